From an optimization exercise on the open Yosys and OpenROAD flow, aimed at small area, a short achievable clock period and few clock cycles; shortcuts taken in it are not production practice.
Function was checked by simulation only, so behaviour that the tests miss may differ from the original.
The runs stand in the order in which they began. Some may have run side by side, so a run need not build on the results above it, and the first need not be the original design.
The series may have gaps, and a smaller design here may also do less where the tests do not look.
Power and IR drop assume default switching activity.

`flow/run.sh`:
```
#!/bin/bash
# synth_recipe.tcl (not shown) runs the flow's synth.tcl, then flattens the netlist and writes it again
# the make line also repeats each setting of config.mk as NAME=value (left out here)
make -C /OpenROAD-flow-scripts/flow DESIGN_CONFIG=/design/flow/config.mk WORK_HOME=/design/flow/orfs CLKGATE_MAP_FILE= SYNTH_SCRIPT=/design/flow/synth_recipe.tcl finish
```
`flow/config.mk`:
```
export PLATFORM = sky130hd
export DESIGN_NAME = rv32_core
export DESIGN_NICKNAME = rv32_core
export VERILOG_FILES = /design/flow/design.v
export SDC_FILE = /design/flow/constraint.sdc
export NUM_CORES = 4
export LEC_CHECK = 0
export CAP_MARGIN = 20
export CORE_MARGIN = 2
export CORE_UTILIZATION = 40
export SLEW_MARGIN = 20
```
`flow/constraint.sdc`:
```
create_clock -name core_clock -period 7.5 [get_ports {clk}]
set_input_delay 1.5000 -clock core_clock [delete_from_list [all_inputs] [get_ports {clk}]]
set_output_delay 1.5000 -clock core_clock [all_outputs]
set_load 0.01 [all_outputs]
```
`flow/design.v`:
```
`default_nettype none
package core_pkg;
	typedef logic [32-1:0]       word_t;        
	typedef logic [5-1:0] reg_addr_t;    
	typedef enum logic [6:0] {
		OP_REG    = 7'b0110011,    
		OP_IMM    = 7'b0010011,    
		OP_LOAD   = 7'b0000011,    
		OP_STORE  = 7'b0100011,    
		OP_BRANCH = 7'b1100011     
	} opcode_e;
	typedef enum logic [2:0] {
		ALU_ADD,                   
		ALU_SUB,
		ALU_AND,
		ALU_OR,
		ALU_XOR,
		ALU_SLT                    
	} alu_op_e;
	typedef struct packed {
		alu_op_e alu_op;
		logic    use_imm;          
		logic    reg_write;
		logic    mem_read;
		logic    mem_write;
		logic    is_branch;
		logic    branch_ne;        
	} ctrl_t;
	typedef struct packed {
		logic      valid;
		word_t     pc;
		reg_addr_t rs1;
		reg_addr_t rs2;
		reg_addr_t rd;
		word_t     rs1_data;
		word_t     rs2_data;
		word_t     imm;
		ctrl_t     ctrl;
	} id_ex_t;
	typedef struct packed {
		logic      valid;
		reg_addr_t rd;
		word_t     alu_result;     
		word_t     store_data;
		ctrl_t     ctrl;
	} ex_mem_t;
	typedef struct packed {
		logic      valid;
		reg_addr_t rd;
		logic      reg_write;
		word_t     write_data;
	} mem_wb_t;
	typedef struct packed {
		logic  cyc;
		logic  stb;
		logic  we;
		word_t adr;
		word_t dat_w;
	} wb_req_t;
	typedef struct packed {
		logic  ack;
		word_t dat_r;              
	} wb_rsp_t;
endpackage
`default_nettype wire
`timescale 1ns/1ps
`default_nettype none
module fetch_unit (
	input  logic  clk,
	input  logic  rst_n,
	input  logic  hold,           
	input  logic  redirect,       
	input  core_pkg::word_t redirect_pc,
	input  core_pkg::word_t instr,          
	output core_pkg::word_t pc,
	output core_pkg::word_t fd_instr,
	output core_pkg::word_t fd_pc,
	output logic  fd_valid
);
core_pkg::word_t fd_instr_q;            
always_ff @(posedge clk or negedge rst_n) begin
	if (!rst_n) begin
		pc <= 32'h0000_0000;
	end else if (redirect) begin
		pc <= redirect_pc;        
	end else if (!hold) begin
		pc <= pc + core_pkg::word_t'(4);    
	end
end
always_ff @(posedge clk or negedge rst_n) begin
	if (!rst_n) begin
		fd_valid <= 1'b0;
	end else if (redirect) begin
		fd_valid <= 1'b0;         
	end else if (!hold) begin
		fd_valid <= 1'b1;
	end
end
always_ff @(posedge clk) begin
	if (!hold) begin
		fd_instr_q <= instr;
		fd_pc      <= pc;
	end
end
assign fd_instr = fd_valid ? fd_instr_q : 32'h0000_0013;
endmodule
`default_nettype wire
`timescale 1ns/1ps
`default_nettype none
module decoder (
	input  core_pkg::word_t     instr,
	input  core_pkg::word_t     pc,
	input  core_pkg::word_t     rs1_data,       
	input  core_pkg::word_t     rs2_data,
	output core_pkg::reg_addr_t rs1,
	output core_pkg::reg_addr_t rs2,
	output core_pkg::id_ex_t    decoded
);
core_pkg::opcode_e   opcode;
core_pkg::reg_addr_t rd;
logic [2:0] funct3;
logic      funct7_b5;                
core_pkg::word_t     imm_i;
core_pkg::word_t     imm_s;
core_pkg::word_t     imm_b;
core_pkg::word_t     imm;
core_pkg::ctrl_t     ctrl;
assign opcode    = core_pkg::opcode_e'(instr[6:0]);
assign rd        = instr[11:7];
assign funct3    = instr[14:12];
assign rs1       = instr[19:15];
assign rs2       = instr[24:20];
assign funct7_b5 = instr[30];
assign imm_i = {{(32-12){instr[31]}}, instr[31:20]};
assign imm_s = {{(32-12){instr[31]}}, instr[31:25], instr[11:7]};
assign imm_b = {{(32-13){instr[31]}}, instr[31], instr[7], instr[30:25], instr[11:8], 1'b0};
always_comb begin
	ctrl = '0;                       
	imm  = '0;
	case (opcode)
		core_pkg::OP_REG: begin
			ctrl.reg_write = 1'b1;
			case ({funct7_b5, funct3})
				4'b0_000: ctrl.alu_op = core_pkg::ALU_ADD;
				4'b1_000: ctrl.alu_op = core_pkg::ALU_SUB;
				4'b0_111: ctrl.alu_op = core_pkg::ALU_AND;
				4'b0_110: ctrl.alu_op = core_pkg::ALU_OR;
				4'b0_100: ctrl.alu_op = core_pkg::ALU_XOR;
				4'b0_010: ctrl.alu_op = core_pkg::ALU_SLT;
				default:  ctrl = '0;
			endcase
		end
		core_pkg::OP_IMM: if (funct3 == 3'b000) begin    
			ctrl.reg_write = 1'b1;
			ctrl.use_imm   = 1'b1;
			imm            = imm_i;
		end
		core_pkg::OP_LOAD: if (funct3 == 3'b010) begin   
			ctrl.reg_write = 1'b1;
			ctrl.mem_read  = 1'b1;
			ctrl.use_imm   = 1'b1;
			imm            = imm_i;
		end
		core_pkg::OP_STORE: if (funct3 == 3'b010) begin  
			ctrl.mem_write = 1'b1;
			ctrl.use_imm   = 1'b1;
			imm            = imm_s;
		end
		core_pkg::OP_BRANCH: if (funct3[2:1] == 2'b00) begin
			ctrl.is_branch = 1'b1;
			ctrl.branch_ne = funct3[0];    
			imm            = imm_b;
		end
		default: ctrl = '0;
	endcase
end
always_comb begin
	decoded          = '0;
	decoded.valid    = 1'b0;         
	decoded.pc       = pc;
	decoded.rs1      = rs1;
	decoded.rs2      = rs2;
	decoded.rd       = rd;
	decoded.rs1_data = rs1_data;
	decoded.rs2_data = rs2_data;
	decoded.imm      = imm;
	decoded.ctrl     = ctrl;
end
endmodule
`default_nettype wire
`timescale 1ns/1ps
`default_nettype none
module regfile (
	input  logic                   clk,
	input  logic [5-1:0] rs1,
	input  logic [5-1:0] rs2,
	output logic [32-1:0]       rs1_data,
	output logic [32-1:0]       rs2_data,
	input  logic                   we,
	input  logic [5-1:0] rd,
	input  logic [32-1:0]       wdata
);
logic [32-1:0] regs [2**5];
always_ff @(posedge clk) begin
	if (we) regs[rd] <= wdata;       
end
assign rs1_data = (rs1 == '0) ? '0 : (we && rd == rs1) ? wdata : regs[rs1];
assign rs2_data = (rs2 == '0) ? '0 : (we && rd == rs2) ? wdata : regs[rs2];
endmodule
`default_nettype wire
`timescale 1ns/1ps
`default_nettype none
module execute_stage (
	input  core_pkg::id_ex_t  id_ex,
	input  core_pkg::ex_mem_t ex_mem,           
	input  core_pkg::mem_wb_t mem_wb,           
	output core_pkg::ex_mem_t result,
	output logic    redirect,
	output core_pkg::word_t   redirect_pc
);
core_pkg::word_t op_a;
core_pkg::word_t op_b_reg;                      
core_pkg::word_t op_b;
core_pkg::word_t alu_y;
logic  equal;
function automatic core_pkg::word_t bypass(input core_pkg::reg_addr_t rs, input core_pkg::word_t reg_data,
		input core_pkg::ex_mem_t em, input core_pkg::mem_wb_t mw);
	core_pkg::word_t val;
	if (rs != '0 && em.valid && em.ctrl.reg_write && !em.ctrl.mem_read && em.rd == rs)
		val = em.alu_result;          
	else if (rs != '0 && mw.valid && mw.reg_write && mw.rd == rs)
		val = mw.write_data;
	else
		val = reg_data;
	bypass = val;
endfunction
always_comb begin
	op_a     = bypass(id_ex.rs1, id_ex.rs1_data, ex_mem, mem_wb);
	op_b_reg = bypass(id_ex.rs2, id_ex.rs2_data, ex_mem, mem_wb);
	op_b     = id_ex.ctrl.use_imm ? id_ex.imm : op_b_reg;
end
always_comb begin
	case (id_ex.ctrl.alu_op)
		core_pkg::ALU_ADD: alu_y = op_a + op_b;    
		core_pkg::ALU_SUB: alu_y = op_a - op_b;
		core_pkg::ALU_AND: alu_y = op_a & op_b;
		core_pkg::ALU_OR:  alu_y = op_a | op_b;
		core_pkg::ALU_XOR: alu_y = op_a ^ op_b;
		core_pkg::ALU_SLT: alu_y = {{(32-1){1'b0}}, $signed(op_a) < $signed(op_b)};
		default: alu_y = op_a + op_b;
	endcase
end
assign equal       = (op_a == op_b_reg);
assign redirect    = id_ex.valid & id_ex.ctrl.is_branch & (equal ^ id_ex.ctrl.branch_ne);
assign redirect_pc = id_ex.pc + id_ex.imm;      
always_comb begin
	result            = '0;
	result.valid      = id_ex.valid;
	result.rd         = id_ex.rd;
	result.alu_result = alu_y;
	result.store_data = op_b_reg;
	result.ctrl       = id_ex.ctrl;
end
endmodule
`default_nettype wire
`timescale 1ns/1ps
`default_nettype none
module mem_stage (
	input  logic    clk,
	input  logic    rst_n,
	input  core_pkg::ex_mem_t ex_mem,
	output core_pkg::wb_req_t dmem_req,
	input  core_pkg::wb_rsp_t dmem_rsp,
	output core_pkg::mem_wb_t result,
	output logic    mem_busy         
);
logic access;                        
logic ack_q;                         
logic acked;
assign access = ex_mem.valid & (ex_mem.ctrl.mem_read | ex_mem.ctrl.mem_write);
assign acked  = dmem_req.stb & dmem_rsp.ack;
always_comb begin
	dmem_req       = '0;
	dmem_req.cyc   = access & ~ack_q;        
	dmem_req.stb   = access & ~ack_q;
	dmem_req.we    = ex_mem.ctrl.mem_write;
	dmem_req.adr   = ex_mem.alu_result;
	dmem_req.dat_w = ex_mem.store_data;
end
always_ff @(posedge clk or negedge rst_n) begin
	if (!rst_n) begin
		ack_q <= 1'b0;
	end else begin
		ack_q <= acked;               
	end
end
assign mem_busy = access & ~acked;
always_comb begin
	result            = '0;
	result.valid      = ex_mem.valid;
	result.rd         = ex_mem.rd;
	result.reg_write  = ex_mem.ctrl.reg_write;
	result.write_data = ex_mem.ctrl.mem_read ? dmem_rsp.dat_r : ex_mem.alu_result;
end
endmodule
`default_nettype wire
`timescale 1ns/1ps
`default_nettype none
module data_path (
	input  logic    clk,
	input  logic    rst_n,
	output core_pkg::word_t   instr_addr,
	input  core_pkg::word_t   instr,
	output core_pkg::wb_req_t dmem_req,
	input  core_pkg::wb_rsp_t dmem_rsp
);
core_pkg::word_t     pc;
core_pkg::word_t     fd_instr;
core_pkg::word_t     fd_pc;
logic      fd_valid;
logic      hold;                   
logic      flush;                  
logic      load_use;
logic      mem_busy;
logic      redirect;
core_pkg::word_t     redirect_pc;
core_pkg::reg_addr_t rs1;
core_pkg::reg_addr_t rs2;
core_pkg::word_t     rs1_data;
core_pkg::word_t     rs2_data;
core_pkg::id_ex_t    decoded;
core_pkg::id_ex_t    id_ex_d;
core_pkg::id_ex_t    id_ex_q;
core_pkg::ex_mem_t   ex_result;
core_pkg::ex_mem_t   ex_mem_q;
core_pkg::mem_wb_t   mem_result;
core_pkg::mem_wb_t   mem_wb_q;
assign instr_addr = pc;
assign hold       = mem_busy | load_use;
assign flush      = redirect & ~mem_busy;    
fetch_unit u_fetch_unit (
	.clk(clk),
	.rst_n(rst_n),
	.hold(hold),
	.redirect(flush),
	.redirect_pc(redirect_pc),
	.instr(instr),
	.pc(pc),
	.fd_instr(fd_instr),
	.fd_pc(fd_pc),
	.fd_valid(fd_valid)
);
decoder u_decoder (
	.instr(fd_instr),
	.pc(fd_pc),
	.rs1_data(rs1_data),
	.rs2_data(rs2_data),
	.rs1(rs1),
	.rs2(rs2),
	.decoded(decoded)
);
regfile u_regfile (
	.clk(clk),
	.rs1(rs1),
	.rs2(rs2),
	.rs1_data(rs1_data),
	.rs2_data(rs2_data),
	.we(mem_wb_q.valid & mem_wb_q.reg_write),   
	.rd(mem_wb_q.rd),
	.wdata(mem_wb_q.write_data)
);
assign load_use = id_ex_q.valid & id_ex_q.ctrl.mem_read & (id_ex_q.rd != '0)
	& ((id_ex_q.rd == rs1) | (id_ex_q.rd == rs2));
always_comb begin
	id_ex_d       = decoded;
	id_ex_d.valid = fd_valid & ~flush & ~load_use;    
end
execute_stage u_execute_stage (
	.id_ex(id_ex_q),
	.ex_mem(ex_mem_q),
	.mem_wb(mem_wb_q),
	.result(ex_result),
	.redirect(redirect),
	.redirect_pc(redirect_pc)
);
mem_stage u_mem_stage (
	.clk(clk),
	.rst_n(rst_n),
	.ex_mem(ex_mem_q),
	.dmem_req(dmem_req),
	.dmem_rsp(dmem_rsp),
	.result(mem_result),
	.mem_busy(mem_busy)
);
always_ff @(posedge clk or negedge rst_n) begin
	if (!rst_n) begin
		id_ex_q  <= '0;
		ex_mem_q <= '0;
		mem_wb_q <= '0;
	end else if (!mem_busy) begin
		id_ex_q  <= id_ex_d;
		ex_mem_q <= ex_result;
		mem_wb_q <= mem_result;      
	end
end
endmodule
`default_nettype wire
`timescale 1ns/1ps
`default_nettype none
module rv32_core (
	input  wire        clk,
	input  wire        rst_n,
	output wire [31:0] instr_addr,
	input  wire [31:0] instr,
	output wire        dmem_cyc,
	output wire        dmem_stb,
	output wire        dmem_we,
	output wire [31:0] dmem_adr,
	output wire [31:0] dmem_dat_w,
	input  wire        dmem_ack,
	input  wire [31:0] dmem_dat_r
);
core_pkg::wb_req_t dmem_req;
core_pkg::wb_rsp_t dmem_rsp;
assign dmem_rsp.ack   = dmem_ack;
assign dmem_rsp.dat_r = dmem_dat_r;
assign dmem_cyc   = dmem_req.cyc;
assign dmem_stb   = dmem_req.stb;
assign dmem_we    = dmem_req.we;
assign dmem_adr   = dmem_req.adr;
assign dmem_dat_w = dmem_req.dat_w;
data_path u_data_path (
	.clk(clk),
	.rst_n(rst_n),
	.instr_addr(instr_addr),
	.instr(instr),
	.dmem_req(dmem_req),
	.dmem_rsp(dmem_rsp)
);
endmodule
`default_nettype wire
```
==> out/results.env, run 1 <==
WORST-SETUP-PATH-TYPE='flip-flop to flip-flop'
HOLDBUFCOUNTCTS=0
TIMING_WORST_SLEW_PIN_VALUE_NS=1.09
CTS_ROOT_BUFFER='clkbuf_16'
CTS.REPAIR.RESIZED=0
P_TOTAL_mW=20.6
WIRE_PER_INST_UM=30.3
SYN_AREA_PER_CELL_UM2=13.5
FIN_SETUP_TNS_NS=0
CLKSLEWWORSTSETUPHOLDPATHS_NS=0.06
GRT_SETUP_UNREPAIRED='no'
FINAL_CORE_UTIL_PCT=45.3
CTS_BUFFERS=153
HOLD_PATH_DEPTH=2
FIN_CRIT_SH_PCT=85.4
MAXCLOCKFREQUENCY_GHz=0.156
NUM-FILL-CELLS=15700
DIE_WIDTH_UM=426
DIE_AREA_UM2=182000
SEQUENTIAL_POWER_SHARE_PCT=46.8
DETAILROUTE.VIA_COUNT=48400
SYNTHMUXAREASHARE_PCT=19.6
POWER.SWITCHING_FRACTION_PCT=29.4
RELSLEWSLACK_PCT=25.2
XOR_XNOR_SHARE_OF_THE_SYNTHESIZED_AREA_PCT=1.79
WORST_EP_ARRIVAL_TIME_NS=7.13
OVERFLOW=0
ROWS=155
MAIN_COMBINATIONAL_CELL_FAMILY_BY_AREA_AFTER_SYNTHESIS='multiplexers'
GRT_START_MAX_NET_PINS=142
GP_CONGESTION=0.892
START_UTIL_PCT=40.1
FINAL_NET_COUNT=5500
P_SW_mW=6.06
FIN_AREA_UM2=80600
POWER_DENSITY_nW_PER_UM2=256
CTS_SETUP_BUFFERS=0
SYNTH.YOSYS.SEQ_AREA_SHARE_PCT=55.6
CLOCK-SKEW-FINAL_NS=0.0546
DP_HPWL_UM=144000
POST-PLACE-WS_NS=1.17
IOS=166
YOSYS_MOST_USED_DFF='edfxtp_1'
CLOCK_SINKS=1368
SYNTH_COMPOUND_GATE_AREA_SHARE_PCT=7.55
AREA_INSIDE_THE_CORE_BOUNDARY_UM2=178000
PWR-SHARE-COMB_PCT=16.6
DRTPASS1ITERATIONS=6
DR_DRC_COUNT=0
DETAIL_ROUTE.VIAS_PER_CELL=6.21
POWER_FRAC_CLOCK_PCT=36.7
SYNTH_ADDER_AREA_SHARE_PCT=2.33
ENDPOINT_KIND='flip-flop'
SYNTH_CELLS=5287
R2R-END='u_data_path.ex_mem_q[68]'
MAXCAPVIOLCOUNT=0
CRIT-REG2REG-LAUNCH='u_data_path.id_ex_q[111]'
YOSYS.AREA_SHARE.SIMPLE_PCT=9.70
FIRST_GLOBAL_VIAS=48000
DRIVE_ABOVE_1_SHARE_PCT=19.7
HOLD_PATH.CLASS='flip-flop to flip-flop'
SYNTH-EDFF-COUNT=1088
INTERNAL-POWER_mW=14.6
CLOCK_LATENCY_NS=0.84
DRT_ITER0_DRC=6150
STARTPOINT='u_data_path.id_ex_q[111]'
HOLD_PATH.STARTPOINT='u_data_path.u_fetch_unit.fd_pc[5]'
FLOORPLAN.DIE.HEIGHT_UM=426
WORST_HOLD_ENDPOINT='u_data_path.id_ex_q[125]'
CTSLONGESTPATHBUFFERS=3
IO_BUFFERS=165
NUMBER_OF_ANTENNA_VIOLATIONS_AT_THE_FIRST_CHECK_IN_GLOBAL_ROUTING=10
CP-START-KIND='flip-flop'
TIMING.CRITICAL_PATH.FANOUT_MAX=29
POST_SYNTH_INSTANCE_AREA_UM2=71400
POST_DP_CELL_AREA_UM2=75500
FINAL_CRITICAL_PATH_TIME_INCLUDING_I_O_DELAYS_AND_SETUP_NS=6.40
TOTAL_LEAKAGE_POWER_nW=27.7
AREA_GROWTH_PCT=13.0
REPORT.FINAL.SLEW_VIOL_COUNT=0
YOSYS_WARNINGS=6
SYNTH-SEQ-CELLS=1368
ANT_NETS=0
HOLD_VIOL_FINAL=0
RUN_STATUS='timing/DRC/antenna clean'
SYNTH_ASYNC_SR_FLOP_SHARE_PCT=20.5
TRITONCTS='built'
POWER.IR.VDD_WORST_mV=0.231
TOTALWIRELENGTH_UM=236000
POSTLAYOUTSETUPSLACKWORST_NS=1.10
H-TREE-DEPTH=4
REG2REGPATHDEPTH=19
TIMING.REG2REG.SETUP_SLACK_NS=1.10
GRT_USAGE_PCT=25.9
SYNTH_CELL_TYPE_COUNT=82
SETUP-VIOLATIONS-FINAL=0
GRT_PASS1_WL_UM=340000
CRITPATHREQUIREDTIME_NS=8.22
==> cells in the final DEF (no fill, tap or decap), types with 17 or more instances in the layout <==
cell / n
ha_1: 128
buf_4: 131
mux2i_1: 80
nor2_4: 32
or3_1: 17
nand2_1: 747
xor2_1: 49
o31ai_1: 21
and3_1: 42
o22ai_1: 17
o21ai_0: 373
dfrtp_1: 273
clkbuf_16: 153
mux4_2: 578
a31oi_1: 61
nor2_1: 132
clkinv_2: 27
and2_1: 136
a22oi_1: 21
a311oi_1: 33
xnor2_1: 97
nor3_1: 83
clkinv_1: 28
edfxtp_1: 1088
nand3_1: 236
clkbuf_1: 35
a21oi_1: 127
nand4_1: 19
clkdlybuf4s50_1: 164
inv_1: 129
a31o_2: 25
==> power by group through the flow <==
stage | logic, mW | clock network [mW] | registers, mW
after floorplan | 1.74 | 0 | 9.81
after global placement | 3.32 | 0 | 9.77
after detailed placement | 3.36 | 0 | 9.77
after CTS | 3.37 | 7.68 | 9.62
after global routing | 3.65 | 8.00 | 9.66
final | 3.42 | 7.57 | 9.65
==> Yosys cell counts, drive strengths merged (25+ instances only) <==
cell | number | area [um^2]
inv | 129 | 484
xor2 | 49 | 429
clkbuf | 282 | 1060
edfxtp | 1088 | 32700
nand2 | 758 | 2850
a31oi | 75 | 557
and3 | 42 | 263
a311oi | 33 | 289
nor3 | 83 | 415
mux4 | 578 | 13000
and2 | 141 | 882
ha | 128 | 1600
a21oi | 129 | 657
o21ai | 391 | 1960
a31o | 25 | 219
nand3 | 237 | 1190
mux2i | 80 | 801
dfrtp | 280 | 7010
buf | 165 | 933
nor2 | 164 | 616
xnor2 | 97 | 850
==> layout make-up <==
class                   instances  area [um^2]  share of cell area, %
well taps                    2355         2950                   3.65
flip-flops and latches       1368        39700                   49.2
clock buffers                 199         4110                   5.10
clock inverters                87          975                   1.21
repair buffers                307         2860                   3.55
multi-input cells            3340        29600                   36.7
diodes                          1         2.50                0.00310
inverters                     132          495                  0.614
==> flip-flops by register name (all words and copies together) (netlist names) <==
| register | flops |
|---|---|
| u_data_path.u_fetch_unit.pc | 32 |
| u_data_path.ex_mem_q | 73 |
| u_data_path.id_ex_q | 134 |
| u_data_path.u_regfile.regs | 1024 |
| u_data_path.mem_wb_q | 39 |
| u_data_path.u_mem_stage.ack_q | 1 |
| u_data_path.u_fetch_unit.fd_instr_q | 32 |
| u_data_path.u_fetch_unit.fd_valid | 1 |
| u_data_path.u_fetch_unit.fd_pc | 32 |
==> logic make-up after synthesis <==
family / after synthesis
xor+xnor: 146
flops: 1368
mux: 670
simple gates: 1528
buf+inv: 579
compound gates: 865
fa+ha+maj: 131
==> critical path, cell delays in order (launching register included) <==
cell and delay (ns):
dfrtp_1 0.43, or4_1 0.63, o211a_1 0.24, buf_4 0.23, nand2_1 0.24, mux2_2 0.38, mux2i_1 0.25, o21ai_0 0.19
ha_1 0.37, o21bai_1 0.17, a21oi_1 0.14, o21ai_0 0.39, a31oi_1 0.33, o211ai_1 0.40, a2111oi_0 0.18, buf_4 0.18
o41ai_1 0.93, mux2i_1 0.28, a211oi_1 0.09, a211o_1 0.24
==> metal layers <==
layer  share of wire, %  vias up  global-route usage [%]
li1                   -    20300                       -
met1                 39    24900                    34.4
met2                 48     2633                    41.8
met3                9.9      453                    5.35
met4                3.7        2                    9.65
met5             0.0047        -                       0
==> how the worst max path moves through the flow <==
stage	depth (start not counted)	slack [ns]	end
6_report	19	1.10	u_data_path.ex_mem_q[68]
5_1_grt	18	0.74	u_data_path.ex_mem_q[70]
4_1_cts	19	1.14	u_data_path.ex_mem_q[68]
3_5_place_dp	19	1.17	u_data_path.ex_mem_q[68]
3_3_place_gp	18	1.29	u_data_path.ex_mem_q[68]
2_1_floorplan	20	2.40	u_data_path.ex_mem_q[71]
==> through the flow <==
step           hold WS [ns]  cells
2_1_floorplan         0.422   5287
3_3_place_gp          0.426   7502
3_5_place_dp          0.430   7502
4_1_cts               0.443   7788
5_1_grt               0.454   7788
6_report              0.440   7789
Testbench counts, summed over its fixed seeds: cycles 37,452.
==> run 2, diff against run 1 <==
==> flow/design.v (replaced) <==
`default_nettype none
package core_pkg;
	typedef logic [32-1:0]       word_t;        
	typedef logic [5-1:0] reg_addr_t;    
	typedef enum logic [6:0] {
		OP_REG    = 7'b0110011,    
		OP_IMM    = 7'b0010011,    
		OP_LOAD   = 7'b0000011,    
		OP_STORE  = 7'b0100011,    
		OP_BRANCH = 7'b1100011     
	} opcode_e;
	typedef enum logic [2:0] {
		ALU_ADD,                   
		ALU_SUB,
		ALU_AND,
		ALU_OR,
		ALU_XOR,
		ALU_SLT                    
	} alu_op_e;
	typedef struct packed {
		alu_op_e alu_op;
		logic    use_imm;          
		logic    reg_write;
		logic    mem_read;
		logic    mem_write;
		logic    is_branch;
		logic    branch_ne;        
	} ctrl_t;
	typedef struct packed {
		logic      valid;
		word_t     pc;
		reg_addr_t rs1;
		reg_addr_t rs2;
		reg_addr_t rd;
		word_t     rs1_data;
		word_t     rs2_data;
		word_t     imm;
		ctrl_t     ctrl;
	} id_ex_t;
	typedef struct packed {
		logic      valid;
		reg_addr_t rd;
		word_t     alu_result;     
		word_t     store_data;
		ctrl_t     ctrl;
	} ex_mem_t;
	typedef struct packed {
		logic      valid;
		reg_addr_t rd;
		logic      reg_write;
		word_t     write_data;
	} mem_wb_t;
	typedef struct packed {
		logic  cyc;
		logic  stb;
		logic  we;
		word_t adr;
		word_t dat_w;
	} wb_req_t;
	typedef struct packed {
		logic  ack;
		word_t dat_r;              
	} wb_rsp_t;
endpackage
`default_nettype wire
`timescale 1ns/1ps
`default_nettype none
module fetch_unit (
	input  wire [31:0] instr,       
	input  wire [9:0]  pc,
	output wire        pred,        
	output wire [9:0]  next_pc      
);
wire       is_br  = (instr[6:0] == 7'b1100011) & (instr[14:13] == 2'b00);
wire       same   = (instr[19:15] == instr[24:20]);
assign pred = is_br & (instr[31] | (same & ~instr[12]));
wire [9:0] off    = {instr[7], instr[30:25], instr[11:9]};
wire [9:0] target = pc + off;
wire [9:0] seq    = pc + 10'd1;
assign next_pc = pred ? target : seq;
endmodule
`default_nettype wire
`timescale 1ns/1ps
`default_nettype none
module decoder (
	input  wire [31:0] instr,
	input  wire        valid,
	output wire        wr,          
	output wire        ld,          
	output wire        st,          
	output wire        br,          
	output wire        use1,        
	output wire        use2,        
	output wire        use_imm,
	output wire [11:0] imm,         
	output wire        sub,         
	output wire        s_arith,     
	output wire        s_and,
	output wire        s_or,
	output wire        s_xor,
	output wire        s_slt
);
wire [6:0] op  = instr[6:0];
wire [2:0] f3  = instr[14:12];
wire [3:0] rf  = {instr[30], f3};
wire       rd0 = (instr[11:7] == 5'd0);
wire o_reg = valid & (op == 7'b0110011);
wire r_add = o_reg & (rf == 4'b0000);
wire r_sub = o_reg & (rf == 4'b1000);
wire r_and = o_reg & (rf == 4'b0111);
wire r_or  = o_reg & (rf == 4'b0110);
wire r_xor = o_reg & (rf == 4'b0100);
wire r_slt = o_reg & (rf == 4'b0010);
wire r_any = r_add | r_sub | r_and | r_or | r_xor | r_slt;
wire addi  = valid & (op == 7'b0010011) & (f3 == 3'b000);
wire lw    = valid & (op == 7'b0000011) & (f3 == 3'b010);
wire sw    = valid & (op == 7'b0100011) & (f3 == 3'b010);
wire b     = valid & (op == 7'b1100011) & (f3[2:1] == 2'b00);
assign wr      = (r_any | addi | lw) & ~rd0;
assign ld      = lw;
assign st      = sw;
assign br      = b;
assign use1    = r_any | addi | lw | sw | b;
assign use2    = r_any | sw | b;
assign use_imm = ~o_reg;
assign imm     = (op[5] & ~op[4]) ? {instr[31:25], instr[11:7]} : instr[31:20];
assign sub     = r_sub | r_slt;
assign s_arith = ~(r_and | r_or | r_xor | r_slt);
assign s_and   = r_and;
assign s_or    = r_or;
assign s_xor   = r_xor;
assign s_slt   = r_slt;
endmodule
`default_nettype wire
`timescale 1ns/1ps
`default_nettype none
module regfile (
	input  wire        clk,
	input  wire [4:0]  rs1,
	input  wire [4:0]  rs2,
	output wire [31:0] rs1_data,
	output wire [31:0] rs2_data,
	input  wire        we,          
	input  wire [4:0]  rd,
	input  wire [31:0] wdata
);
reg  [31:0] regs [1:31];
wire [31:0] sel1;
wire [31:0] sel2;
wire [31:0] wsel;
genvar i;
generate
	for (i = 1; i < 32; i = i + 1) begin : g_reg
		assign sel1[i] = (rs1 == i);
		assign sel2[i] = (rs2 == i);
		assign wsel[i] = we & (rd == i);
		always @(posedge clk) begin
			if (wsel[i]) regs[i] <= wdata;
		end
	end
endgenerate
assign sel1[0] = 1'b0;
assign sel2[0] = 1'b0;
assign wsel[0] = 1'b0;
reg [31:0] r1;
reg [31:0] r2;
integer k;
always @(*) begin
	r1 = 32'd0;
	r2 = 32'd0;
	for (k = 1; k < 32; k = k + 1) begin
		r1 = r1 | ({32{sel1[k]}} & regs[k]);
		r2 = r2 | ({32{sel2[k]}} & regs[k]);
	end
end
assign rs1_data = r1;
assign rs2_data = r2;
endmodule
`default_nettype wire
`timescale 1ns/1ps
`default_nettype none
module execute_stage (
	input  wire [31:0] a,
	input  wire [31:0] b_reg,       
	input  wire [31:0] b,           
	input  wire        sub,
	input  wire        s_arith,
	input  wire        s_and,
	input  wire        s_or,
	input  wire        s_xor,
	input  wire        s_slt,
	output wire [31:0] y,
	output wire        equal
);
wire [31:0] bx  = b ^ {32{sub}};
wire [31:0] sum = a + bx + {31'd0, sub};
wire        lt  = (a[31] ^ b[31]) ? a[31] : sum[31];
assign y = ({32{s_arith}} & sum)
         | ({32{s_and}} & (a & b))
         | ({32{s_or}}  & (a | b))
         | ({32{s_xor}} & (a ^ b))
         | {31'd0, s_slt & lt};
assign equal = (a == b_reg);
endmodule
`default_nettype wire
`timescale 1ns/1ps
`default_nettype none
module mem_stage (
	input  wire        ld,
	input  wire [31:0] res,
	input  wire [31:0] dat_r,
	output wire [31:0] wdata
);
assign wdata = ld ? dat_r : res;
endmodule
`default_nettype wire
`timescale 1ns/1ps
`default_nettype none
module data_path (
	input  wire        clk,
	input  wire        rst_n,
	output wire [31:0] instr_addr,
	input  wire [31:0] instr,
	output wire        dmem_cyc,
	output wire        dmem_stb,
	output wire        dmem_we,
	output wire [31:0] dmem_adr,
	output wire [31:0] dmem_dat_w,
	input  wire        dmem_ack,
	input  wire [31:0] dmem_dat_r
);
reg  [9:0]  pc;
reg         d_valid;
reg  [31:0] d_instr;
reg  [9:0]  d_pc;
reg         d_pred;
reg         e_wr;
reg         e_ld;
reg         e_st;
reg         e_br;
reg         e_bne;
reg         e_pred;
reg  [9:0]  e_alt;                
reg  [4:0]  e_rd;
reg  [31:0] e_rs1v;
reg  [31:0] e_rs2v;
reg         e_fwd1;
reg         e_fwd2;
reg         e_use_imm;
reg  [11:0] e_imm;
reg         e_sub;
reg         e_s_arith;
reg         e_s_and;
reg         e_s_or;
reg         e_s_xor;
reg         e_s_slt;
reg         m_stb;
reg         m_we;
reg         m_wr;
reg         m_ld;
reg  [4:0]  m_rd;
reg  [31:0] m_res;
reg  [31:0] m_sd;
wire adv = ~(m_stb & ~dmem_ack);    
wire       f_pred;
wire [9:0] f_next;
fetch_unit u_fetch_unit (
	.instr(instr),
	.pc(pc),
	.pred(f_pred),
	.next_pc(f_next)
);
assign instr_addr = {20'd0, pc, 2'b00};
wire        d_wr, d_ld, d_st, d_br, d_use1, d_use2, d_use_imm;
wire [11:0] d_imm;
wire        d_sub, d_s_arith, d_s_and, d_s_or, d_s_xor, d_s_slt;
wire [4:0]  rs1 = d_instr[19:15];
wire [4:0]  rs2 = d_instr[24:20];
decoder u_decoder (
	.instr(d_instr),
	.valid(d_valid),
	.wr(d_wr),
	.ld(d_ld),
	.st(d_st),
	.br(d_br),
	.use1(d_use1),
	.use2(d_use2),
	.use_imm(d_use_imm),
	.imm(d_imm),
	.sub(d_sub),
	.s_arith(d_s_arith),
	.s_and(d_s_and),
	.s_or(d_s_or),
	.s_xor(d_s_xor),
	.s_slt(d_s_slt)
);
wire [31:0] wdata;
wire [31:0] rf1;
wire [31:0] rf2;
regfile u_regfile (
	.clk(clk),
	.rs1(rs1),
	.rs2(rs2),
	.rs1_data(rf1),
	.rs2_data(rf2),
	.we(m_wr & adv),
	.rd(m_rd),
	.wdata(wdata)
);
wire [31:0] d_rs1v = (m_wr & (m_rd == rs1)) ? wdata : rf1;
wire [31:0] d_rs2v = (m_wr & (m_rd == rs2)) ? wdata : rf2;
wire hit1 = e_wr & (e_rd == rs1);
wire hit2 = e_wr & (e_rd == rs2);
wire load_use = e_ld & ((hit1 & d_use1) | (hit2 & d_use2));
wire [9:0] d_boff = {d_instr[7], d_instr[30:25], d_instr[11:9]};
wire [9:0] d_alt  = d_pc + (d_pred ? 10'd1 : d_boff);
wire [31:0] ea  = e_fwd1 ? m_res : e_rs1v;
wire [31:0] eb2 = e_fwd2 ? m_res : e_rs2v;
wire [31:0] eb  = e_use_imm ? {{20{e_imm[11]}}, e_imm} : eb2;
wire [31:0] ey;
wire        eq;
execute_stage u_execute_stage (
	.a(ea),
	.b_reg(eb2),
	.b(eb),
	.sub(e_sub),
	.s_arith(e_s_arith),
	.s_and(e_s_and),
	.s_or(e_s_or),
	.s_xor(e_s_xor),
	.s_slt(e_s_slt),
	.y(ey),
	.equal(eq)
);
wire redirect = e_br & ((eq ^ e_bne) ^ e_pred);
mem_stage u_mem_stage (
	.ld(m_ld),
	.res(m_res),
	.dat_r(dmem_dat_r),
	.wdata(wdata)
);
assign dmem_cyc   = m_stb;
assign dmem_stb   = m_stb;
assign dmem_we    = m_we;
assign dmem_adr   = m_res;
assign dmem_dat_w = m_sd;
wire d_go = ~redirect & ~load_use;     
wire e_in = d_valid & d_go;
always @(posedge clk or negedge rst_n) begin
	if (!rst_n) begin
		pc      <= 10'd0;
		d_valid <= 1'b0;
		e_wr    <= 1'b0;
		e_ld    <= 1'b0;
		e_st    <= 1'b0;
		e_br    <= 1'b0;
		m_stb   <= 1'b0;
		m_wr    <= 1'b0;
	end else if (adv) begin
		if (redirect) begin
			pc      <= e_alt;
			d_valid <= 1'b0;
		end else if (!load_use) begin
			pc      <= f_next;
			d_valid <= 1'b1;
		end
		e_wr  <= e_in & d_wr;
		e_ld  <= e_in & d_ld;
		e_st  <= e_in & d_st;
		e_br  <= e_in & d_br;
		m_stb <= e_ld | e_st;
		m_wr  <= e_wr;
	end
end
always @(posedge clk) begin
	if (adv) begin
		if (d_go) begin
			d_instr <= instr;
			d_pc    <= pc;
			d_pred  <= f_pred;
		end
		if (d_go) begin
			e_bne     <= d_instr[12];
			e_pred    <= d_pred;
			e_alt     <= d_alt;
			e_rd      <= d_instr[11:7];
			e_rs1v    <= d_rs1v;
			e_rs2v    <= d_rs2v;
			e_fwd1    <= hit1 & ~e_ld;
			e_fwd2    <= hit2 & ~e_ld;
			e_use_imm <= d_use_imm;
			e_imm     <= d_imm;
			e_sub     <= d_sub;
			e_s_arith <= d_s_arith;
			e_s_and   <= d_s_and;
			e_s_or    <= d_s_or;
			e_s_xor   <= d_s_xor;
			e_s_slt   <= d_s_slt;
		end
		m_we  <= e_st;
		m_ld  <= e_ld;
		m_rd  <= e_rd;
		m_res <= ey;
		m_sd  <= eb2;
	end
end
endmodule
`default_nettype wire
`timescale 1ns/1ps
`default_nettype none
module rv32_core (
	input  wire        clk,
	input  wire        rst_n,
	output wire [31:0] instr_addr,
	input  wire [31:0] instr,
	output wire        dmem_cyc,
	output wire        dmem_stb,
	output wire        dmem_we,
	output wire [31:0] dmem_adr,
	output wire [31:0] dmem_dat_w,
	input  wire        dmem_ack,
	input  wire [31:0] dmem_dat_r
);
data_path u_data_path (
	.clk(clk),
	.rst_n(rst_n),
	.instr_addr(instr_addr),
	.instr(instr),
	.dmem_cyc(dmem_cyc),
	.dmem_stb(dmem_stb),
	.dmem_we(dmem_we),
	.dmem_adr(dmem_adr),
	.dmem_dat_w(dmem_dat_w),
	.dmem_ack(dmem_ack),
	.dmem_dat_r(dmem_dat_r)
);
endmodule
`default_nettype wire
==> out/results.env, run 2 <==
DIE_AREA_UM2=143000  # -21%
HOLD_PATH.CLASS='flip-flop to flip-flop'
IOS=166  # unchanged
WORST-SETUP-PATH-TYPE='flip-flop to flip-flop'
P_SW_mW=5.21  # -14%
DETAIL_ROUTE.VIAS_PER_CELL=7.49  # +21%
POST_SYNTH_INSTANCE_AREA_UM2=56000  # -22%
SYNTH.YOSYS.SEQ_AREA_SHARE_PCT=65.6  # +10 points
POWER_FRAC_CLOCK_PCT=34.4  # -2.3 points
GRT_PASS1_WL_UM=346000  # +1.8%
DRTPASS1ITERATIONS=15  # +9
POWER_DENSITY_nW_PER_UM2=282  # +10%
AREA_GROWTH_PCT=15.3
AREA_INSIDE_THE_CORE_BOUNDARY_UM2=139000  # -22%
INTERNAL-POWER_mW=13.0  # -11%
GRT_START_MAX_NET_PINS=83  # -42%
SYNTH_MOST_COMMON_CELL='edfxtp_1'
SYNTH_CELLS=3869  # -27%
START_UTIL_PCT=40.2  # +0.070 points
LARGEST_REGISTER='u_data_path.u_regfile.regs'
DR_DRC_COUNT=0  # unchanged
DP_HPWL_UM=149000  # +3.8%
SEQUENTIAL_POWER_SHARE_PCT=49.4  # +2.6 points
LAYOUT.CELLS.MOST_COMMON='edfxtp_1'
CP-START-KIND='flip-flop'
TIMING_WORST_SLEW_PIN_VALUE_NS=1.33  # +0.241 ns
CTSLONGESTPATHBUFFERS=3  # unchanged
GRT_USAGE_PCT=35.1  # +9.3 points
FLOORPLAN.DIE.HEIGHT_UM=378  # -11%
CLKSLEWWORSTSETUPHOLDPATHS_NS=0.06  # about the same
POWER.SWITCHING_FRACTION_PCT=28.6  # -0.78 points
DRIVE_ABOVE_1_SHARE_PCT=12.0  # -7.7 points
RELSLEWSLACK_PCT=10.8  # -14 points
RUN_STATUS='timing/DRC/antenna clean'
SYNTH_ASYNC_SR_FLOP_SHARE_PCT=1.39  # -19 points
ENDPOINT_KIND='flip-flop'
FIN_CRIT_SH_PCT=72.8  # -13 points
MOSTFREQUENTLAYOUTCELLS='edfxtp_1 (1208), a221oi_1 (451), a22o_1 (448)'
CTS_BUFFERS=121  # -21%
DETAILROUTE.VIA_COUNT=45000  # -7.0%
ROWS=137  # -12%
FIRST_GLOBAL_VIAS=41800  # -13%
HOLDBUFCOUNTCTS=0  # unchanged
TOTALWIRELENGTH_UM=259000  # +9.7%
SYNTH-EDFF-COUNT=1208  # +11%
TRITONCTS='built'
NETLIST.TOP_CELL.BY_AREA='edfxtp_1'
SETUP-VIOLATIONS-FINAL=0  # unchanged
POWER.IR.VDD_WORST_mV=0.216  # -6.5%
FINAL_CELL_COUNT_NO_FILL=6007  # -23%
TIMING.CRITICAL_PATH.FANOUT_MAX=82  # +180%
SYN_AREA_PER_CELL_UM2=14.5  # +7.1%
MAXCAPVIOLCOUNT=0  # unchanged
REPORT.FINAL.SLEW_VIOL_COUNT=0  # unchanged
FIN_SETUP_TNS_NS=0  # unchanged
LARGEST_REG_FLOPS=992  # -3.1%
ANT_NETS=0  # unchanged
IO_BUFFERS=143  # -13%
DIE_WIDTH_UM=378  # -11%
POST_SYNTH_MAIN_AREA_CONTRIBUTORS='edfxtp_1 (65%), a221oi_1 (7.1%), a22o_1 (7.0%)'
FINAL_NET_COUNT=4200  # -24%
CTS_ROOT_BUFFER='clkbuf_16'
YOSYS_WARNINGS=3  # -3
P_TOTAL_mW=18.2  # -12%
CLOCK_LATENCY_NS=0.79  # -0.05 ns
WIRE_PER_INST_UM=43.1  # +42%
GRT_SETUP_UNREPAIRED='no'
CLOCK_SINKS=1225  # -10%
CTS_SETUP_BUFFERS=0  # unchanged
FINAL_CRITICAL_PATH_TIME_INCLUDING_I_O_DELAYS_AND_SETUP_NS=5.46  # -0.940 ns
PWR-SHARE-COMB_PCT=16.2  # -0.4 points
DP.CELLS=5769  # -23%
H-TREE-DEPTH=3  # -1
TOTAL_LEAKAGE_POWER_nW=21.3  # -23%
CLOCK-SKEW-FINAL_NS=0.0374  # -0.0172 ns
CTS.REPAIR.RESIZED=0  # unchanged
MAXCLOCKFREQUENCY_GHz=0.183  # +17%
CRITPATHREQUIREDTIME_NS=7.91  # -0.31 ns
SYNTH-SEQ-CELLS=1225  # -10%
DRT_ITER0_DRC=10700  # +73%
TIMING.REG2REG.SETUP_SLACK_NS=2.04  # +0.94 ns
SYNTH_CELL_TYPE_COUNT=75  # -8.5%
YOSYS_MOST_USED_DFF='edfxtp_1'
GP_CONGESTION=1.03  # +15%
OVERFLOW=0  # unchanged
WORST_EP_ARRIVAL_TIME_NS=5.87  # -1.26 ns
HOLD_VIOL_FINAL=0  # unchanged
SYNTH.TOP_CELLS.BY_COUNT='edfxtp_1 (1208), a221oi_1 (451), a22o_1 (448), clkbuf_1 (235), nand4_1 (138)'
NETLIST.AREA_LEADER.SHARE_PCT=64.8  # +19 points
NUMBER_OF_ANTENNA_VIOLATIONS_AT_THE_FIRST_CHECK_IN_GLOBAL_ROUTING=17  # +7
==> run 2: cell types whose count changed after synthesis, sizes merged, moves of 63 or more <==
cell    previous run  this run
nand2            758        66
mux4             578         0
a221oi             9       452
a22o               7       448
o21ai            391        82
dfrtp            280        17
nand3            237        18
and2             141         8
edfxtp          1088      1208
nand4             19       138
buf              165        52
a31oi             75         6
a222oi             1        64
==> run 2: cell type report <==
type / count / area, um^2
Sequential cell: 1225 / 36700
Fill cell: 12100 / 74700
Clock buffer: 137 / 3130
Timing Repair Buffer: 292 / 2560
Antenna cell: 11 / 27.5
Multi-Input combinational cell: 2247 / 18400
Tap cell: 1876 / 2350
Inverter: 131 / 498
Clock inverter: 88 / 880
==> run 2: power groups by stage <==
stage / Combinational [mW] / Sequential, mW / Clock, mW
final: 2.95 / 8.99 / 6.27
after global routing: 3.09 / 9.02 / 6.50
after CTS: 2.79 / 8.98 / 6.25
after detailed placement: 2.78 / 9.13 / 0
after global placement: 2.76 / 9.13 / 0
after floorplan: 1.49 / 8.97 / 0
==> run 2: worst paths after layout <==
path,from,end,cells after the start
worst max-delay path,u_data_path.e_fwd2,u_data_path.d_instr[16],11
worst min-delay path,u_data_path.d_instr[31],u_data_path.e_imm[11],0
worst max register to register,u_data_path.e_fwd2,u_data_path.d_instr[16],11
worst min register to register,u_data_path.d_instr[31],u_data_path.e_imm[11],0
max in group asynchronous,rst_n,u_data_path.m_wr,1
min in group asynchronous,rst_n,u_data_path.pc[7],1
==> run 2: metrics by stage <==
stage          area (um^2)  hold slack, ns  setup slack, ns  util, %
6_report             64500           0.449             2.04     46.3
3_5_place_dp         60400           0.441             2.09     43.4
3_3_place_gp         60400           0.453             2.14     43.4
5_1_grt              64500           0.465             1.80     46.3
2_1_floorplan        56000           0.400             1.77        -
4_1_cts              64500           0.454             2.09     46.3
==> run 2: kinds of logic after synthesis <==
| kind of cell | after synthesis | share of synthesized area (%) |
|---|---|---|
| AO/OA/AOI/OAI | 1286 | 18.8 |
| XOR/XNOR | 172 | 2.72 |
| adder cells (fa/ha/maj) | 115 | 2.61 |
| buffers and inverters | 418 | 3.03 |
| flip-flops | 1225 | 65.6 |
| multiplexers | 113 | 2.12 |
| other | 1 | 0.00670 |
| AND/OR/NAND/NOR | 539 | 5.09 |
==> run 2: worst max-delay path, cell delays in order (launching register included) <==
cell,delay [ns]
edfxtp_1,0.69
buf_4,0.51
mux2_2,0.43
xnor2_1,0.15
nand4_1,0.17
o41a_1,0.53
nor4_2,0.57
nand3_1,0.20
nand3b_1,0.17
nand2_1,0.39
inv_6,0.68
buf_4,0.52
==> run 2: layer usage <==
metal	GRT usage [%]	wire length, um	vias to the layer above
li1	-	-	16500
met1	41.8	84500	21800
met2	50.3	106000	5153
met3	16.4	45400	1567
met4	23.9	23200	24
met5	1.54	513	-
Testbench counts for the RTL of run 2, summed over its fixed seeds: cycles 29,310.
==> run 3, diff against run 2 <==
--- a/flow/design.v
+++ b/flow/design.v
@@ -70,13 +70,26 @@
 	input  wire [9:0]  pc,
 	output wire        pred,        
-	output wire [9:0]  next_pc      
+	output wire [9:0]  next_pc,     
+	output wire [9:0]  alt_pc       
 );
 wire       is_br  = (instr[6:0] == 7'b1100011) & (instr[14:13] == 2'b00);
 wire       same   = (instr[19:15] == instr[24:20]);
-assign pred = is_br & (instr[31] | (same & ~instr[12]));
+wire       bne    = instr[12];
+assign pred = is_br & (same ? ~bne : (bne | instr[31]));
 wire [9:0] off    = {instr[7], instr[30:25], instr[11:9]};
 wire [9:0] target = pc + off;
-wire [9:0] seq    = pc + 10'd1;
+wire [9:0] seq;
+genvar i;
+generate
+	for (i = 0; i < 10; i = i + 1) begin : g_inc
+		if (i == 0) begin : g0
+			assign seq[0] = ~pc[0];
+		end else begin : gi
+			assign seq[i] = pc[i] ^ (&pc[i-1:0]);
+		end
+	end
+endgenerate
 assign next_pc = pred ? target : seq;
+assign alt_pc  = pred ? seq : target;
 endmodule
 `default_nettype wire
@@ -194,5 +207,6 @@
 );
 wire [31:0] bx  = b ^ {32{sub}};
-wire [31:0] sum = a + bx + {31'd0, sub};
+wire [32:0] s33 = {a, 1'b1} + {bx, sub};
+wire [31:0] sum = s33[32:1];
 wire        lt  = (a[31] ^ b[31]) ? a[31] : sum[31];
 assign y = ({32{s_arith}} & sum)
@@ -231,8 +245,4 @@
 );
 reg  [9:0]  pc;
-reg         d_valid;
-reg  [31:0] d_instr;
-reg  [9:0]  d_pc;
-reg         d_pred;
 reg         e_wr;
 reg         e_ld;
@@ -265,9 +275,11 @@
 wire       f_pred;
 wire [9:0] f_next;
+wire [9:0] d_alt;
 fetch_unit u_fetch_unit (
 	.instr(instr),
 	.pc(pc),
 	.pred(f_pred),
-	.next_pc(f_next)
+	.next_pc(f_next),
+	.alt_pc(d_alt)
 );
 assign instr_addr = {20'd0, pc, 2'b00};
@@ -275,9 +287,9 @@
 wire [11:0] d_imm;
 wire        d_sub, d_s_arith, d_s_and, d_s_or, d_s_xor, d_s_slt;
-wire [4:0]  rs1 = d_instr[19:15];
-wire [4:0]  rs2 = d_instr[24:20];
+wire [4:0]  rs1 = instr[19:15];
+wire [4:0]  rs2 = instr[24:20];
 decoder u_decoder (
-	.instr(d_instr),
-	.valid(d_valid),
+	.instr(instr),
+	.valid(1'b1),
 	.wr(d_wr),
 	.ld(d_ld),
@@ -313,6 +325,4 @@
 wire hit2 = e_wr & (e_rd == rs2);
 wire load_use = e_ld & ((hit1 & d_use1) | (hit2 & d_use2));
-wire [9:0] d_boff = {d_instr[7], d_instr[30:25], d_instr[11:9]};
-wire [9:0] d_alt  = d_pc + (d_pred ? 10'd1 : d_boff);
 wire [31:0] ea  = e_fwd1 ? m_res : e_rs1v;
 wire [31:0] eb2 = e_fwd2 ? m_res : e_rs2v;
@@ -345,10 +355,8 @@
 assign dmem_adr   = m_res;
 assign dmem_dat_w = m_sd;
-wire d_go = ~redirect & ~load_use;     
-wire e_in = d_valid & d_go;
+wire e_in = ~redirect & ~load_use;     
 always @(posedge clk or negedge rst_n) begin
 	if (!rst_n) begin
 		pc      <= 10'd0;
-		d_valid <= 1'b0;
 		e_wr    <= 1'b0;
 		e_ld    <= 1'b0;
@@ -358,11 +366,8 @@
 		m_wr    <= 1'b0;
 	end else if (adv) begin
-		if (redirect) begin
-			pc      <= e_alt;
-			d_valid <= 1'b0;
-		end else if (!load_use) begin
-			pc      <= f_next;
-			d_valid <= 1'b1;
-		end
+		if (redirect)
+			pc <= e_alt;
+		else if (!load_use)
+			pc <= f_next;
 		e_wr  <= e_in & d_wr;
 		e_ld  <= e_in & d_ld;
@@ -375,14 +380,9 @@
 always @(posedge clk) begin
 	if (adv) begin
-		if (d_go) begin
-			d_instr <= instr;
-			d_pc    <= pc;
-			d_pred  <= f_pred;
-		end
-		if (d_go) begin
-			e_bne     <= d_instr[12];
-			e_pred    <= d_pred;
+		begin                            
+			e_bne     <= instr[12];
+			e_pred    <= f_pred;
 			e_alt     <= d_alt;
-			e_rd      <= d_instr[11:7];
+			e_rd      <= instr[11:7];
 			e_rs1v    <= d_rs1v;
 			e_rs2v    <= d_rs2v;
--- a/flow/config.mk
+++ b/flow/config.mk
@@ -6,6 +6,9 @@
 export NUM_CORES = 4
 export LEC_CHECK = 0
+export ABC_CLOCK_PERIOD_IN_PS = 2500
 export CAP_MARGIN = 20
 export CORE_MARGIN = 2
-export CORE_UTILIZATION = 40
+export CORE_UTILIZATION = 50
+export SETUP_SLACK_MARGIN = 4.3
 export SLEW_MARGIN = 20
+export TNS_END_PERCENT = 5
==> out/results.env, run 3 <==
POST_DP_CELL_AREA_UM2=59300  # -1.9%
ROWS=121  # -12%
WORST_EP_ARRIVAL_TIME_NS=4.47  # -1.40 ns
OVERFLOW=0  # unchanged
WORST_HOLD_ENDPOINT='u_data_path.m_we'
FINAL_CRITICAL_PATH_TIME_INCLUDING_I_O_DELAYS_AND_SETUP_NS=3.97  # -1.49 ns
MOSTFREQUENTLAYOUTCELLS='edfxtp_1 (1165), a221oi_1 (457), a22o_1 (453)'
IOS=166  # unchanged
DP_HPWL_UM=147000  # -1.5%
GRT_START_MAX_NET_PINS=66  # -20%
POST_SYNTH_INSTANCE_AREA_UM2=54800  # -2.0%
TOTALWIRELENGTH_UM=261000  # +0.57%
TRITONCTS='built'
GRT_USAGE_PCT=45.3  # +10 points
DRT_ITER0_DRC=11900  # +11%
FIN_AREA_UM2=66400  # +3.0%
CRIT-REG2REG-LAUNCH='u_data_path.e_fwd2'
GP_CONGESTION=0.961  # -6.3%
TIMING.REG2REG.SETUP_SLACK_NS=3.53  # +1.49 ns
CLOCK_SINKS=1181  # -3.6%
SYNTH.TOP_CELLS.BY_COUNT='edfxtp_1 (1165), a221oi_1 (463), a22o_1 (453), clkbuf_1 (232), nand4_1 (134)'
REG2REGPATHDEPTH=15  # +4
NETLIST.AREA_LEADER.SHARE_PCT=63.8  # -1.0 points
FINAL_CELL_COUNT_NO_FILL=5795  # -3.5%
RELSLEWSLACK_PCT=12.8  # +2.0 points
SYN_AREA_PER_CELL_UM2=14.1  # -2.3%
CLKSLEWWORSTSETUPHOLDPATHS_NS=0.06  # about the same
CRITPATHREQUIREDTIME_NS=8.00  # +0.09 ns
NUMBER_OF_ANTENNA_VIOLATIONS_AT_THE_FIRST_CHECK_IN_GLOBAL_ROUTING=10  # -7
H-TREE-DEPTH=4  # +1
CLOCK_LATENCY_NS=0.76  # -0.03 ns
DIE_AREA_UM2=112000  # -21%
FLOORPLAN.DIE.HEIGHT_UM=335  # -11%
NETLIST.TOP_CELL.BY_AREA='edfxtp_1'
POSTLAYOUTSETUPSLACKWORST_NS=3.53  # +1.49 ns
FINAL_CORE_UTIL_PCT=61.0  # +15 points
MAXCLOCKFREQUENCY_GHz=0.252  # +37%
P_TOTAL_mW=18.1  # -0.65%
TOTAL_LEAKAGE_POWER_nW=22.6  # +6.2%
HOLD_PATH.STARTPOINT='u_data_path.e_st'
FIRST_GLOBAL_VIAS=42800  # +2.5%
LARGEST_REG_FLOPS=992  # unchanged
CLOCK-SKEW-FINAL_NS=0.0336  # -0.00380 ns
DR_DRC_COUNT=0  # unchanged
DIE_WIDTH_UM=335  # -11%
DP.CELLS=5349  # -7.3%
FIN_CRIT_SH_PCT=53.0  # -20 points
AREA_INSIDE_THE_CORE_BOUNDARY_UM2=109000  # -22%
HOLD_PATH.CLASS='flip-flop to flip-flop'
CTS_ROOT_BUFFER='clkbuf_16'
WIRE_PER_INST_UM=45.0  # +4.3%
CTSLONGESTPATHBUFFERS=3  # unchanged
CP-START-KIND='flip-flop'
SYNTH_MOST_COMMON_CELL='edfxtp_1'
RUN_STATUS='timing/DRC/antenna clean'
ANT_NETS=0  # unchanged
POST_SYNTH_MAIN_AREA_CONTRIBUTORS='edfxtp_1 (64%), a221oi_1 (7.4%), a22o_1 (7.2%)'
CTS_BUFFERS=130  # +7.4%
SYNTH.YOSYS.SEQ_AREA_SHARE_PCT=64.5  # -1.1 points
HOLD_PATH_DEPTH=0  # unchanged
FINAL_NET_COUNT=4455  # +6.1%
DETAILROUTE.VIA_COUNT=46800  # +4.0%
HOLD_VIOL_FINAL=0  # unchanged
SYNTH-SEQ-CELLS=1181  # -3.6%
LARGEST_REGISTER='u_data_path.u_regfile.regs'
START_UTIL_PCT=50.4  # +10 points
YOSYS_WARNINGS=3  # unchanged
HOLD-WORST-SLACK_NS=0.514  # +0.0647 ns
MAXCAPVIOLCOUNT=0  # unchanged
AREA_GROWTH_PCT=21.1
GRT_PASS1_WL_UM=349000  # +0.80%
LAYOUT.CELLS.MOST_COMMON='edfxtp_1'
SYNTH_ASYNC_SR_FLOP_SHARE_PCT=1.35  # -0.033 points
SYNTH-EDFF-COUNT=1165  # -3.6%
POST-PLACE-WS_NS=2.05  # -0.0455 ns
ENDPOINT_KIND='flip-flop'
DRIVE_ABOVE_1_SHARE_PCT=19.8  # +7.8 points
SETUP-VIOLATIONS-FINAL=0  # unchanged
POWER_DENSITY_nW_PER_UM2=272  # -3.5%
POWER.IR.VDD_WORST_mV=0.218  # +1.1%
R2R-END='u_data_path.m_res[31]'
REPORT.FINAL.SLEW_VIOL_COUNT=0  # unchanged
DETAIL_ROUTE.VIAS_PER_CELL=8.07  # +7.8%
TIMING.CRITICAL_PATH.FANOUT_MAX=6  # -93%
LAYOUT.AREA.SEQ_UM2=35400  # -3.6%
WORST-SETUP-PATH-TYPE='flip-flop to flip-flop'
YOSYS_MOST_USED_DFF='edfxtp_1'
DRTPASS1ITERATIONS=15  # unchanged
TIMING_WORST_SLEW_PIN_VALUE_NS=1.27  # -0.0634 ns
GRT_SETUP_UNREPAIRED='yes'
MULTI_INPUT_COMB_AREA_UM2=19400  # +5.5%
FIN_SETUP_TNS_NS=0  # unchanged
SYNTH_CELL_TYPE_COUNT=76  # +1.3%
SYNTH_CELLS=3880  # +0.28%
IO_BUFFERS=143  # unchanged
NUM-FILL-CELLS=8260  # -32%
-- run 3: cell types whose count changed after synthesis, moves of 9 or more --
cell,before,now
edfxtp_1,1208,1165
o221a_1,9,0
nand2b_1,27,16
a221oi_1,451,463
a221o_1,7,20
xor2_1,69,43
nand2_1,66,106
mux2_2,34,43
buf_1,19,28
o21ai_0,80,90
a21oi_1,117,126
a21o_1,23,12
-- run 3: timing repair --
action / 4_1_cts / 5_1_grt
endpoints found under the setup margin: 1267 / 1333
resized for setup: 212 / 78
endpoints found under the hold margin: 0 / 0
hold buffers: 0 / 0
setup buffers: 161 / 41
cloned: 6 / 3
pin swaps: 76 / 27
-- run 3: worst max path at each step --
stage / startpoint / endpoint / slack [ns] / cells after the start
finish: u_data_path.e_fwd2 / u_data_path.m_res[31] / 3.53 / 15
CTS: u_data_path.e_fwd2 / u_data_path.m_res[31] / 3.54 / 15
global route: u_data_path.e_fwd2 / u_data_path.m_res[0] / 3.36 / 17
global placement: u_data_path.e_fwd2 / u_data_path.pc[9] / 1.90 / 10
detailed placement: u_data_path.e_fwd1 / u_data_path.m_res[31] / 2.05 / 14
floorplan: dmem_ack / u_data_path.u_regfile.regs[30][0] / 1.93 / 6
-- run 3: cells by family after synthesis --
logic type,count (synthesis),synth area share [%]
AOI/OAI and AO/OA,1338,19.9
xor gates and xnor gates,137,2.19
adders and majority gates,109,2.50
buffers and inverters,434,3.25
DFF,1181,64.5
muxes,131,2.56
other,1,0.00684
and+or+nand+nor,549,5.06
-- run 3: layer usage --
| layer | part of all wire (%) | wire, um | GRT usage (%) | vias up |
|---|---|---|---|---|
| met5 | 0.092 | 239 | 1.04 | - |
| met4 | 9.3 | 24400 | 29.6 | 16 |
| met3 | 18 | 47200 | 23.3 | 1783 |
| met2 | 40 | 105000 | 63.5 | 5458 |
| met1 | 32 | 84300 | 54.3 | 22400 |
| li1 | - | - | - | 17100 |
-- run 3: worst max-delay path, stage by stage, from the launching register on --
cell and delay, ns:
edfxtp_1 0.44, buf_12 0.18, buf_8 0.13, mux2_4 0.32
o21ai_4 0.18, xnor2_1 0.09, ha_1 0.34, inv_2 0.06
or3_4 0.39, nand4b_1 0.25, o2111ai_4 0.23, a32oi_2 0.20
o31ai_2 0.27, nand2_2 0.14, a21bo_2 0.21, a311o_1 0.27
-- run 3: layout make-up --
cell class	count	area share, %
Sequential cell	1181	53.3
Multi-Input combinational cell	2289	29.2
Timing Repair Buffer	544	7.85
Clock buffer	155	5.20
Tap cell	1414	2.66
Clock inverter	66	1.03
Inverter	133	0.776
Antenna cell	13	0.0490
-- run 3: power breakdown --
group / internal (mW) / switching, mW
registers: 8.24 / 0.373
clock network: 3.72 / 2.69
logic: 1.07 / 2.00
total: 13.0 / 5.06
Testbench counts for the RTL of run 3, summed over its fixed seeds: cycles 27,442.
==> run 4, diff against run 3 <==
--- a/flow/design.v
+++ b/flow/design.v
@@ -71,5 +71,6 @@
 	output wire        pred,        
 	output wire [9:0]  next_pc,     
-	output wire [9:0]  alt_pc       
+	output wire [9:0]  alt_pc,      
+	output wire [9:0]  seq_pc       
 );
 wire       is_br  = (instr[6:0] == 7'b1100011) & (instr[14:13] == 2'b00);
@@ -92,4 +93,5 @@
 assign next_pc = pred ? target : seq;
 assign alt_pc  = pred ? seq : target;
+assign seq_pc  = seq;
 endmodule
 `default_nettype wire
@@ -255,6 +257,4 @@
 reg  [31:0] e_rs1v;
 reg  [31:0] e_rs2v;
-reg         e_fwd1;
-reg         e_fwd2;
 reg         e_use_imm;
 reg  [11:0] e_imm;
@@ -265,4 +265,6 @@
 reg         e_s_xor;
 reg         e_s_slt;
+reg  [9:0]  e_seq;                
+reg  [9:0]  m_seq;                
 reg         m_stb;
 reg         m_we;
@@ -272,8 +274,10 @@
 reg  [31:0] m_res;
 reg  [31:0] m_sd;
-wire adv = ~(m_stb & ~dmem_ack);    
+wire wait_ack = m_stb & ~dmem_ack;
+wire adv      = ~wait_ack;
 wire       f_pred;
 wire [9:0] f_next;
 wire [9:0] d_alt;
+wire [9:0] d_seq;
 fetch_unit u_fetch_unit (
 	.instr(instr),
@@ -281,5 +285,6 @@
 	.pred(f_pred),
 	.next_pc(f_next),
-	.alt_pc(d_alt)
+	.alt_pc(d_alt),
+	.seq_pc(d_seq)
 );
 assign instr_addr = {20'd0, pc, 2'b00};
@@ -325,6 +330,6 @@
 wire hit2 = e_wr & (e_rd == rs2);
 wire load_use = e_ld & ((hit1 & d_use1) | (hit2 & d_use2));
-wire [31:0] ea  = e_fwd1 ? m_res : e_rs1v;
-wire [31:0] eb2 = e_fwd2 ? m_res : e_rs2v;
+wire [31:0] ea  = e_rs1v;
+wire [31:0] eb2 = e_rs2v;
 wire [31:0] eb  = e_use_imm ? {{20{e_imm[11]}}, e_imm} : eb2;
 wire [31:0] ey;
@@ -365,37 +370,41 @@
 		m_stb   <= 1'b0;
 		m_wr    <= 1'b0;
-	end else if (adv) begin
-		if (redirect)
+	end else begin
+		if (wait_ack)
+			pc <= m_seq;
+		else if (redirect)
 			pc <= e_alt;
 		else if (!load_use)
 			pc <= f_next;
-		e_wr  <= e_in & d_wr;
-		e_ld  <= e_in & d_ld;
-		e_st  <= e_in & d_st;
-		e_br  <= e_in & d_br;
-		m_stb <= e_ld | e_st;
-		m_wr  <= e_wr;
+		e_wr  <= adv & e_in & d_wr;
+		e_ld  <= adv & e_in & d_ld;
+		e_st  <= adv & e_in & d_st;
+		e_br  <= adv & e_in & d_br;
+		if (adv) begin
+			m_stb <= e_ld | e_st;
+			m_wr  <= e_wr;
+		end
 	end
 end
 always @(posedge clk) begin
+	e_seq     <= d_seq;
+	e_bne     <= instr[12];
+	e_pred    <= f_pred;
+	e_alt     <= d_alt;
+	e_rd      <= instr[11:7];
+	e_rs1v    <= hit1 ? ey : d_rs1v;    
+	e_rs2v    <= hit2 ? ey : d_rs2v;
+	e_use_imm <= d_use_imm;
+	e_imm     <= d_imm;
+	e_sub     <= d_sub;
+	e_s_arith <= d_s_arith;
+	e_s_and   <= d_s_and;
+	e_s_or    <= d_s_or;
+	e_s_xor   <= d_s_xor;
+	e_s_slt   <= d_s_slt;
+end
+always @(posedge clk) begin
 	if (adv) begin
-		begin                            
-			e_bne     <= instr[12];
-			e_pred    <= f_pred;
-			e_alt     <= d_alt;
-			e_rd      <= instr[11:7];
-			e_rs1v    <= d_rs1v;
-			e_rs2v    <= d_rs2v;
-			e_fwd1    <= hit1 & ~e_ld;
-			e_fwd2    <= hit2 & ~e_ld;
-			e_use_imm <= d_use_imm;
-			e_imm     <= d_imm;
-			e_sub     <= d_sub;
-			e_s_arith <= d_s_arith;
-			e_s_and   <= d_s_and;
-			e_s_or    <= d_s_or;
-			e_s_xor   <= d_s_xor;
-			e_s_slt   <= d_s_slt;
-		end
+		m_seq <= e_seq;
 		m_we  <= e_st;
 		m_ld  <= e_ld;
--- a/flow/config.mk
+++ b/flow/config.mk
@@ -6,5 +6,4 @@
 export NUM_CORES = 4
 export LEC_CHECK = 0
-export ABC_CLOCK_PERIOD_IN_PS = 2500
 export CAP_MARGIN = 20
 export CORE_MARGIN = 2
@@ -12,3 +11,3 @@
 export SETUP_SLACK_MARGIN = 4.3
 export SLEW_MARGIN = 20
-export TNS_END_PERCENT = 5
+export TNS_END_PERCENT = 100
==> out/results.env, run 4 <==
RUN_STATUS='timing/DRC/antenna clean'
FIN_AREA_UM2=67500  # +1.6%
DRIVE_ABOVE_1_SHARE_PCT=21.9  # +2.0 points
START_UTIL_PCT=50.6  # +0.19 points
FIN_CRIT_SH_PCT=48.6  # -4.4 points
FIRST_GLOBAL_VIAS=43600  # +1.8%
TOTAL_LEAKAGE_POWER_nW=24.2  # +6.9%
FLOORPLAN.DIE.HEIGHT_UM=334  # -0.43%
REPORT.FINAL.SLEW_VIOL_COUNT=0  # unchanged
MAXCLOCKFREQUENCY_GHz=0.274  # +9.0%
DIE_AREA_UM2=111000  # -0.85%
MAXCAPVIOLCOUNT=0  # unchanged
DP.CELLS=5676  # +6.1%
TIMING_WORST_SLEW_PIN_VALUE_NS=1.25  # -0.0193 ns
DRTPASS1ITERATIONS=22  # +7
SYNTH.YOSYS.SEQ_AREA_SHARE_PCT=64.0  # -0.47 points
NETLIST.TOP_CELL.BY_AREA='edfxtp_1'
IOS=166  # unchanged
POST_SYNTH_INSTANCE_AREA_UM2=54400  # -0.87%
AREA_INSIDE_THE_CORE_BOUNDARY_UM2=108000  # -1.2%
LARGEST_REGISTER='u_data_path.u_regfile.regs'
HOLDBUFCOUNTCTS=0  # unchanged
ANT_NETS=0  # unchanged
SYNTH-EDFF-COUNT=1073  # -7.9%
WORST_EP_ARRIVAL_TIME_NS=4.13  # -0.34 ns
SYNTH_CELL_TYPE_COUNT=85  # +12%
YOSYS_MOST_USED_DFF='edfxtp_1'
CLOCK_SINKS=1199  # +1.5%
FINAL_NET_COUNT=4852  # +8.9%
TRITONCTS='built'
DETAIL_ROUTE.VIAS_PER_CELL=7.76  # -3.9%
CRITPATHREQUIREDTIME_NS=7.99  # about the same
AREA_GROWTH_PCT=24.1
ROWS=120  # -0.83%
LARGEST_REG_FLOPS=992  # unchanged
GRT_START_MAX_NET_PINS=68  # +3.0%
CLOCK_LATENCY_NS=0.76  # about the same
HOLD_VIOL_FINAL=0  # unchanged
SYNTH_MOST_COMMON_CELL='edfxtp_1'
SYNTH-SEQ-CELLS=1199  # +1.5%
SETUP-VIOLATIONS-FINAL=0  # unchanged
DRT_ITER0_DRC=12100  # +2.2%
POWER_DENSITY_nW_PER_UM2=272  # -0.19%
RELSLEWSLACK_PCT=16.6  # +3.7 points
DIE_WIDTH_UM=334  # -0.43%
TIMING.CRITICAL_PATH.FANOUT_MAX=8  # +2
NETLIST.AREA_LEADER.SHARE_PCT=59.3  # -4.5 points
GRT_PASS1_WL_UM=365000  # +4.5%
TOTALWIRELENGTH_UM=276000  # +5.9%
IO_BUFFERS=143  # unchanged
SYNTH_ASYNC_SR_FLOP_SHARE_PCT=1.33  # -0.020 points
DP_HPWL_UM=152000  # +3.4%
CLKSLEWWORSTSETUPHOLDPATHS_NS=0.07  # about the same
CLOCK-SKEW-FINAL_NS=0.0388  # +0.00521 ns
HOLD_PATH.CLASS='flip-flop to flip-flop'
NUMBER_OF_ANTENNA_VIOLATIONS_AT_THE_FIRST_CHECK_IN_GLOBAL_ROUTING=15  # +5
FINAL_CELL_COUNT_NO_FILL=6192  # +6.9%
SYN_AREA_PER_CELL_UM2=12.7  # -9.9%
GRT_USAGE_PCT=48.1  # +2.8 points
SYNTH.TOP_CELLS.BY_COUNT='edfxtp_1 (1073), a22oi_1 (863), nand2_1 (424), clkbuf_1 (253), nor2_1 (162)'
DR_DRC_COUNT=0  # unchanged
GP_CONGESTION=1.00  # +4.0%
WORST-SETUP-PATH-TYPE='flip-flop to flip-flop'
HOLD-WORST-SLACK_NS=0.402  # -0.112 ns
FINAL_CRITICAL_PATH_TIME_INCLUDING_I_O_DELAYS_AND_SETUP_NS=3.65  # -0.327 ns
SYNTH_CELLS=4268  # +10%
H-TREE-DEPTH=3  # -1
CTS_BUFFERS=119  # -8.5%
DETAILROUTE.VIA_COUNT=48000  # +2.7%
OVERFLOW=0  # unchanged
POST_SYNTH_MAIN_AREA_CONTRIBUTORS='edfxtp_1 (59%), a22oi_1 (12%), dfxtp_1 (4.1%)'
CP-START-KIND='flip-flop'
LAYOUT.CELLS.MOST_COMMON='edfxtp_1'
POWER.IR.VDD_WORST_mV=0.221  # +1.4%
WIRE_PER_INST_UM=44.6  # -0.85%
ENDPOINT_KIND='flip-flop'
FIN_SETUP_TNS_NS=0  # unchanged
CTS_ROOT_BUFFER='clkbuf_16'
POST_DP_CELL_AREA_UM2=58400  # -1.6%
CTSLONGESTPATHBUFFERS=3  # unchanged
MOSTFREQUENTLAYOUTCELLS='edfxtp_1 (1073), a22oi_1 (859), nand2_1 (410)'
YOSYS_WARNINGS=3  # unchanged
GRT_SETUP_UNREPAIRED='yes'
run 4: changes by cell type after synthesis, sizes merged, moves of 92 or more:
cell	delta
a22oi	+847
a22o	-441
a221oi	-430
nand2	+318
dfxtp	+110
edfxtp	-92
run 4: final timing paths:
kind	from	endpoint	slack, ns	cells after the start
setup / recovery	u_data_path.e_use_imm	u_data_path.m_res[18]	3.85	15
hold / removal	u_data_path.e_seq[8]	u_data_path.m_seq[8]	0.40	0
setup reg to reg	u_data_path.e_use_imm	u_data_path.m_res[18]	3.85	15
hold reg to reg	u_data_path.e_seq[8]	u_data_path.m_seq[8]	0.40	0
max in group asynchronous	rst_n	u_data_path.pc[4]	5.60	1
min in group asynchronous	rst_n	u_data_path.e_st	1.27	1
run 4: area by class of cell:
cell class / count / area (um^2)
Sequential cell: 1199 / 34800
Clock buffer: 153 / 3220
Timing Repair Buffer: 568 / 5860
Tap cell: 1403 / 1760
Clock inverter: 74 / 810
Timing Repair inverter: 2 / 16.3
Fill cell: 8151 / 40000
Inverter: 120 / 493
Antenna cell: 7 / 17.5
Multi-Input combinational cell: 2666 / 20500
run 4: metrics by stage:
step           worst slack [ns]  power [mW]  utilization, %
2_1_floorplan              4.02        10.1               -
3_3_place_gp               1.78        11.5            54.2
3_5_place_dp               2.05        11.5            54.3
4_1_cts                    3.96        17.9            61.3
5_1_grt                    3.81        18.7            62.8
6_report                   3.85        18.3            62.8
run 4: kinds of logic after synthesis:
logic type | count (synthesis) | share of synthesized area [%]
compound gates | 1331 | 18.1
flops | 1199 | 64.0
simple gates | 985 | 8.37
buf+inv | 432 | 3.22
xor+xnor | 129 | 2.08
fa+ha+maj | 110 | 2.54
mux | 81 | 1.62
other cells | 1 | 0.00690
run 4: layer usage:
| metal | wire length, um | up-vias | track usage (%) |
|---|---|---|---|
| met5 | 746 | - | 2.17 |
| met4 | 28500 | 26 | 34.3 |
| met3 | 51600 | 1827 | 25.5 |
| met2 | 108000 | 5640 | 66.7 |
| met1 | 87100 | 22700 | 56.7 |
| li1 | - | 17800 | - |
run 4: worst max-delay path, cell delays in order (launching register included):
cell and delay (ns):
dfxtp_4 0.42, buf_12 0.19, and2_4 0.28, buf_12 0.13, a21oi_4 0.03, xnor2_2 0.19, ha_4 0.31, nand3_2 0.09
or4_4 0.54, a2bb2oi_4 0.20, a21oi_4 0.24, nor2_2 0.08, xnor2_1 0.14, a221oi_2 0.25, buf_6 0.22, inv_2 0.04
run 4: what timing repair did:
action / CTS / global route
cloned: 12 / 3
endpoints found under the hold margin: 0 / 0
setup buffers: 198 / 69
pin swaps: 131 / 95
gates resized for setup: 427 / 218
endpoints found under the setup margin: 1118 / 828
run 4: where the power goes:
group / internal (mW) / switching (mW)
Sequential: 8.27 / 0.271
Clock: 3.52 / 2.73
Combinational: 1.20 / 2.35
Total: 13.0 / 5.36
Testbench counts for the RTL of run 4, summed over its fixed seeds: cycles 27,442.
==> run 5, diff against run 4 <==
--- a/flow/design.v
+++ b/flow/design.v
@@ -138,5 +138,5 @@
 assign use1    = r_any | addi | lw | sw | b;
 assign use2    = r_any | sw | b;
-assign use_imm = ~o_reg;
+assign use_imm = addi | lw | sw;
 assign imm     = (op[5] & ~op[4]) ? {instr[31:25], instr[11:7]} : instr[31:20];
 assign sub     = r_sub | r_slt;
@@ -257,6 +257,5 @@
 reg  [31:0] e_rs1v;
 reg  [31:0] e_rs2v;
-reg         e_use_imm;
-reg  [11:0] e_imm;
+reg  [31:0] e_b;                  
 reg         e_sub;
 reg         e_s_arith;
@@ -332,5 +331,6 @@
 wire [31:0] ea  = e_rs1v;
 wire [31:0] eb2 = e_rs2v;
-wire [31:0] eb  = e_use_imm ? {{20{e_imm[11]}}, e_imm} : eb2;
+wire [31:0] eb  = e_b;
+wire [31:0] d_b = d_use_imm ? {{20{d_imm[11]}}, d_imm} : d_rs2v;
 wire [31:0] ey;
 wire        eq;
@@ -395,6 +395,5 @@
 	e_rs1v    <= hit1 ? ey : d_rs1v;    
 	e_rs2v    <= hit2 ? ey : d_rs2v;
-	e_use_imm <= d_use_imm;
-	e_imm     <= d_imm;
+	e_b       <= (hit2 & ~d_use_imm) ? ey : d_b;
 	e_sub     <= d_sub;
 	e_s_arith <= d_s_arith;
==> out/results.env, run 5 <==
REG2REGPATHDEPTH=15  # unchanged
WORSTPATHBUFFERINVERTERCOUNT=5  # +1
POWER_FRAC_CLOCK_PCT=33.6  # -0.5 points
ENDPOINT_KIND='flip-flop'
NUM-FILL-CELLS=7925  # -2.8%
TIMING.CRITICAL_PATH.MAX_DELAY_FAMILY='simple AND/OR/NAND/NOR gates'
P_SW_mW=5.86  # +9.3%
CRIT_CELLS=14  # -1
CRITPATHREQUIREDTIME_NS=8.17  # +0.18 ns
CLKSLEWWORSTSETUPHOLDPATHS_NS=0.06  # about the same
MAXCLOCKFREQUENCY_GHz=0.293  # +7.0%
CLOCK-SKEW-FINAL_NS=0.0275  # -0.0113 ns
MOSTFREQUENTLAYOUTCELLS='edfxtp_1 (1073), a22oi_1 (821), nand2_1 (421)'
DETAILROUTE.VIA_COUNT=49900  # +4.0%
DP_HPWL_UM=163000  # +7.5%
CLOCK_LATENCY_NS=0.80  # +0.04 ns
HOLD_PATH.CLASS='flip-flop to flip-flop'
LARGEST_REG_FLOPS=992  # unchanged
SYNTH-EDFF-COUNT=1073  # unchanged
WORST_EP_ARRIVAL_TIME_NS=4.08  # -0.05 ns
LAYOUT.AREA.SEQ_UM2=35200  # +1.1%
NETLIST.TOP_CELL.BY_AREA='edfxtp_1'
CLOCK_SINKS=1218  # +1.6%
SETUP-VIOLATIONS-FINAL=0  # unchanged
GRT_PASS1_WL_UM=381000  # +4.6%
TIMING.CRITICAL_PATH.FANOUT_MAX=6  # -2
STARTPOINT='instr[22]'
P_TOTAL_mW=19.6  # +6.6%
CTSLONGESTPATHBUFFERS=3  # unchanged
DIE_WIDTH_UM=336  # +0.62%
R2R-END='u_data_path.e_b[19]'
IOS=166  # unchanged
FINAL_CORE_UTIL_PCT=65.2  # +2.4 points
CRITICAL_PATH.CELL_CHAIN='buf_12 -> buf_12 -> nor3b_4 -> nor2b_4 -> buf_4 -> buf_12 -> buf_12 -> a22oi_1 -> nand3_1 -> a21oi_1 -> nand4_1 -> o21ai_2 -> a21oi_2 -> mux2_4'
INTERNAL-POWER_mW=13.7  # +5.5%
TIMING.REG2REG.SETUP_SLACK_NS=4.16  # +0.31 ns
PWR-SHARE-COMB_PCT=21.4  # +2.0 points
TRITONCTS='built'
OVERFLOW=0  # unchanged
AREA_INSIDE_THE_CORE_BOUNDARY_UM2=109000  # +1.4%
FINAL_CRITICAL_PATH_TIME_INCLUDING_I_O_DELAYS_AND_SETUP_NS=3.41  # -0.237 ns
SYNTH-SEQ-CELLS=1218  # +1.6%
START_UTIL_PCT=50.5  # -0.066 points
LAYOUT.CELLS.MOST_COMMON='edfxtp_1'
MULTI_INPUT_COMB_AREA_UM2=21400  # +4.6%
HOLDBUFCOUNTCTS=0  # unchanged
POST_SYNTH_INSTANCE_AREA_UM2=55100  # +1.3%
CP-START-KIND='input port'
GRT_SETUP_UNREPAIRED='yes'
SYNTH_CELL_TYPE_COUNT=86  # +1.2%
TOTALWIRELENGTH_UM=292000  # +5.7%
TIMING.CRITICAL_PATH.SLOWEST_STAGE_CELL='nand4_1'
AREA_GROWTH_PCT=29.0
SYNTH_MOST_COMMON_CELL='edfxtp_1'
MAXCAPVIOLCOUNT=0  # unchanged
WORST-SETUP-PATH-TYPE='input port to flip-flop'
CTS_BUFFERS=131  # +10%
DR_DRC_COUNT=0  # unchanged
FIRST_GLOBAL_VIAS=45600  # +4.5%
POWER.SWITCHING_FRACTION_PCT=29.9  # +0.74 points
CRIT_END='u_data_path.e_b[5]'
GRT_USAGE_PCT=50.3  # +2.2 points
TOTAL_LEAKAGE_POWER_nW=26.0  # +7.5%
YOSYS_WARNINGS=3  # unchanged
DIE_AREA_UM2=113000  # +1.2%
YOSYS_MOST_USED_DFF='edfxtp_1'
GRT-BUSIEST-LAYER='met2'
HOLD_VIOL_FINAL=0  # unchanged
SEQUENTIAL_POWER_SHARE_PCT=44.9  # -1.6 points
DP.CELLS=5780  # +1.8%
H-TREE-DEPTH=4  # +1
TIMING_WORST_SLEW_PIN_VALUE_NS=1.31  # +0.0596 ns
GRT_START_MAX_NET_PINS=62  # -8.8%
RUN_STATUS='timing/DRC/antenna clean'
POWER.IR.VDD_WORST_mV=0.218  # -1.5%
GP_CONGESTION=1.00  # +0.21%
CTS_ROOT_BUFFER='clkbuf_16'
CRIT-REG2REG-LAUNCH='u_data_path.e_sub'
POST_SYNTH_MAIN_AREA_CONTRIBUTORS='edfxtp_1 (59%), a22oi_1 (12%), dfxtp_1 (4.7%)'
FINAL_NET_COUNT=5082  # +4.7%
POST_DP_CELL_AREA_UM2=59600  # +2.1%
SYNTH.YOSYS.SEQ_AREA_SHARE_PCT=63.9  # -0.11 points
POWER_DENSITY_nW_PER_UM2=275  # +1.3%
FLOORPLAN.DIE.HEIGHT_UM=336  # +0.62%
DRTPASS1ITERATIONS=13  # -41%
LARGEST_REGISTER='u_data_path.u_regfile.regs'
ANT_NETS=0  # unchanged
DETAIL_ROUTE.VIAS_PER_CELL=7.75  # -0.12%
NETLIST.AREA_LEADER.SHARE_PCT=58.5  # -0.74 points
REPORT.FINAL.SLEW_VIOL_COUNT=0  # unchanged
DRT_ITER0_DRC=12500  # +3.4%
FIN_AREA_UM2=71000  # +5.3%
GROUTE.LAYER.MET3.USAGE_PCT=27.2  # +1.7 points
RELSLEWSLACK_PCT=11.4  # -5.2 points
ROWS=121  # +0.83%
SYNTH.TOP_CELLS.BY_COUNT='edfxtp_1 (1073), a22oi_1 (857), nand2_1 (435), nor2_1 (225), dfxtp_1 (129)'
WIRE_PER_INST_UM=45.3  # +1.6%
CRITICAL-PATH-MAX-STAGE-DELAY_NS=0.44  # -0.10 ns
FINAL_CELL_COUNT_NO_FILL=6447  # +4.1%
GRT_MET1_USAGE_PCT=58.9  # +2.2 points
WORST_PATH_MOST_REPEATED_CELL='buf_12'
DRIVE_ABOVE_1_SHARE_PCT=26.1  # +4.2 points
NUMBER_OF_ANTENNA_VIOLATIONS_AT_THE_FIRST_CHECK_IN_GLOBAL_ROUTING=22  # +7
FIN_SETUP_TNS_NS=0  # unchanged
FIN_CRIT_SH_PCT=45.5  # -3.2 points
USE_MET2_PCT=68.2  # +1.5 points
SYN_AREA_PER_CELL_UM2=12.8  # about the same
HOLD_PATH.STARTPOINT='u_data_path.e_seq[7]'
SYNTH_ASYNC_SR_FLOP_SHARE_PCT=1.31  # -0.021 points
SYNTH_CELLS=4318  # +1.2%
IO_BUFFERS=143  # unchanged
run 5: metal layers:
| layer | part of all wire, % | vias to the layer above |
|---|---|---|
| met2 | 39 | 5910 |
| met3 | 18 | 1967 |
| met1 | 32 | 23700 |
| met5 | 0.37 | - |
| met4 | 11 | 44 |
| li1 | - | 18300 |
run 5: worst reg2reg max path, stage by stage, from the launching register on:
cell	delay, ns
dfxtp_4	0.48
buf_4	0.17
xor2_2	0.17
ha_4	0.26
a2111oi_4	0.41
o21ai_4	0.14
buf_6	0.14
and3_4	0.17
nor2_4	0.13
buf_12	0.13
a21o_1	0.15
nor4_1	0.06
a211oi_2	0.33
buf_6	0.17
o21ai_1	0.08
o21a_1	0.23
run 5: layout make-up:
type | instances | area share [%]
Timing Repair Buffer | 723 | 11.1
Clock inverter | 77 | 1.06
Sequential cell | 1218 | 49.6
Antenna cell | 21 | 0.0740
Multi-Input combinational cell | 2718 | 30.1
Clock buffer | 162 | 4.95
Tap cell | 1414 | 2.49
Inverter | 114 | 0.609
run 5: cell families (layout without fill, tap and decap cells):
logic type      count (synthesis)  in the layout  share of synthesized area, %
fa+ha+maj                     109            109                          2.49
xor+xnor                      129            129                          2.05
flops                        1218           1218                          63.9
simple gates                 1039           1051                          8.66
other cells                     1             43                       0.00681
buf+inv                       415           1076                          3.28
mux                           108            108                          2.12
compound gates               1299           1299                          17.5
run 5: power by group through the flow:
stage / Sequential (mW) / Combinational (mW) / Clock (mW)
2_1_floorplan: 8.87 / 1.77 / 0
3_3_place_gp: 8.93 / 3.27 / 0
3_5_place_dp: 8.93 / 3.30 / 0
4_1_cts: 8.77 / 3.73 / 6.54
5_1_grt: 8.81 / 4.33 / 6.81
6_report: 8.79 / 4.20 / 6.58
run 5: timing repair:
action / CTS / global route
cloned: 20 / 4
setup endpoints to repair: 1160 / 452
setup buffers: 321 / 62
gates resized for setup: 463 / 257
pin swaps: 172 / 113
endpoints found under the hold margin: 0 / 0
run 5: stage by stage:
| step | hold slack (ns) | setup WS, ns |
|---|---|---|
| final | 0.402 | 4.09 |
| after detailed placement | 0.389 | 1.71 |
| after global routing | 0.407 | 4.10 |
| after CTS | 0.401 | 4.18 |
| after global placement | 0.387 | 1.77 |
| after floorplan | 0.386 | 3.82 |
run 5: how the worst min path moves through the flow:
stage                                 endpoint  cells after the start
after CTS                 u_data_path.m_seq[7]                      0
after detailed placement  u_data_path.m_seq[7]                      0
final                     u_data_path.m_seq[7]                      0
after global placement    u_data_path.m_seq[8]                      0
after floorplan           u_data_path.m_seq[0]                      0
after global routing      u_data_path.m_seq[8]                      0
Testbench counts for the RTL of run 5, summed over its fixed seeds: cycles 27,442.

[separate check: timing with driven ports]
The flow's constraints put no driver on any port. The routed layouts listed below were extracted and timed again, unchanged, in two steps.
Step 1 (the two cells are an assumption about what drives the block):
set clk [get_ports {clk}]
set_driving_cell -lib_cell sky130_fd_sc_hd__clkbuf_16 $clk
set_driving_cell -lib_cell sky130_fd_sc_hd__buf_2 [delete_from_list [all_inputs] $clk]
Step 2 moves the port delays by t, midway between the first and last clock arrival at a register: inputs arrive t later, outputs are due t later. That takes back most of the time a late clock gives input paths.
Slacks: ideal ports / drivers / drivers and shift; pairs: ideal ports / drivers.
run | t (ns) | setup WS [ns] | hold WS [ns] | cell pins on the clock port's net
run 1 | 0.893 | 1.098 / 1.098 / 1.098 | 0.440 / 0.440 / 0.440 | 1
run 2 | 0.847 | 2.039 / 2.039 / 2.039 | 0.449 / 0.449 / 0.449 | 1
run 3 | 0.814 | 3.527 / 3.527 / 3.040 | 0.514 / 0.514 / 0.514 | 1
run 4 | 0.811 | 3.853 / 3.853 / 3.192 | 0.402 / 0.402 / 0.402 | 1
run 5 | 0.856 | 4.091 / 4.041 / 3.185 | 0.402 / 0.402 / 0.402 | 1
After both steps setup and hold are still met in every run listed. For run 5, which loses most, drivers alone change the setup slack by -0.050 ns; drivers and shift together by -0.906 ns.
